This is an optimization exercise on Yosys and OpenROAD, whose aim is small area, not a production implementation. Where RTL was checked, it was by simulation tests only, not by an equivalence proof against the original. Order is by start time. A run may have started before the one above it ended, and the first run may already hold edits. Some runs may be left out. An edit can pass the tests and still lose a function that they never use. Function not checked in runs 1, 2, 5 and 6: the RTL went through the layout flow alone. Power and IR drop assume default switching activity.

## design/flow/design.v

```verilog
`timescale 1ns/1ps
package lockstep_pkg;
    typedef logic [15:0] addr_t;
    typedef logic [7:0]  data_t;
    typedef logic [1:0]  module_id_t;
    typedef enum logic [1:0]
    {
        BEAT_IDLE  = 2'd0,
        BEAT_SCAN  = 2'd1,
        BEAT_WRITE = 2'd2
    } beat_e;
    typedef struct packed
    {
        logic  ok;
        beat_e beat;
        addr_t addr;
        data_t data;
        logic  sync;
    } bcast_t;
    typedef enum logic [1:0]
    {
        RL_REBUILD = 2'd0,
        RL_ALIGN   = 2'd1,
        RL_REJOIN  = 2'd2,
        RL_RUN     = 2'd3
    } run_level_e;
    localparam int SYNC_DELAY = 3;
    localparam int REBUILD_PASSES = 2;
endpackage
`timescale 1ns/1ps
module state_ram
#(
    parameter int ADDR_W = 9
)
(
    input  logic  CORE_CLK,
    input  logic  a_we,
    input  lockstep_pkg::addr_t a_addr,
    input  lockstep_pkg::data_t a_wdata,
    output lockstep_pkg::data_t a_rdata,
    input  logic  b_we,
    input  lockstep_pkg::addr_t b_addr,
    input  lockstep_pkg::data_t b_wdata
);
    localparam int DEPTH = 1 << ADDR_W;
    lockstep_pkg::data_t mem [DEPTH];
    logic [ADDR_W-1:0] a_idx;
    logic [ADDR_W-1:0] b_idx;
    assign a_idx = a_addr[ADDR_W-1:0];
    assign b_idx = b_addr[ADDR_W-1:0];
    always_ff @(posedge CORE_CLK)
    begin
        if (a_we)
            mem[a_idx] <= a_wdata;
        if (b_we)
            mem[b_idx] <= b_wdata;
    end
    always_ff @(posedge CORE_CLK)
    begin
        if (a_we)
            a_rdata <= a_wdata;
        else
            a_rdata <= mem[a_idx];
    end
endmodule
`timescale 1ns/1ps
module bcast_scanner
#(
    parameter int ADDR_W = 9
)
(
    input  logic       CORE_CLK,
    input  logic       RST_n,
    input  lockstep_pkg::module_id_t module_id,
    input  lockstep_pkg::run_level_e run_level,
    input  logic       vote_good,
    input  logic       align_load,
    input  lockstep_pkg::addr_t      align_addr,
    input  logic       wr_valid,
    input  lockstep_pkg::addr_t      wr_addr,
    input  lockstep_pkg::data_t      wr_data,
    output logic       wr_ready,
    output logic       a_we,
    output lockstep_pkg::addr_t      a_addr,
    output lockstep_pkg::data_t      a_wdata,
    input  lockstep_pkg::data_t      a_rdata,
    output lockstep_pkg::bcast_t     bcast_out
);
    localparam logic [ADDR_W-1:0] STEP_ONE = {{(ADDR_W-1){1'b0}}, 1'b1};
    localparam logic [ADDR_W-1:0] STEP_TWO = {{(ADDR_W-2){1'b0}}, 2'b10};
    logic [ADDR_W-1:0] scan_cnt;
    logic [ADDR_W-1:0] rd_addr;
    logic [ADDR_W-1:0] beat_addr;
    logic              scan_fresh;
    logic              wr_beat_vld;
    logic [ADDR_W-1:0] wr_beat_addr;
    lockstep_pkg::data_t             wr_beat_data;
    logic              in_run;
    logic              wr_accept;
    assign in_run    = (run_level == lockstep_pkg::RL_RUN);
    assign wr_ready  = in_run && vote_good && !wr_beat_vld;
    assign wr_accept = wr_valid && wr_ready;
    assign rd_addr = wr_beat_vld ? wr_beat_addr : scan_cnt;
    assign a_we    = wr_beat_vld;
    assign a_addr  = lockstep_pkg::addr_t'(rd_addr);
    assign a_wdata = wr_beat_data;
    always_ff @(posedge CORE_CLK)
    begin
        if (!RST_n)
        begin
            scan_cnt    <= '0;
            beat_addr   <= '0;
            scan_fresh  <= 1'b1;
            wr_beat_vld <= 1'b0;
        end
        else
        begin
            wr_beat_vld <= wr_accept;
            beat_addr   <= rd_addr;
            scan_fresh  <= !wr_beat_vld;
            if (wr_beat_vld)
                scan_cnt <= scan_cnt - STEP_TWO;
            else if (align_load)
                scan_cnt <= align_addr[ADDR_W-1:0] + STEP_TWO;
            else
                scan_cnt <= scan_cnt + STEP_ONE;
        end
    end
    always_ff @(posedge CORE_CLK)
    begin
        if (wr_accept)
        begin
            wr_beat_addr <= wr_addr[ADDR_W-1:0];
            wr_beat_data <= wr_data;
        end
    end
    always_comb
    begin
        if (!in_run)
        begin
            bcast_out.beat = lockstep_pkg::BEAT_IDLE;
            bcast_out.addr = lockstep_pkg::addr_t'(module_id);
            bcast_out.data = lockstep_pkg::data_t'(module_id);
            bcast_out.sync = 1'b0;
        end
        else if (wr_beat_vld)
        begin
            bcast_out.beat = lockstep_pkg::BEAT_WRITE;
            bcast_out.addr = lockstep_pkg::addr_t'(wr_beat_addr);
            bcast_out.data = wr_beat_data;
            bcast_out.sync = 1'b0;
        end
        else
        begin
            bcast_out.beat = lockstep_pkg::BEAT_SCAN;
            bcast_out.addr = lockstep_pkg::addr_t'(beat_addr);
            bcast_out.data = a_rdata;
            bcast_out.sync = scan_fresh && (beat_addr == '0);
        end
        bcast_out.ok = in_run && vote_good;
    end
endmodule
`timescale 1ns/1ps
module lockstep_voter
(
    input  lockstep_pkg::bcast_t bcast_out,
    input  lockstep_pkg::bcast_t nbr_in0,
    input  lockstep_pkg::bcast_t nbr_in1,
    input  lockstep_pkg::bcast_t nbr_in2,
    output logic   vote_good,
    output lockstep_pkg::bcast_t nbr_sel
);
    localparam lockstep_pkg::bcast_t NO_NBR = '0;
    logic [2:0] agree;
    assign agree[0] = (bcast_out.addr == nbr_in0.addr) &&
                      (bcast_out.data == nbr_in0.data) &&
                      (bcast_out.sync == nbr_in0.sync);
    assign agree[1] = (bcast_out.addr == nbr_in1.addr) &&
                      (bcast_out.data == nbr_in1.data) &&
                      (bcast_out.sync == nbr_in1.sync);
    assign agree[2] = (bcast_out.addr == nbr_in2.addr) &&
                      (bcast_out.data == nbr_in2.data) &&
                      (bcast_out.sync == nbr_in2.sync);
    assign vote_good = |agree;
    always_comb
    begin
        if (nbr_in0.ok)
            nbr_sel = nbr_in0;
        else if (nbr_in1.ok)
            nbr_sel = nbr_in1;
        else if (nbr_in2.ok)
            nbr_sel = nbr_in2;
        else
            nbr_sel = NO_NBR;
    end
endmodule
`timescale 1ns/1ps
module rebuild_ctrl
#(
    parameter int ADDR_W = 9
)
(
    input  logic       CORE_CLK,
    input  logic       RST_n,
    input  logic       vote_good,
    input  lockstep_pkg::bcast_t     nbr_sel,
    output lockstep_pkg::run_level_e run_level,
    output logic       align_load,
    output lockstep_pkg::addr_t      align_addr,
    output logic       b_we,
    output lockstep_pkg::addr_t      b_addr,
    output lockstep_pkg::data_t      b_wdata
);
    localparam int WRAP_W = $clog2(lockstep_pkg::REBUILD_PASSES + 1);
    localparam logic [WRAP_W-1:0] WRAP_ONE  = {{(WRAP_W-1){1'b0}}, 1'b1};
    localparam logic [WRAP_W-1:0] WRAP_DONE = WRAP_W'(lockstep_pkg::REBUILD_PASSES);
    lockstep_pkg::run_level_e            rl_nxt;
    logic [WRAP_W-1:0]     wrap_cnt;
    logic [lockstep_pkg::SYNC_DELAY-1:0] sync_dly;
    logic                  nbr_live;
    logic                  nbr_scan;
    logic                  nbr_wrap;
    logic                  nbr_was_write;
    logic                  copying;
    assign nbr_live = nbr_sel.ok && (nbr_sel.beat != lockstep_pkg::BEAT_IDLE);
    assign nbr_scan = nbr_sel.ok && (nbr_sel.beat == lockstep_pkg::BEAT_SCAN);
    assign nbr_wrap = nbr_scan && (nbr_sel.addr[ADDR_W-1:0] == '0);
    assign copying  = (run_level == lockstep_pkg::RL_REBUILD) || (run_level == lockstep_pkg::RL_ALIGN);
    assign b_we    = copying && nbr_live;
    assign b_addr  = lockstep_pkg::addr_t'(nbr_sel.addr[ADDR_W-1:0]);
    assign b_wdata = nbr_sel.data;
    assign align_load = (run_level == lockstep_pkg::RL_ALIGN) && nbr_scan && !nbr_was_write;
    assign align_addr = nbr_sel.addr;
    always_comb
    begin
        rl_nxt = run_level;
        case (run_level)
            lockstep_pkg::RL_RUN:
                if (!vote_good)
                    rl_nxt = lockstep_pkg::RL_REBUILD;
            lockstep_pkg::RL_REBUILD:
                if (wrap_cnt == WRAP_DONE)
                    rl_nxt = lockstep_pkg::RL_ALIGN;
            lockstep_pkg::RL_ALIGN:
                if (nbr_sel.ok && nbr_sel.sync)
                    rl_nxt = lockstep_pkg::RL_REJOIN;
            lockstep_pkg::RL_REJOIN:
                if (sync_dly[lockstep_pkg::SYNC_DELAY-1])
                    rl_nxt = lockstep_pkg::RL_RUN;
            default:
                rl_nxt = lockstep_pkg::RL_RUN;
        endcase
    end
    always_ff @(posedge CORE_CLK)
    begin
        if (!RST_n)
        begin
            run_level     <= lockstep_pkg::RL_RUN;
            wrap_cnt      <= '0;
            sync_dly      <= '0;
            nbr_was_write <= 1'b0;
        end
        else
        begin
            run_level     <= rl_nxt;
            sync_dly      <= {sync_dly[lockstep_pkg::SYNC_DELAY-2:0], nbr_sel.sync};
            nbr_was_write <= nbr_sel.ok && (nbr_sel.beat == lockstep_pkg::BEAT_WRITE);
            if (run_level == lockstep_pkg::RL_RUN)
                wrap_cnt <= '0;
            else if ((run_level == lockstep_pkg::RL_REBUILD) && nbr_wrap && (wrap_cnt != WRAP_DONE))
                wrap_cnt <= wrap_cnt + WRAP_ONE;
        end
    end
endmodule
`timescale 1ns/1ps
module lockstep_module
#(
    parameter int ADDR_W = 9
)
(
    input  logic       CORE_CLK,
    input  logic       RST_n,
    input  logic [1:0]  module_id,
    input  logic        wr_valid,
    input  logic [15:0] wr_addr,
    input  logic [7:0]  wr_data,
    output logic        wr_ready,
    output logic [27:0] bcast_out,
    input  logic [27:0] nbr_in0,
    input  logic [27:0] nbr_in1,
    input  logic [27:0] nbr_in2
);
    lockstep_pkg::bcast_t     bcast_w;
    lockstep_pkg::bcast_t     nbr_w0;
    lockstep_pkg::bcast_t     nbr_w1;
    lockstep_pkg::bcast_t     nbr_w2;
    assign bcast_out = bcast_w;
    assign nbr_w0    = nbr_in0;
    assign nbr_w1    = nbr_in1;
    assign nbr_w2    = nbr_in2;
    lockstep_pkg::run_level_e run_level;
    logic       vote_good;
    lockstep_pkg::bcast_t     nbr_sel;
    logic       align_load;
    lockstep_pkg::addr_t      align_addr;
    logic       a_we;
    lockstep_pkg::addr_t      a_addr;
    lockstep_pkg::data_t      a_wdata;
    lockstep_pkg::data_t      a_rdata;
    logic       b_we;
    lockstep_pkg::addr_t      b_addr;
    lockstep_pkg::data_t      b_wdata;
    state_ram #(
        .ADDR_W (ADDR_W)
    ) u_state_ram (
        .CORE_CLK (CORE_CLK),
        .a_we     (a_we),
        .a_addr   (a_addr),
        .a_wdata  (a_wdata),
        .a_rdata  (a_rdata),
        .b_we     (b_we),
        .b_addr   (b_addr),
        .b_wdata  (b_wdata)
    );
    bcast_scanner #(
        .ADDR_W (ADDR_W)
    ) u_bcast_scanner (
        .CORE_CLK   (CORE_CLK),
        .RST_n      (RST_n),
        .module_id  (module_id),
        .run_level  (run_level),
        .vote_good  (vote_good),
        .align_load (align_load),
        .align_addr (align_addr),
        .wr_valid   (wr_valid),
        .wr_addr    (wr_addr),
        .wr_data    (wr_data),
        .wr_ready   (wr_ready),
        .a_we       (a_we),
        .a_addr     (a_addr),
        .a_wdata    (a_wdata),
        .a_rdata    (a_rdata),
        .bcast_out  (bcast_w)
    );
    lockstep_voter u_lockstep_voter (
        .bcast_out (bcast_w),
        .nbr_in0   (nbr_w0),
        .nbr_in1   (nbr_w1),
        .nbr_in2   (nbr_w2),
        .vote_good (vote_good),
        .nbr_sel   (nbr_sel)
    );
    rebuild_ctrl #(
        .ADDR_W (ADDR_W)
    ) u_rebuild_ctrl (
        .CORE_CLK   (CORE_CLK),
        .RST_n      (RST_n),
        .vote_good  (vote_good),
        .nbr_sel    (nbr_sel),
        .run_level  (run_level),
        .align_load (align_load),
        .align_addr (align_addr),
        .b_we       (b_we),
        .b_addr     (b_addr),
        .b_wdata    (b_wdata)
    );
endmodule
```

## design/flow/run.sh

```bash
#!/bin/bash
# synth_recipe.tcl (not shown) runs the flow's synth.tcl, then flattens the netlist and writes it again
# the make line also repeats each setting of config.mk as NAME=value (left out here)
make -C /OpenROAD-flow-scripts/flow DESIGN_CONFIG=/design/flow/config.mk WORK_HOME=/design/flow/orfs CLKGATE_MAP_FILE= SYNTH_SCRIPT=/design/flow/synth_recipe.tcl finish
```

## design/flow/config.mk

```make
export PLATFORM = sky130hd
export DESIGN_NAME = lockstep_module
export DESIGN_NICKNAME = lockstep_module
export VERILOG_FILES = /design/flow/design.v
export SDC_FILE = /design/flow/constraint.sdc
export NUM_CORES = 8
export LEC_CHECK = 0
export CAP_MARGIN = 20
export CORE_MARGIN = 2
export CORE_UTILIZATION = 40
export SLEW_MARGIN = 20
```

## design/flow/constraint.sdc

```tcl
create_clock -name core_clock -period 10.0 [get_ports {CORE_CLK}]
set_input_delay 2.0000 -clock core_clock [delete_from_list [all_inputs] [get_ports {CORE_CLK}]]
set_output_delay 2.0000 -clock core_clock [all_outputs]
set_load 0.01 [all_outputs]
```

==> out/qor.csv, run 1 <==
stage;metric;value;unit
cells_and_area;area growth from synthesis to layout;10.4;%
cells_and_area;final core occ;44.3;%
floorplanning;DIE HEIGHT;727;um
synthesis;ys flop type;edfxtp_1;
synthesis;number of flops mapped to enable cells by yosys;4113;
critical_path;Critical Path Source Type;flop;
sta;Min Clock Period, post-route;7.44;ns
clock_network;clk slew on worst S/H paths;0.06;ns
cells_and_area;Layout fillers;46511;
cells_and_area;commonest non-fill, non-tap cell in the layout;edfxtp_1;
global_route;largest net degree at the start of global routing;171;
sta;final hold viol count;0;
sta;crit share post-route;74.4;%
floorplanning;# rows;265;
cells_and_area;share of cells above drive strength 1;23.7;%
cells_and_area;most frequent cells in the layout;edfxtp_1 (4,113), nand2_1 (3,087), o21ai_0 (2,789);
global_route;total track usage;26.0;%
clock_network;CTS tree;built;
clock_network;cts hold-fix bufs;0;
outcome;status;timing/DRC/antenna clean;
clock_network;CTS Root Cell;clkbuf_16;
cells_and_area;flip-flop and latch area;124000;sq um
pwr;Cell Pwr Density;175;nW/um^2
synthesis;Syn Inst Count;16219;
sta;setup violators final;0;
critical_path;worst path cell trace;ha_1, inv_2, buf_4, o21ai_0, or4b_1, or4_1, nor3_1, nor3_1, nor3_1, clkdlybuf4s50_1;
pwr;leakage power;75.0;nW
worst_hold_path;Min-Delay Path Class;flop to flop;
critical_path;arrival time worst endpoint;5.44;ns
synthesis;asr flop ratio synth;0;%
detailed_routing;final WL;708000;um
detailed_routing;post-DR wirelength/cell;30.9;um
synthesis;Ys Warns;4;
global_route;gr ovfl total;0;
clock_network;cts bufs inserted;427;
cells_and_area;Final nets;15619;
sta;RSZ-0062 raised after global routing;no;
worst_hold_path;hold-critical path depth;1;
synthesis;library cells used by synthesis;66;
placement;hpwl dp;423000;um
floorplanning;Initial Utilization;40.1;%
critical_path;largest stage delay on the critical path;0.68;ns
detailed_routing;First DRT Iteration DRCs;20291;
sta;Hold Slack;0.448;ns
detailed_routing;via count;142019;
job;Max-Cap Viols;0;
clock_network;Clock Path Buffers;4;
global_route;first-pass GRT wire length;1000000;um
sta;clk_skew;0.113;ns
clock_network;CTS resizes;0;
critical_path;Reg2Reg Depth;9;
placement;RePlAce Congestion;0.871;
synthesis;Synth Register Bits;4149;
synthesis;mapped cell area;209000;sq um
cells_and_area;Finished Layout Cells;22877;
floorplanning;Die W;727;um
pwr;Tot Pwr;40.3;mW
critical_path;CP max FO;59;
critical_path;crit path max-delay cell type;ha_1;
critical_path;reg2reg start;u_bcast_scanner.wr_beat_vld$_SDFF_PN0_;
clock_network;CTS Sinks;4149;
global_route;number of global-route vias before repair;135000;
synthesis;Syn Area/Cell;12.9;sq um
sta;FMAX;134;MHz
clock_network;worst skew pair latency;1.07;ns
cells_and_area;Multi-input gate area;77900;sq um
detailed_routing;Routed Antenna Nets;0;
critical_path;critical path class;flop to output pin;
worst_hold_path;HP Start;u_rebuild_ctrl.sync_dly[0]$_SDFF_PN0_;
sta;worst-margin pin slew;1.42;ns
synthesis;register area share after synthesis;59.5;%
placement;Port-buffer cells;127;
floorplanning;Die Area;528000;sq um
floorplanning;core area;521000;sq um
floorplanning;# IOs;142;
clock_network;H-tree levels;5;
critical_path;worst endpoint required time;8.00;ns
critical_path;Critical Path Start;u_rebuild_ctrl.run_level[1]$_SDFFE_PN1P_;
sta;Setup TNS;0;ns
placement;dpl cells;22008;
sta;Max-slew headroom;5.18;%
clock_network;number of setup buffers added after CTS;0;
critical_path;Top cell by count, worst path;nor3_1;
pwr;VDD IR max;162;uV
global_route;antenna violations before repair;50;
detailed_routing;Vias/cell;6.21;
detailed_routing;Initial DRT Pass Iterations;6;
detailed_routing;DRC violations left;0;
critical_path;Worst setup EP type;output pin;
sta;Final Max Tran Viols;0;
worst paths after layout:
path                            slack, ns                                    end
worst min-delay path                 0.45  u_rebuild_ctrl.sync_dly[1]$_SDFF_PN0_
worst max register to register       3.71         u_state_ram.a_rdata[6]$_DFF_P_
worst min register to register       0.45  u_rebuild_ctrl.sync_dly[1]$_SDFF_PN0_
worst max-delay path                 2.56                               wr_ready
Yosys cell counts, types with 33 or more instances:
cell type  instances  area share (%)
a22o_1            67            0.28
a41oi_1           42            0.18
nand2_1         3109             5.6
o22ai_1          251            0.75
buf_2            116            0.28
nand3_1           54            0.13
nor2_2            71            0.21
mux2_2          1487             8.0
a21oi_1          144            0.35
edfxtp_1        4113              59
nor2_1           226            0.41
a221oi_1          67            0.28
mux4_2           982              11
dfxtp_1           36            0.35
o21ai_0         2864             6.9
clkbuf_1        1502             2.7
buf_1            111            0.20
buf_6             36            0.19
a22oi_1          270            0.97
or3_1             33           0.099
nand4_1           38            0.11
nor3_1            41           0.098
a31oi_1           59            0.18
mux2i_1          213             1.0
registers in the layout, summed over array words and instances, names as in the netlist, 2 cells and up:
signal / flops
u_state_ram.a_rdata: 8
u_state_ram.mem: 4096
u_rebuild_ctrl.run_level: 2
u_bcast_scanner.scan_cnt: 9
u_bcast_scanner.wr_beat_data: 8
u_bcast_scanner.beat_addr: 9
u_bcast_scanner.wr_beat_addr: 9
u_rebuild_ctrl.wrap_cnt: 2
u_rebuild_ctrl.sync_dly: 3
metal layers:
| metal | up-vias | GRT usage [%] | routed length [um] |
|---|---|---|---|
| met1 | 71658 | 35.0 | 271000 |
| met2 | 8701 | 40.1 | 323000 |
| met4 | 22 | 11.5 | 32900 |
| met3 | 1423 | 5.99 | 80200 |
| li1 | 60215 | - | - |
| met5 | - | 0 | 140 |
where the power goes:
part           total (mW)  switching (mW)  internal [mW]
Sequential           18.9          0.0514           18.9
Clock                16.2            7.19           9.00
Combinational        5.24            3.39           1.86
Total                40.3            10.6           29.7
stage by stage:
| step | worst slack, ns | area [sq um] |
|---|---|---|
| 4_1_cts | 2.51 | 230000 |
| 3_5_place_dp | 2.14 | 217000 |
| 3_3_place_gp | 2.20 | 216000 |
| 5_1_grt | 2.31 | 230000 |
| 2_1_floorplan | 4.32 | 209000 |
| 6_report | 2.56 | 230000 |
cell families after synthesis:
family | synth area share (%)
other cells | 0.00180
buf+inv | 3.52
simple gates | 7.09
fa+ha+maj | 0.0539
compound gates | 10.1
flops | 59.5
xor+xnor | 0.147
mux | 19.6
final cells by class:
type	instances	share of cell area, %
diodes	78	0.0847
clock buffers	527	4.92
clock inverters	262	1.04
inverters	17	0.0309
multi-input cells	10262	33.8
flip-flops and latches	4149	53.9
well taps	6942	3.77
repair buffers	640	2.44
worst max-delay path: cells and delay by family, from the launching register on:
| kind | cells | cell delay [ns] |
|---|---|---|
| AOI/OAI and AO/OA | 1 | 0.20 |
| and+or+nand+nor | 5 | 1.75 |
| buffers and inverters | 3 | 1.37 |
| DFF | 1 | 0.38 |
| adders and majority gates | 1 | 0.68 |
==> run 2, diff against run 1 <==
--- a/design/flow/design.v
+++ b/design/flow/design.v
@@ -28,6 +28,29 @@
     localparam int REBUILD_PASSES = 2;
 endpackage
 `timescale 1ns/1ps
+module state_word
+(
+    input  logic       CORE_CLK,
+    input  logic       w_set,
+    input  logic       w_hold,
+    input  logic [7:0] col,
+    output logic [7:0] q
+);
+    always_ff @(posedge CORE_CLK)
+        q <= ~((q | {8{w_set}}) & (col | {8{w_hold}}));
+endmodule
+module state_rd3
+(
+    input  logic [7:0] d0,
+    input  logic [7:0] d1,
+    input  logic [7:0] d2,
+    input  logic       s0,
+    input  logic       s1,
+    input  logic       s2,
+    output logic [7:0] y_n
+);
+    assign y_n = ~((d0 & {8{s0}}) | (d1 & {8{s1}}) | (d2 & {8{s2}}));
+endmodule
 module state_ram
 #(
     parameter int ADDR_W = 9
@@ -37,30 +60,71 @@
     input  logic  a_we,
     input  lockstep_pkg::addr_t a_addr,
     input  lockstep_pkg::data_t a_wdata,
+    input  logic [ADDR_W-1:0] r_addr,
     output lockstep_pkg::data_t a_rdata,
     input  logic  b_we,
     input  lockstep_pkg::addr_t b_addr,
     input  lockstep_pkg::data_t b_wdata
 );
-    localparam int DEPTH = 1 << ADDR_W;
-    lockstep_pkg::data_t mem [DEPTH];
-    logic [ADDR_W-1:0] a_idx;
-    logic [ADDR_W-1:0] b_idx;
-    assign a_idx = a_addr[ADDR_W-1:0];
-    assign b_idx = b_addr[ADDR_W-1:0];
+    localparam int DEPTH  = 1 << ADDR_W;
+    localparam int GROUPS = (DEPTH + 2) / 3;
+    logic [7:0] st [DEPTH];
+    logic       par;
+    logic              we;
+    logic [ADDR_W-1:0] w_idx;
+    logic [7:0]        w_col;
+    logic [DEPTH-1:0]  w_sel;
+    logic [3*GROUPS-1:0] r_sel;
+    logic [7:0]        g_n [GROUPS];
+    logic [7:0]        r_raw;
+    assign we    = a_we || b_we;
+    assign w_idx = a_we ? a_addr[ADDR_W-1:0] : b_addr[ADDR_W-1:0];
+    assign w_col = (a_we ? a_wdata : b_wdata) ^ {8{par}};
+    always_comb
+    begin
+        r_sel = '0;
+        for (int i = 0; i < DEPTH; i++)
+        begin
+            w_sel[i] = we && (w_idx == ADDR_W'(i));
+            r_sel[i] = (r_addr == ADDR_W'(i));
+        end
+    end
     always_ff @(posedge CORE_CLK)
+        par <= !par;
+    for (genvar i = 0; i < DEPTH; i++)
+    begin : g_word
+        state_word u_word (
+            .CORE_CLK (CORE_CLK),
+            .w_set    (w_sel[i]),
+            .w_hold   (!w_sel[i]),
+            .col      (w_col),
+            .q        (st[i])
+        );
+    end
+    for (genvar g = 0; g < GROUPS; g++)
+    begin : g_rd
+        state_rd3 u_rd (
+            .d0  (st[3*g]),
+            .d1  ((3*g+1 < DEPTH) ? st[(3*g+1) % DEPTH] : 8'd0),
+            .d2  ((3*g+2 < DEPTH) ? st[(3*g+2) % DEPTH] : 8'd0),
+            .s0  (r_sel[3*g]),
+            .s1  (r_sel[3*g+1]),
+            .s2  (r_sel[3*g+2]),
+            .y_n (g_n[g])
+        );
+    end
+    always_comb
     begin
-        if (a_we)
-            mem[a_idx] <= a_wdata;
-        if (b_we)
-            mem[b_idx] <= b_wdata;
+        r_raw = '0;
+        for (int g = 0; g < GROUPS; g++)
+            r_raw = r_raw | ~g_n[g];
     end
     always_ff @(posedge CORE_CLK)
     begin
         if (a_we)
             a_rdata <= a_wdata;
         else
-            a_rdata <= mem[a_idx];
+            a_rdata <= r_raw ^ {8{par}};
     end
 endmodule
 `timescale 1ns/1ps
@@ -84,6 +148,7 @@
     output lockstep_pkg::addr_t      a_addr,
     output lockstep_pkg::data_t      a_wdata,
     input  lockstep_pkg::data_t      a_rdata,
+    output logic [ADDR_W-1:0] r_addr,
     output lockstep_pkg::bcast_t     bcast_out
 );
     localparam logic [ADDR_W-1:0] STEP_ONE = {{(ADDR_W-1){1'b0}}, 1'b1};
@@ -104,6 +169,7 @@
     assign a_we    = wr_beat_vld;
     assign a_addr  = lockstep_pkg::addr_t'(rd_addr);
     assign a_wdata = wr_beat_data;
+    assign r_addr  = scan_cnt;
     always_ff @(posedge CORE_CLK)
     begin
         if (!RST_n)
@@ -307,6 +373,7 @@
     lockstep_pkg::addr_t      a_addr;
     lockstep_pkg::data_t      a_wdata;
     lockstep_pkg::data_t      a_rdata;
+    logic [ADDR_W-1:0] r_addr;
     logic       b_we;
     lockstep_pkg::addr_t      b_addr;
     lockstep_pkg::data_t      b_wdata;
@@ -318,6 +385,7 @@
         .a_addr   (a_addr),
         .a_wdata  (a_wdata),
         .a_rdata  (a_rdata),
+        .r_addr   (r_addr),
         .b_we     (b_we),
         .b_addr   (b_addr),
         .b_wdata  (b_wdata)
@@ -340,6 +408,7 @@
         .a_addr     (a_addr),
         .a_wdata    (a_wdata),
         .a_rdata    (a_rdata),
+        .r_addr     (r_addr),
         .bcast_out  (bcast_w)
     );
     lockstep_voter u_lockstep_voter (
--- a/design/flow/config.mk
+++ b/design/flow/config.mk
@@ -7,5 +7,6 @@
 export LEC_CHECK = 0
 export CAP_MARGIN = 20
 export CORE_MARGIN = 2
-export CORE_UTILIZATION = 40
+export CORE_UTILIZATION = 65
 export SLEW_MARGIN = 20
+export SYNTH_HIERARCHICAL = 1
==> out/qor.csv, run 2 <==
stage;metric;value;unit;change
outcome;status;timing/DRC/antenna clean;;unchanged
cells_and_area;share of cells above drive strength 1;38.6;%;was 23.7%
cells_and_area;commonest non-fill, non-tap cell in the layout;dfxtp_1;;was edfxtp_1
worst_hold_path;Min-Delay Path Class;flop to flop;;unchanged
critical_path;CP max FO;64;;was 59
placement;hpwl dp;398000;um;was 423,000 um
critical_path;reg2reg setup slack;3.18;ns;was 3.71 ns
critical_path;Critical Path Start;u_bcast_scanner.wr_beat_vld$_SDFF_PN0_;;was u_rebuild_ctrl.run_level[1]$_SDFFE_PN1P_
detailed_routing;via count;133583;;was 142,019
clock_network;clk slew on worst S/H paths;0.06;ns;about the same
floorplanning;# IOs;142;;unchanged
job;Max-Cap Viols;0;;unchanged
clock_network;CTS Sinks;4150;;was 4,149
clock_network;CTS Root Cell;clkbuf_16;;unchanged
floorplanning;DIE HEIGHT;521;um;was 727 um
global_route;antenna violations before repair;58;;was 50
floorplanning;Initial Utilization;65.5;%;was 40.1%
sta;Hold Slack;0.434;ns;was 0.448 ns
sta;RSZ-0062 raised after global routing;no;;unchanged
worst_hold_path;hold-critical path depth;1;;unchanged
critical_path;critical path class;flop to output pin;;unchanged
cells_and_area;max reg flops;4096;;unchanged
critical_path;worst endpoint required time;8.00;ns;about the same
clock_network;CTS resizes;0;;unchanged
floorplanning;core area;266000;sq um;was 521,000 sq um
pwr;VDD IR max;177;uV;was 162 uV
cells_and_area;area growth from synthesis to layout;5.89;%;was 10.4%
detailed_routing;Routed Antenna Nets;0;;unchanged
sta;final hold viol count;0;;unchanged
floorplanning;Die W;521;um;was 727 um
critical_path;arrival time worst endpoint;4.92;ns;was 5.44 ns
synthesis;Syn Inst Count;13957;;was 16,219
pwr;Cell Pwr Density;206;nW/um^2;was 175 nW/um^2
sta;crit share post-route;69.2;%;was 74.4%
cells_and_area;most frequent cells in the layout;dfxtp_1 (4,131), o22ai_2 (4,097), a222oi_1 (1,368);;was edfxtp_1 (4,113), nand2_1 (3,087), o21ai_0 (2,789)
critical_path;reg2reg start;u_bcast_scanner.scan_cnt[3]$_SDFF_PN0_;;was u_bcast_scanner.wr_beat_vld$_SDFF_PN0_
synthesis;Ys Warns;13;;was 4
sta;Max-slew headroom;15.2;%;was 5.18%
sta;worst-margin pin slew;1.27;ns;was 1.42 ns
synthesis;mapped cell area;174000;sq um;was 209,000 sq um
clock_network;Clock Path Buffers;4;;unchanged
floorplanning;Die Area;272000;sq um;was 528,000 sq um
detailed_routing;final WL;630000;um;was 708,000 um
critical_path;Worst setup EP type;output pin;;unchanged
critical_path;Reg2Reg Depth;10;;was 9
sta;Final Max Tran Viols;0;;unchanged
clock_network;number of setup buffers added after CTS;0;;unchanged
worst_hold_path;Hold EP;u_rebuild_ctrl.sync_dly[1]$_SDFF_PN0_;;unchanged
detailed_routing;Initial DRT Pass Iterations;15;;was 6
sta;Min Clock Period, post-route;6.92;ns;was 7.44 ns
clock_network;worst skew pair latency;1.02;ns;was 1.07 ns
sta;clk_skew;0.0385;ns;was 0.113 ns
detailed_routing;DRC violations left;0;;unchanged
global_route;gr ovfl total;0;;unchanged
cells_and_area;final core occ;69.4;%;was 44.3%
critical_path;Critical Path Source Type;flop;;unchanged
worst_hold_path;HP Start;u_rebuild_ctrl.sync_dly[0]$_SDFF_PN0_;;unchanged
detailed_routing;post-DR wirelength/cell;37.0;um;was 30.9 um
sta;setup violators final;0;;unchanged
cells_and_area;Reg with most FFs;u_state_ram.g_word.u_word.q;;was u_state_ram.mem
clock_network;cts hold-fix bufs;0;;unchanged
global_route;first-pass GRT wire length;888000;um;was 1,000,000 um
placement;Port-buffer cells;127;;unchanged
placement;RePlAce Congestion;0.998;;was 0.871
clock_network;cts bufs inserted;413;;was 427
synthesis;Syn Area/Cell;12.5;sq um;was 12.9 sq um
detailed_routing;Vias/cell;7.86;;was 6.21
global_route;total track usage;43.8;%;was 26.0%
detailed_routing;First DRT Iteration DRCs;24934;;was 20,291
global_route;largest net degree at the start of global routing;115;;was 171
critical_path;Worst R2R End;u_state_ram.a_rdata[4]$_DFF_P_;;was u_state_ram.a_rdata[6]$_DFF_P_
clock_network;CTS tree;built;;unchanged
cells_and_area;Final nets;13212;;was 15,619
clock_network;H-tree levels;5;;unchanged
pwr;leakage power;59.1;nW;was 75.0 nW
global_route;number of global-route vias before repair;125669;;was 135,000
sta;Setup TNS;0;ns;unchanged
floorplanning;# rows;189;;was 265
sta;FMAX;144;MHz;was 134 MHz
-- run 2: cell types whose count changed in the layout (fill, tap and decap cells not counted), moves of 200 or more --
| cell | before | now |
|---|---|---|
| a222oi_1 | 0 | 1368 |
| a22oi_1 | 262 | 22 |
| buf_4 | 466 | 210 |
| dfxtp_1 | 35 | 4131 |
| edfxtp_1 | 4113 | 17 |
| mux2_2 | 1486 | 1 |
| mux2i_1 | 211 | 11 |
| mux4_2 | 982 | 0 |
| nand2_1 | 3087 | 636 |
| nand4_1 | 38 | 363 |
| nor2_1 | 216 | 1068 |
| o21ai_0 | 2789 | 24 |
| o22ai_1 | 251 | 3 |
| o22ai_2 | 0 | 4097 |
-- run 2: routing by layer --
layer	track usage [%]	part of all wire (%)	up-vias
li1	-	-	54438
met5	0	0.054	-
met3	12.9	12	2240
met2	63.9	43	9697
met4	29.5	7.4	44
met1	56.2	38	67164
-- run 2: worst max-delay path: stages, from the launching register on --
cell and delay [ns]:
dfxtp_4 0.67, buf_4 0.64, nand2_1 0.25, a21oi_1 0.52, xnor2_1 0.22, nand4_1 0.13, nor4_1 0.38, nand4_1 0.16
o211ai_2 0.18, and3_1 0.20, clkdlybuf4s50_1 0.55
-- run 2: worst max-delay path by stage --
stage | endpoint | slack, ns | cells after the start
2_1_floorplan | u_state_ram.g_word[0].u_word.q[1]$_DFF_P_ | -12.97 | 8
3_3_place_gp | u_state_ram.g_word[372].u_word.q[7]$_DFF_P_ | 2.88 | 11
3_5_place_dp | u_state_ram.g_word[150].u_word.q[4]$_DFF_P_ | 2.80 | 13
4_1_cts | bcast_out[27] | 3.12 | 10
5_1_grt | bcast_out[27] | 2.89 | 9
6_report | bcast_out[27] | 3.08 | 10
-- run 2: area by class of cell --
class | instances | area (sq um)
Antenna cell | 47 | 118
Fill cell | 18794 | 81400
Clock inverter | 155 | 1810
Multi-Input combinational cell | 8119 | 78500
Sequential cell | 4150 | 83300
Clock buffer | 596 | 12200
Inverter | 18 | 67.6
Timing Repair Buffer | 388 | 3820
Tap cell | 3533 | 4420
-- run 2: metrics by stage --
stage	instance area [sq um]	setup WS [ns]	cells	total power, mW
after floorplan	174000	-12.97	13971	20.9
after global placement	170000	2.88	16202	22.0
after detailed placement	170000	2.80	16205	22.1
after CTS	184000	3.12	16956	37.8
after global routing	184000	2.89	16963	38.7
final	184000	3.08	17006	38.0
-- run 2: where the power goes --
| group | switching, mW | total (mW) | internal [mW] | leakage [nW] |
|---|---|---|---|---|
| Sequential | 0.774 | 18.3 | 17.5 | 37.6 |
| Clock | 6.74 | 16.0 | 9.28 | 6.89 |
| Combinational | 2.24 | 3.66 | 1.42 | 14.6 |
| Total | 9.76 | 38.0 | 28.2 | 59.1 |
==> run 3, diff against run 2 <==
--- a/design/flow/design.v
+++ b/design/flow/design.v
@@ -194,11 +194,8 @@
     end
     always_ff @(posedge CORE_CLK)
     begin
-        if (wr_accept)
-        begin
-            wr_beat_addr <= wr_addr[ADDR_W-1:0];
-            wr_beat_data <= wr_data;
-        end
+        wr_beat_addr <= wr_addr[ADDR_W-1:0];
+        wr_beat_data <= wr_data;
     end
     always_comb
     begin
==> design/flow/flow/run.sh (new file) <==
#!/bin/bash
# Standard synthesis, then the standard layout with: every cell downsized to
# its smallest drive strength before floorplan, a clock tree of mid-size
# buffers without dummy loads, and small port buffers.
set -euo pipefail
W=$(pwd)
F=$W/flow
bash standard.sh synth > $W/synth.log 2>&1
bash standard.sh \
  PRE_FLOORPLAN_TCL=$F/downsize.tcl \
  "CTS_ARGS=-sink_clustering_enable -repair_clock_nets -dont_use_dummy_load -buf_list sky130_fd_sc_hd__clkbuf_8 -sink_clustering_size 16 -sink_clustering_max_diameter 50" \
  "BUFFER_PORTS_ARGS=-buffer_cell sky130_fd_sc_hd__buf_1" \
  finish > $W/layout.log 2>&1
==> design/flow/flow/downsize.tcl (new file) <==
# Before floorplan: give every cell the smallest drive strength of its family.
# Synthesis sizes cells for speed; the period leaves plenty of slack, and
# repair_design upsizes or buffers again wherever slew or load needs it.
set db [ord::get_db]
set block [ord::get_db_block]
array set best {}
foreach lib [$db getLibs] {
  foreach m [$lib getMasters] {
    set n [$m getName]
    if {![regexp {^(sky130_fd_sc_hd__[a-z0-9]+)_([0-9]+)$} $n -> base drv]} { continue }
    if {[regexp {lpflow|probe|tap|fill|decap|diode|dlygate|dlymetal|clkdlybuf|conb} $n]} { continue }
    set a [expr {[$m getWidth] * [$m getHeight]}]
    if {![info exists best($base)] || $a < [lindex $best($base) 1]} {
      set best($base) [list $m $a]
    }
  }
}
set cnt 0
foreach inst [$block getInsts] {
  set m [$inst getMaster]
  if {![regexp {^(sky130_fd_sc_hd__[a-z0-9]+)_([0-9]+)$} [$m getName] -> base drv]} { continue }
  if {![info exists best($base)]} { continue }
  set nm [lindex $best($base) 0]
  if {[$nm getWidth] < [$m getWidth]} {
    $inst swapMaster $nm
    incr cnt
  }
}
puts "downsize: swapped $cnt instances to smaller drive strengths"
==> design/flow/standard.sh (new file) <==
#!/bin/bash
# synth_recipe.tcl (not shown) runs the flow's synth.tcl, then flattens the netlist and writes it again
# the make line also repeats each setting of config.mk as NAME=value (left out here)
make -C /OpenROAD-flow-scripts/flow DESIGN_CONFIG=/design/flow/config.mk WORK_HOME=/design/flow/orfs CLKGATE_MAP_FILE= SYNTH_SCRIPT=/design/flow/synth_recipe.tcl "${@:-finish}"
==> design/flow/config.mk (replaced) <==
export PLATFORM = sky130hd
export DESIGN_NAME = lockstep_module
export DESIGN_NICKNAME = lockstep_module
export VERILOG_FILES = /design/flow/design.v
export SDC_FILE = /design/flow/constraint.sdc
export NUM_CORES = 8
export LEC_CHECK = 0
export CAP_MARGIN = 35
export CORE_MARGIN = 2
export CORE_UTILIZATION = 60
export PLACE_DENSITY = 0.7
export SLEW_MARGIN = 25
export SYNTH_HIERARCHICAL = 1
removed: design/flow/run.sh
==> out/qor.csv, run 3 <==
stage;metric;value;unit;change
clock_network;number of setup buffers added after CTS;0;;unchanged
placement;RePlAce Congestion;1.02;;was 0.998
pwr;leakage power;50.1;nW;was 59.1 nW
critical_path;reg2reg start;u_bcast_scanner.scan_cnt[0]$_SDFFE_PN0N_;;was u_bcast_scanner.scan_cnt[3]$_SDFF_PN0_
global_route;largest net degree at the start of global routing;175;;was 115
detailed_routing;First DRT Iteration DRCs;31754;;was 24,934
sta;Setup TNS;0;ns;unchanged
global_route;number of global-route vias before repair;119222;;was 125,669
floorplanning;Die W;489;um;was 521 um
detailed_routing;via count;131212;;was 133,583
critical_path;worst path bufs/invs;2;;unchanged
pwr;Cell Pwr Density;199;nW/um^2;was 206 nW/um^2
floorplanning;# rows;178;;was 189
critical_path;Critical Path Source Type;flop;;unchanged
cells_and_area;share of cells above drive strength 1;5.66;%;was 38.6%
sta;final setup margin;3.00;ns;was 3.08 ns
clock_network;worst skew pair latency;1.14;ns;was 1.02 ns
cells_and_area;flip-flop and latch area;83100;sq um;was 83,300 sq um
global_route;antenna violations before repair;42;;was 58
floorplanning;core area;235000;sq um;was 266,000 sq um
pwr;Tot Pwr;29.4;mW;was 38.0 mW
sta;clk_skew;0.123;ns;was 0.0385 ns
cells_and_area;max reg flops;4096;;unchanged
critical_path;largest stage delay on the critical path;0.74;ns;was 0.67 ns
synthesis;mapped cell area;141000;sq um;was 174,000 sq um
critical_path;Worst setup EP type;output pin;;unchanged
critical_path;cell depth of the worst setup path;9;;was 10
sta;Max-slew headroom;13.0;%;was 15.2%
cells_and_area;final core occ;63.1;%;was 69.4%
placement;Port-buffer cells;127;;unchanged
critical_path;worst endpoint required time;8.00;ns;about the same
detailed_routing;Initial DRT Pass Iterations;15;;unchanged
sta;RSZ-0062 raised after global routing;no;;unchanged
sta;final hold viol count;0;;unchanged
critical_path;Setup crit end;bcast_out[27];;unchanged
synthesis;Ys Warns;13;;unchanged
global_route;gr ovfl total;0;;unchanged
cells_and_area;area growth from synthesis to layout;4.75;%;was 5.89%
sta;setup violators final;0;;unchanged
critical_path;critical path class;flop to output pin;;unchanged
detailed_routing;final WL;571000;um;was 630,000 um
outcome;status;timing/DRC/antenna clean;;unchanged
floorplanning;# IOs;142;;unchanged
cells_and_area;Finished Cell Area;148000;sq um;was 184,000 sq um
sta;Final Max Tran Viols;0;;unchanged
worst_hold_path;Min-Delay Path Class;flop to flop;;unchanged
placement;Placed Area;143000;sq um;was 170,000 sq um
global_route;first-pass GRT wire length;811000;um;was 888,000 um
pwr;VDD IR max;148;uV;was 177 uV
clock_network;CTS resizes;0;;unchanged
critical_path;crit path max-delay cell type;dfxtp_4;;unchanged
cells_and_area;most frequent cells in the layout;dfxtp_1 (4,148), o22ai_1 (4,100), a222oi_1 (1,368);;was dfxtp_1 (4,131), o22ai_2 (4,097), a222oi_1 (1,368)
sta;Min Clock Period, post-route;7.00;ns;was 6.92 ns
clock_network;CTS Root Cell;clkbuf_8;;was clkbuf_16
clock_network;cts hold-fix bufs;0;;unchanged
cells_and_area;Reg with most FFs;u_state_ram.g_word.u_word.q;;unchanged
sta;worst-margin pin slew;1.31;ns;was 1.27 ns
critical_path;arrival time worst endpoint;5.00;ns;was 4.92 ns
detailed_routing;Vias/cell;8.08;;was 7.86
critical_path;CP top delay family;compound AO/OA/AOI/OAI gates;;was buffers and inverters
detailed_routing;post-DR wirelength/cell;35.2;um;was 37.0 um
critical_path;Worst R2R End;u_state_ram.a_rdata[0]$_DFF_P_;;was u_state_ram.a_rdata[4]$_DFF_P_
critical_path;Reg2Reg Depth;11;;was 10
clock_network;Clock Path Buffers;4;;unchanged
critical_path;Critical Path Start;u_bcast_scanner.wr_beat_vld$_SDFF_PN0_;;unchanged
critical_path;reg2reg setup slack;3.09;ns;was 3.18 ns
cells_and_area;commonest non-fill, non-tap cell in the layout;dfxtp_1;;unchanged
placement;hpwl dp;360000;um;was 398,000 um
clock_network;CTS Sinks;4150;;unchanged
clock_network;H-tree levels;5;;unchanged
sta;FMAX;143;MHz;was 144 MHz
synthesis;Syn Inst Count;13957;;unchanged
floorplanning;Initial Utilization;60.2;%;was 65.5%
clock_network;CTS tree;built;;unchanged
detailed_routing;DRC violations left;0;;unchanged
global_route;total track usage;45.2;%;was 43.8%
clock_network;cts bufs inserted;363;;was 413
detailed_routing;Routed Antenna Nets;0;;unchanged
cells_and_area;Layout fillers;18827;;was 18,794
sta;crit share post-route;70.0;%;was 69.2%
cells_and_area;Final nets;13181;;was 13,212
synthesis;Syn Area/Cell;10.1;sq um;was 12.5 sq um
critical_path;CP max FO;65;;was 64
floorplanning;DIE HEIGHT;489;um;was 521 um
floorplanning;Die Area;239000;sq um;was 272,000 sq um
job;Max-Cap Viols;0;;unchanged
cells_and_area;Multi-input gate area;52600;sq um;was 78,500 sq um
placement;Place WS;3.65;ns;was 2.80 ns
clock_network;clk slew on worst S/H paths;0.06;ns;about the same
critical_path;worst path cell trace;buf_4, mux2i_1, a21oi_1, xor2_1, nor4_1, nand3_1, o211ai_1, and3_1, buf_1;;was buf_4, nand2_1, a21oi_1, xnor2_1, nand4_1, nor4_1, nand4_1, o211ai_2, and3_1, clkdlybuf4s50_1
run 3: where the power goes:
part           total (mW)  switching [mW]  internal (mW)
logic                2.73            1.89          0.837
registers            18.1           0.612           17.5
clock network        8.54            5.30           3.24
run 3: layout make-up:
| cell class | instances | area share [%] |
|---|---|---|
| Timing Repair Buffer | 409 | 2.20 |
| Antenna cell | 37 | 0.0626 |
| Inverter | 16 | 0.0406 |
| Tap cell | 3150 | 2.66 |
| Multi-Input combinational cell | 8119 | 35.5 |
| Sequential cell | 4150 | 56.1 |
| Clock buffer | 363 | 3.38 |
run 3: worst min-delay path by stage:
stage / end / slack (ns) / depth (start not counted) / startpoint
after CTS: u_state_ram.g_word[374].u_word.q[2]$_DFF_P_ / 0.44 / 1 / u_state_ram.g_word[374].u_word.q[2]$_DFF_P_
after global placement: u_rebuild_ctrl.sync_dly[1]$_SDFF_PN0_ / 0.42 / 1 / u_rebuild_ctrl.sync_dly[0]$_SDFF_PN0_
after floorplan: u_rebuild_ctrl.sync_dly[1]$_SDFF_PN0_ / 0.41 / 1 / u_rebuild_ctrl.sync_dly[0]$_SDFF_PN0_
after detailed placement: u_rebuild_ctrl.sync_dly[1]$_SDFF_PN0_ / 0.42 / 1 / u_rebuild_ctrl.sync_dly[0]$_SDFF_PN0_
final: u_state_ram.g_word[98].u_word.q[0]$_DFF_P_ / 0.44 / 1 / u_state_ram.g_word[98].u_word.q[0]$_DFF_P_
after global routing: u_state_ram.g_word[236].u_word.q[0]$_DFF_P_ / 0.45 / 1 / u_state_ram.g_word[236].u_word.q[0]$_DFF_P_
run 3: per-stage QoR:
step / std cells / hold WS, ns
2_1_floorplan: 13971 / 0.412
3_3_place_gp: 15779 / 0.420
3_5_place_dp: 15820 / 0.423
4_1_cts: 16183 / 0.444
5_1_grt: 16213 / 0.453
6_report: 16244 / 0.444
run 3: metal layers:
layer,GRT usage (%),vias up,wire (um)
li1,-,54182,-
met1,57.5,62574,203000
met2,62.8,11782,232000
met3,15.7,2612,86500
met4,34.0,62,49600
met5,0.201,-,487
==> run 4, diff against run 3 <==
==> design/flow/flow/run.sh (replaced) <==
#!/bin/bash
# Standard synthesis, then the standard layout with: every cell downsized to
# its smallest drive strength before floorplan, a clock tree of mid-size
# buffers without dummy loads, and small port buffers.
set -euo pipefail
W=$(pwd)
F=$W/flow
bash standard.sh synth > $W/synth.log 2>&1
bash standard.sh \
  PRE_FLOORPLAN_TCL=$F/downsize.tcl \
  "CTS_ARGS=-sink_clustering_enable -repair_clock_nets -dont_use_dummy_load -buf_list sky130_fd_sc_hd__clkbuf_8 -sink_clustering_size 18 -sink_clustering_max_diameter 55" \
  "BUFFER_PORTS_ARGS=-buffer_cell sky130_fd_sc_hd__buf_1" \
  finish > $W/layout.log 2>&1
--- a/design/flow/config.mk
+++ b/design/flow/config.mk
@@ -7,7 +7,7 @@
 export LEC_CHECK = 0
 export CAP_MARGIN = 35
 export CORE_MARGIN = 2
-export CORE_UTILIZATION = 60
-export PLACE_DENSITY = 0.7
+export CORE_UTILIZATION = 70
+export PLACE_DENSITY = 0.8
 export SLEW_MARGIN = 25
 export SYNTH_HIERARCHICAL = 1
==> out/qor.csv, run 4 <==
stage;metric;value;unit;change
clock_network;CTS tree;built;;unchanged
cells_and_area;Reg with most FFs;u_state_ram.g_word.u_word.q;;unchanged
sta;RSZ-0062 raised after global routing;no;;unchanged
sta;final hold viol count;0;;unchanged
critical_path;largest stage delay on the critical path;1.13;ns;was 0.74 ns
critical_path;worst path cell trace;nor2b_1, nand3_4, buf_4, nor2_1, a222oi_1, nand4_1, nor3_1, nand3_1, o31a_1, o31ai_1;;was buf_4, mux2i_1, a21oi_1, xor2_1, nor4_1, nand3_1, o211ai_1, and3_1, buf_1
global_route;largest net degree at the start of global routing;171;;was 175
cells_and_area;Layout fillers;14117;;was 18,827
job;Max-Cap Viols;0;;unchanged
floorplanning;# rows;164;;was 178
cells_and_area;final core occ;73.2;%;was 63.1%
pwr;Cell Pwr Density;195;nW/um^2;was 199 nW/um^2
synthesis;Syn Area/Cell;10.1;sq um;unchanged
critical_path;worst endpoint required time;10.96;ns;was 8.00 ns
clock_network;worst skew pair latency;1.15;ns;was 1.14 ns
detailed_routing;Initial DRT Pass Iterations;23;;was 15
pwr;Tot Pwr;28.6;mW;was 29.4 mW
placement;RePlAce Congestion;1.05;;was 1.02
global_route;gr ovfl total;0;;unchanged
critical_path;Worst setup EP type;flop;;was output pin
sta;Hold Slack;0.447;ns;was 0.444 ns
sta;Max-slew headroom;10.7;%;was 13.0%
detailed_routing;via count;132980;;was 131,212
placement;Port-buffer cells;127;;unchanged
worst_hold_path;hold-critical path depth;1;;unchanged
critical_path;CP top delay family;simple AND/OR/NAND/NOR gates;;was compound AO/OA/AOI/OAI gates
sta;setup violators final;0;;unchanged
critical_path;Critical Path Source Type;flop;;unchanged
global_route;antenna violations before repair;54;;was 42
cells_and_area;area growth from synthesis to layout;3.74;%;was 4.75%
detailed_routing;Vias/cell;8.48;;was 8.08
critical_path;Reg2Reg Depth;10;;was 11
sta;FMAX;147;MHz;was 143 MHz
critical_path;CP max FO;22;;was 65
critical_path;cell depth of the worst setup path;10;;was 9
clock_network;CTS resizes;0;;unchanged
floorplanning;core area;200000;sq um;was 235,000 sq um
critical_path;crit path max-delay cell type;a222oi_1;;was dfxtp_4
clock_network;H-tree levels;5;;unchanged
clock_network;number of setup buffers added after CTS;0;;unchanged
sta;crit share post-route;68.2;%;was 70.0%
detailed_routing;final WL;552000;um;was 571,000 um
pwr;leakage power;49.6;nW;was 50.1 nW
detailed_routing;Routed Antenna Nets;0;;unchanged
worst_hold_path;Min-Delay Path Class;flop to flop;;unchanged
sta;Final Max Tran Viols;0;;unchanged
synthesis;Ys Warns;13;;unchanged
floorplanning;Die W;453;um;was 489 um
critical_path;arrival time worst endpoint;7.78;ns;was 5.00 ns
clock_network;cts bufs inserted;287;;was 363
critical_path;worst path bufs/invs;1;;was 2
detailed_routing;post-DR wirelength/cell;35.2;um;about the same
floorplanning;Die Area;205000;sq um;was 239,000 sq um
global_route;total track usage;50.9;%;was 45.2%
floorplanning;DIE HEIGHT;453;um;was 489 um
sta;Min Clock Period, post-route;6.82;ns;was 7.00 ns
clock_network;clk slew on worst S/H paths;0.07;ns;was 0.06 ns
cells_and_area;share of cells above drive strength 1;5.07;%;was 5.66%
cells_and_area;Final nets;13099;;was 13,181
clock_network;cts hold-fix bufs;0;;unchanged
cells_and_area;most frequent cells in the layout;dfxtp_1 (4,148), o22ai_1 (4,101), a222oi_1 (1,368);;was dfxtp_1 (4,148), o22ai_1 (4,100), a222oi_1 (1,368)
placement;hpwl dp;350000;um;was 360,000 um
detailed_routing;First DRT Iteration DRCs;34672;;was 31,754
critical_path;critical path class;flop to flop;;was flop to output pin
clock_network;CTS Sinks;4150;;unchanged
synthesis;Syn Inst Count;13957;;unchanged
global_route;number of global-route vias before repair;119548;;was 119,222
global_route;first-pass GRT wire length;791000;um;was 811,000 um
sta;clk_skew;0.103;ns;was 0.123 ns
detailed_routing;DRC violations left;0;;unchanged
clock_network;CTS Root Cell;clkbuf_8;;unchanged
pwr;VDD IR max;181;uV;was 148 uV
floorplanning;Initial Utilization;70.6;%;was 60.2%
cells_and_area;commonest non-fill, non-tap cell in the layout;dfxtp_1;;unchanged
floorplanning;# IOs;142;;unchanged
clock_network;Clock Path Buffers;4;;unchanged
sta;worst-margin pin slew;1.34;ns;was 1.31 ns
outcome;status;timing/DRC/antenna clean;;unchanged
cells_and_area;max reg flops;4096;;unchanged
synthesis;mapped cell area;141000;sq um;unchanged
run 4: metrics by stage:
stage	std cells	setup TNS (ns)	cell area, sq um	setup slack (ns)
finish	15688	0	147000	3.18
global route	15636	0	146000	3.33
CTS	15605	0	146000	3.49
detailed placement	15318	0	142000	3.85
global placement	15257	0	141000	3.86
floorplan	13971	-5097.66	141000	-4.65
run 4: area by class of cell:
type,count,area (sq um),area share (%)
sequential,4150,83100,56.7
inverter,16,60.1,0.0410
clock buffer,287,3950,2.69
antenna,57,143,0.0973
timing repair buffer,403,3430,2.34
tap,2656,3320,2.27
multi-input combinational,8119,52600,35.9
run 4: per-layer routing:
metal	vias to the layer above	wire, um	part of all wire (%)	track usage [%]
li1	54077	-	-	-
met1	62837	188000	34	63.8
met2	12882	219000	40	69.2
met3	3134	92400	17	21.0
met4	50	51800	9.4	38.7
met5	-	490	0.089	0.490
run 4: worst paths after layout:
kind | start | to | slack [ns]
max | u_bcast_scanner.scan_cnt[1]$_SDFF_PN0_ | u_state_ram.a_rdata[4]$_DFF_P_ | 3.18
min | u_state_ram.g_word[191].u_word.q[4]$_DFF_P_ | u_state_ram.g_word[191].u_word.q[4]$_DFF_P_ | 0.45
max reg2reg | u_bcast_scanner.scan_cnt[1]$_SDFF_PN0_ | u_state_ram.a_rdata[4]$_DFF_P_ | 3.18
min reg2reg | u_state_ram.g_word[191].u_word.q[4]$_DFF_P_ | u_state_ram.g_word[191].u_word.q[4]$_DFF_P_ | 0.45
run 4: power breakdown:
group          switching [mW]  internal (mW)  total (mW)
Clock                    5.09           2.60        7.69
Sequential              0.618           17.5        18.1
Combinational            1.93          0.841        2.77
Total                    7.64           20.9        28.6
run 4: worst reg2reg max path, stage by stage, from the launching register on:
cell,delay (ns)
dfxtp_1,0.74
nor2b_1,0.35
nand3_4,0.50
buf_4,0.87
nor2_1,0.41
a222oi_1,1.13
nand4_1,0.45
nor3_1,0.68
nand3_1,0.74
o31a_1,0.51
o31ai_1,0.35
==> run 5, diff against run 4 <==
--- a/design/flow/design.v
+++ b/design/flow/design.v
@@ -67,7 +67,8 @@
     input  lockstep_pkg::data_t b_wdata
 );
     localparam int DEPTH  = 1 << ADDR_W;
-    localparam int GROUPS = (DEPTH + 2) / 3;
+    localparam int QUADS  = DEPTH / 4;
+    localparam int GROUPS = (QUADS + 2) / 3;
     logic [7:0] st [DEPTH];
     logic       par;
     logic              we;
@@ -75,7 +76,8 @@
     logic [7:0]        w_col;
     logic [DEPTH-1:0]  w_sel;
     logic [3*GROUPS-1:0] r_sel;
-    logic [7:0]        g_n [GROUPS];
+    logic [7:0]        gq_n [4][GROUPS];
+    logic [7:0]        r_q [4];
     logic [7:0]        r_raw;
     assign we    = a_we || b_we;
     assign w_idx = a_we ? a_addr[ADDR_W-1:0] : b_addr[ADDR_W-1:0];
@@ -84,10 +86,9 @@
     begin
         r_sel = '0;
         for (int i = 0; i < DEPTH; i++)
-        begin
             w_sel[i] = we && (w_idx == ADDR_W'(i));
-            r_sel[i] = (r_addr == ADDR_W'(i));
-        end
+        for (int p = 0; p < QUADS; p++)
+            r_sel[p] = (r_addr[ADDR_W-1:2] == (ADDR_W-2)'(p));
     end
     always_ff @(posedge CORE_CLK)
         par <= !par;
@@ -101,23 +102,30 @@
             .q        (st[i])
         );
     end
-    for (genvar g = 0; g < GROUPS; g++)
-    begin : g_rd
-        state_rd3 u_rd (
-            .d0  (st[3*g]),
-            .d1  ((3*g+1 < DEPTH) ? st[(3*g+1) % DEPTH] : 8'd0),
-            .d2  ((3*g+2 < DEPTH) ? st[(3*g+2) % DEPTH] : 8'd0),
-            .s0  (r_sel[3*g]),
-            .s1  (r_sel[3*g+1]),
-            .s2  (r_sel[3*g+2]),
-            .y_n (g_n[g])
-        );
+    for (genvar k = 0; k < 4; k++)
+    begin : g_lane
+        for (genvar g = 0; g < GROUPS; g++)
+        begin : g_rd
+            state_rd3 u_rd (
+                .d0  (st[12*g+k]),
+                .d1  ((3*g+1 < QUADS) ? st[(12*g+4+k) % DEPTH] : 8'd0),
+                .d2  ((3*g+2 < QUADS) ? st[(12*g+8+k) % DEPTH] : 8'd0),
+                .s0  (r_sel[3*g]),
+                .s1  (r_sel[3*g+1]),
+                .s2  (r_sel[3*g+2]),
+                .y_n (gq_n[k][g])
+            );
+        end
     end
     always_comb
     begin
-        r_raw = '0;
-        for (int g = 0; g < GROUPS; g++)
-            r_raw = r_raw | ~g_n[g];
+        for (int k = 0; k < 4; k++)
+        begin
+            r_q[k] = '0;
+            for (int g = 0; g < GROUPS; g++)
+                r_q[k] = r_q[k] | ~gq_n[k][g];
+        end
+        r_raw = r_q[r_addr[1:0]];
     end
     always_ff @(posedge CORE_CLK)
     begin
==> out/qor.csv, run 5 <==
stage;metric;value;unit;change
clock_network;Clock Path Buffers;4;;unchanged
detailed_routing;post-DR wirelength/cell;36.3;um;was 35.2 um
cells_and_area;Finished Cell Area;146000;sq um;was 147,000 sq um
placement;hpwl dp;355000;um;was 350,000 um
sta;Final Max Tran Viols;0;;unchanged
global_route;gr ovfl total;0;;unchanged
clock_network;number of setup buffers added after CTS;0;;unchanged
cells_and_area;max reg flops;4096;;unchanged
floorplanning;# IOs;142;;unchanged
cells_and_area;Layout fillers;13967;;was 14,117
detailed_routing;Routed Antenna Nets;0;;unchanged
placement;Place WS;2.90;ns;was 3.85 ns
pwr;VDD IR max;172;uV;was 181 uV
cells_and_area;share of cells above drive strength 1;7.04;%;was 5.07%
synthesis;Ys Warns;15;;was 13
global_route;first-pass GRT wire length;802000;um;was 791,000 um
placement;Placed Area;142000;sq um;about the same
cells_and_area;most frequent cells in the layout;dfxtp_1 (4,149), o22ai_1 (4,101), a222oi_1 (1,376);;was dfxtp_1 (4,148), o22ai_1 (4,101), a222oi_1 (1,368)
sta;Max-slew headroom;15.5;%;was 10.7%
detailed_routing;Vias/cell;8.48;;about the same
sta;final setup margin;2.44;ns;was 3.18 ns
clock_network;CTS resizes;0;;unchanged
pwr;leakage power;49.8;nW;was 49.6 nW
floorplanning;core area;199000;sq um;was 200,000 sq um
detailed_routing;First DRT Iteration DRCs;33811;;was 34,672
sta;RSZ-0062 raised after global routing;no;;unchanged
sta;worst-margin pin slew;1.27;ns;was 1.34 ns
synthesis;mapped cell area;140000;sq um;was 141,000 sq um
sta;FMAX;132;MHz;was 147 MHz
critical_path;worst endpoint required time;8.00;ns;was 10.96 ns
cells_and_area;flip-flop and latch area;83100;sq um;about the same
pwr;Cell Pwr Density;193;nW/um^2;was 195 nW/um^2
sta;Setup TNS;0;ns;unchanged
floorplanning;Die Area;203000;sq um;was 205,000 sq um
job;Max-Cap Viols;0;;unchanged
pwr;Psw;7.42;mW;was 7.64 mW
detailed_routing;Initial DRT Pass Iterations;17;;was 23
critical_path;worst path bufs/invs;2;;was 1
critical_path;CP top delay family;simple AND/OR/NAND/NOR gates;;unchanged
critical_path;worst path cell trace;nand2_1, nor2_1, nand2_1, nor4_2, xnor2_1, nand4_1, nor3_1, nand4_1, o211ai_1, buf_4, and3_1, buf_1;;was nor2b_1, nand3_4, buf_4, nor2_1, a222oi_1, nand4_1, nor3_1, nand3_1, o31a_1, o31ai_1
cells_and_area;commonest non-fill, non-tap cell in the layout;dfxtp_1;;unchanged
critical_path;CP max FO;14;;was 22
sta;final hold viol count;0;;unchanged
clock_network;cts bufs inserted;289;;was 287
clock_network;CTS Sinks;4150;;unchanged
critical_path;critical path class;flop to output pin;;was flop to flop
sta;Min Clock Period, post-route;7.56;ns;was 6.82 ns
sta;crit share post-route;75.6;%;was 68.2%
floorplanning;# rows;164;;unchanged
floorplanning;Die W;451;um;was 453 um
critical_path;largest stage delay on the critical path;0.67;ns;was 1.13 ns
pwr;sw frac;26.2;%;was 26.7%
pwr;Pint;20.9;mW;about the same
sta;clk_skew;0.0980;ns;was 0.103 ns
synthesis;Syn Inst Count;13528;;was 13,957
clock_network;cts hold-fix bufs;0;;unchanged
global_route;antenna violations before repair;54;;unchanged
critical_path;reg2reg start;u_bcast_scanner.scan_cnt[3]$_SDFF_PN0_;;was u_bcast_scanner.scan_cnt[1]$_SDFF_PN0_
clock_network;CTS tree;built;;unchanged
floorplanning;Initial Utilization;70.2;%;was 70.6%
critical_path;arrival time worst endpoint;5.56;ns;was 7.78 ns
critical_path;crit path max-delay cell type;nand2_1;;was a222oi_1
synthesis;Syn Area/Cell;10.3;sq um;was 10.1 sq um
global_route;number of global-route vias before repair;120345;;was 119,548
detailed_routing;DRC violations left;0;;unchanged
critical_path;Critical Path Start;u_rebuild_ctrl.run_level[0]$_SDFFE_PN1P_;;was u_bcast_scanner.scan_cnt[1]$_SDFF_PN0_
critical_path;Critical Path Source Type;flop;;unchanged
global_route;total track usage;52.2;%;was 50.9%
pwr;combinational share of power;9.2;%;was 9.7%
cells_and_area;Multi-input gate area;51600;sq um;was 52,600 sq um
clock_network;CTS Root Cell;clkbuf_8;;unchanged
placement;Port-buffer cells;127;;unchanged
worst_hold_path;HP Start;u_state_ram.g_word[246].u_word.q[7]$_DFF_P_;;was u_state_ram.g_word[191].u_word.q[4]$_DFF_P_
pwr;sequential share of power;63.6;%;was 63.4%
clock_network;H-tree levels;5;;unchanged
pwr;clock group share of total power;27.3;%;was 26.9%
cells_and_area;Final nets;12874;;was 13,099
detailed_routing;via count;130892;;was 132,980
worst_hold_path;Min-Delay Path Class;flop to flop;;unchanged
sta;setup violators final;0;;unchanged
placement;RePlAce Congestion;1.18;;was 1.05
floorplanning;DIE HEIGHT;451;um;was 453 um
outcome;status;timing/DRC/antenna clean;;unchanged
cells_and_area;area growth from synthesis to layout;4.69;%;was 3.74%
global_route;largest net degree at the start of global routing;183;;was 171
critical_path;Worst setup EP type;output pin;;was flop
sta;Hold Slack;0.444;ns;was 0.447 ns
clock_network;worst skew pair latency;1.16;ns;was 1.15 ns
detailed_routing;final WL;560000;um;was 552,000 um
clock_network;clk slew on worst S/H paths;0.11;ns;was 0.07 ns
cells_and_area;Reg with most FFs;u_state_ram.g_word.u_word.q;;unchanged
==> run 5: cell type report <==
class / instances / share of cell area, %
Antenna cell: 21 / 0.0359
Sequential cell: 4150 / 56.8
Tap cell: 2656 / 2.27
Timing Repair Buffer: 513 / 2.86
Clock buffer: 289 / 2.72
Multi-Input combinational cell: 7776 / 35.3
Inverter: 22 / 0.0564
==> run 5: power by group through the flow <==
stage,Clock (mW),Combinational (mW),Sequential (mW)
2_1_floorplan,0,1.47,18.2
3_3_place_gp,0,2.29,18.3
3_5_place_dp,0,2.39,18.3
4_1_cts,7.62,2.39,17.9
5_1_grt,8.18,2.62,18.1
6_report,7.72,2.59,18.0
==> run 5: worst paths after layout <==
check / to / slack [ns] / cells after the start
setup reg to reg: u_state_ram.a_rdata[1]$_DFF_P_ / 3.91 / 11
setup / recovery: bcast_out[27] / 2.44 / 12
hold reg to reg: u_state_ram.g_word[246].u_word.q[7]$_DFF_P_ / 0.44 / 1
hold / removal: u_state_ram.g_word[246].u_word.q[7]$_DFF_P_ / 0.44 / 1
==> run 5: stage by stage <==
stage | utilization (%) | std cells | power, mW
after detailed placement | 71.1 | 15072 | 20.7
after global placement | 70.8 | 15025 | 20.5
final | 73.5 | 15427 | 28.3
after CTS | 73.1 | 15361 | 27.9
after floorplan | - | 13569 | 19.6
after global routing | 73.5 | 15411 | 28.9
==> run 5: metal layers <==
| metal | global-route usage (%) | share of wire, % | vias up |
|---|---|---|---|
| met5 | 0.473 | 0.12 | - |
| met4 | 41.5 | 9.8 | 69 |
| met3 | 23.9 | 17 | 2742 |
| met2 | 70.4 | 40 | 12472 |
| met1 | 64.0 | 33 | 62512 |
| li1 | - | - | 53097 |
==> run 6, diff against run 5 <==
--- a/design/flow/design.v
+++ b/design/flow/design.v
@@ -51,6 +51,16 @@
 );
     assign y_n = ~((d0 & {8{s0}}) | (d1 & {8{s1}}) | (d2 & {8{s2}}));
 endmodule
+module state_rd2
+(
+    input  logic [7:0] d0,
+    input  logic [7:0] d1,
+    input  logic       s0,
+    input  logic       s1,
+    output logic [7:0] y_n
+);
+    assign y_n = ~((d0 & {8{s0}}) | (d1 & {8{s1}}));
+endmodule
 module state_ram
 #(
     parameter int ADDR_W = 9
@@ -104,18 +114,25 @@
     end
     for (genvar k = 0; k < 4; k++)
     begin : g_lane
-        for (genvar g = 0; g < GROUPS; g++)
+        for (genvar g = 0; g < GROUPS - 1; g++)
         begin : g_rd
             state_rd3 u_rd (
                 .d0  (st[12*g+k]),
-                .d1  ((3*g+1 < QUADS) ? st[(12*g+4+k) % DEPTH] : 8'd0),
-                .d2  ((3*g+2 < QUADS) ? st[(12*g+8+k) % DEPTH] : 8'd0),
+                .d1  (st[12*g+4+k]),
+                .d2  (st[12*g+8+k]),
                 .s0  (r_sel[3*g]),
                 .s1  (r_sel[3*g+1]),
                 .s2  (r_sel[3*g+2]),
                 .y_n (gq_n[k][g])
             );
         end
+        state_rd2 u_rd_last (
+            .d0  (st[12*(GROUPS-1)+k]),
+            .d1  (st[12*(GROUPS-1)+4+k]),
+            .s0  (r_sel[3*(GROUPS-1)]),
+            .s1  (r_sel[3*(GROUPS-1)+1]),
+            .y_n (gq_n[k][GROUPS-1])
+        );
     end
     always_comb
     begin
--- a/design/flow/config.mk
+++ b/design/flow/config.mk
@@ -5,9 +5,9 @@
 export SDC_FILE = /design/flow/constraint.sdc
 export NUM_CORES = 8
 export LEC_CHECK = 0
-export CAP_MARGIN = 35
+export CAP_MARGIN = 20
 export CORE_MARGIN = 2
 export CORE_UTILIZATION = 70
 export PLACE_DENSITY = 0.8
-export SLEW_MARGIN = 25
+export SLEW_MARGIN = 20
 export SYNTH_HIERARCHICAL = 1
==> out/qor.csv, run 6 <==
stage;metric;value;unit;change
outcome;status;timing/DRC/antenna clean;;unchanged
critical_path;worst endpoint required time;8.00;ns;about the same
floorplanning;Die W;451;um;about the same
detailed_routing;Vias/cell;8.45;;was 8.48
synthesis;Ys Warns;15;;unchanged
placement;Place WS;3.22;ns;was 2.90 ns
global_route;M2 GR Usage;68.9;%;was 70.4%
sta;Hold Slack;0.448;ns;was 0.444 ns
clock_network;cts hold-fix bufs;0;;unchanged
critical_path;Critical Path Source Type;flop;;unchanged
placement;hpwl dp;340000;um;was 355,000 um
clock_network;clk slew on worst S/H paths;0.10;ns;was 0.11 ns
cells_and_area;Multi-input gate area;51400;sq um;was 51,600 sq um
detailed_routing;Routed Antenna Nets;0;;unchanged
clock_network;cts bufs inserted;288;;was 289
pwr;VDD IR max;163;uV;was 172 uV
cells_and_area;share of cells above drive strength 1;6.44;%;was 7.04%
cells_and_area;most frequent cells in the layout;dfxtp_1 (4,149), o22ai_1 (4,101), a222oi_1 (1,344);;was dfxtp_1 (4,149), o22ai_1 (4,101), a222oi_1 (1,376)
clock_network;CTS Root Cell;clkbuf_8;;unchanged
sta;worst-margin pin slew;1.41;ns;was 1.27 ns
sta;FMAX;138;MHz;was 132 MHz
placement;Placed Area;141000;sq um;was 142,000 sq um
global_route;layer with the highest usage;met2;;unchanged
global_route;met3 Resource Use GR;20.0;%;was 23.9%
sta;RSZ-0062 raised after global routing;no;;unchanged
worst_hold_path;Min-Delay Path Class;flop to flop;;unchanged
global_route;first-pass GRT wire length;774000;um;was 802,000 um
floorplanning;DIE HEIGHT;451;um;about the same
placement;Port-buffer cells;127;;unchanged
pwr;Cell Pwr Density;194;nW/um^2;was 193 nW/um^2
sta;crit share post-route;72.7;%;was 75.6%
floorplanning;Die Area;203000;sq um;about the same
detailed_routing;Initial DRT Pass Iterations;17;;unchanged
global_route;number of global-route vias before repair;118952;;was 120,345
synthesis;mapped cell area;140000;sq um;about the same
critical_path;Worst setup EP type;output pin;;unchanged
sta;Min Clock Period, post-route;7.27;ns;was 7.56 ns
cells_and_area;flip-flop and latch area;83100;sq um;unchanged
detailed_routing;post-DR wirelength/cell;35.1;um;was 36.3 um
pwr;leakage power;49.1;nW;was 49.8 nW
clock_network;worst skew pair latency;1.13;ns;was 1.16 ns
clock_network;CTS tree;built;;unchanged
clock_network;CTS Sinks;4150;;unchanged
sta;clk_skew;0.115;ns;was 0.0980 ns
critical_path;critical path class;flop to output pin;;unchanged
clock_network;CTS resizes;0;;unchanged
cells_and_area;Final nets;12755;;was 12,874
clock_network;H-tree levels;5;;unchanged
sta;final hold viol count;0;;unchanged
synthesis;Syn Inst Count;13527;;was 13,528
sta;Max-slew headroom;5.38;%;was 15.5%
clock_network;number of setup buffers added after CTS;0;;unchanged
cells_and_area;area growth from synthesis to layout;3.84;%;was 4.69%
critical_path;crit path max-delay cell type;buf_4;;was nand2_1
floorplanning;# rows;163;;was 164
cells_and_area;commonest non-fill, non-tap cell in the layout;dfxtp_1;;unchanged
global_route;antenna violations before repair;24;;was 54
cells_and_area;Finished Cell Area;145000;sq um;was 146,000 sq um
sta;setup violators final;0;;unchanged
cells_and_area;final core occ;73.3;%;was 73.5%
detailed_routing;via count;129215;;was 130,892
floorplanning;# IOs;142;;unchanged
cells_and_area;Reg with most FFs;u_state_ram.g_word.u_word.q;;unchanged
sta;final setup margin;2.73;ns;was 2.44 ns
critical_path;worst path cell trace;buf_4, nand2_1, a21oi_1, xor2_1, nor4_1, nand3_1, o211ai_1, and2_1, buf_1;;was nand2_1, nor2_1, nand2_1, nor4_2, xnor2_1, nand4_1, nor3_1, nand4_1, o211ai_1, buf_4, and3_1, buf_1
clock_network;Clock Path Buffers;4;;unchanged
job;Max-Cap Viols;0;;unchanged
critical_path;largest stage delay on the critical path;0.74;ns;was 0.67 ns
global_route;total track usage;49.8;%;was 52.2%
detailed_routing;First DRT Iteration DRCs;31197;;was 33,811
cells_and_area;Finished Layout Cells;15296;;was 15,427
global_route;largest net degree at the start of global routing;204;;was 183
critical_path;CP max FO;101;;was 14
global_route;gr ovfl total;0;;unchanged
cells_and_area;max reg flops;4096;;unchanged
cells_and_area;Layout fillers;13943;;was 13,967
placement;RePlAce Congestion;1.03;;was 1.18
floorplanning;Initial Utilization;70.6;%;was 70.2%
sta;Setup TNS;0;ns;unchanged
synthesis;Syn Area/Cell;10.3;sq um;about the same
critical_path;arrival time worst endpoint;5.27;ns;was 5.56 ns
pwr;Tot Pwr;28.1;mW;was 28.3 mW
global_route;GRT met1 Usage;61.3;%;was 64.0%
detailed_routing;DRC violations left;0;;unchanged
floorplanning;core area;198000;sq um;was 199,000 sq um
placement;dpl cells;14977;;was 15,072
sta;Final Max Tran Viols;0;;unchanged
detailed_routing;final WL;536000;um;was 560,000 um
==> run 6: path summary, 6_finish.rpt <==
path	from	end	slack, ns	cells past startpoint
max	u_bcast_scanner.wr_beat_vld$_SDFF_PN0_	wr_ready	2.73	9
min	u_rebuild_ctrl.sync_dly[0]$_SDFF_PN0_	u_rebuild_ctrl.sync_dly[1]$_SDFF_PN0_	0.45	1
max reg2reg	u_bcast_scanner.scan_cnt[3]$_SDFF_PN0_	u_state_ram.a_rdata[7]$_DFF_P_	3.43	11
min reg2reg	u_rebuild_ctrl.sync_dly[0]$_SDFF_PN0_	u_rebuild_ctrl.sync_dly[1]$_SDFF_PN0_	0.45	1
==> run 6: area by class of cell <==
type	count	area share, %
sequential	4150	57.3
multi-input combinational	7740	35.4
clock buffer	288	2.73
tap	2640	2.28
timing repair buffer	431	2.19
inverter	22	0.0569
antenna	25	0.0431
==> run 6: where the power goes <==
group	total (mW)	switching, mW	internal (mW)
Combinational	2.47	1.66	0.807
Sequential	18.0	0.536	17.4
Clock	7.68	5.07	2.61
==> run 6: worst max-delay path: cells and delay by family, from the launching register on <==
| family | cells | cell delay (ns) |
|---|---|---|
| AND/OR/NAND/NOR | 4 | 1.61 |
| AO/OA/AOI/OAI | 2 | 1.04 |
| buffers and inverters | 2 | 0.95 |
| flip-flops | 1 | 0.43 |
| XOR/XNOR | 1 | 0.13 |
==> run 6: per-layer routing <==
layer	part of all wire (%)	vias up
met5	0.18	-
met4	9.5	28
met3	16	2532
met1	34	61813
li1	-	52940
met2	40	11902
==> run 7, diff against run 6 <==
--- a/design/flow/design.v
+++ b/design/flow/design.v
@@ -39,6 +39,13 @@
     always_ff @(posedge CORE_CLK)
         q <= ~((q | {8{w_set}}) & (col | {8{w_hold}}));
 endmodule
+module state_hold
+(
+    input  logic w_set,
+    output logic w_hold
+);
+    assign w_hold = !w_set;
+endmodule
 module state_rd3
 (
     input  logic [7:0] d0,
@@ -104,10 +111,15 @@
         par <= !par;
     for (genvar i = 0; i < DEPTH; i++)
     begin : g_word
+        logic w_hold;
+        state_hold u_hold (
+            .w_set  (w_sel[i]),
+            .w_hold (w_hold)
+        );
         state_word u_word (
             .CORE_CLK (CORE_CLK),
             .w_set    (w_sel[i]),
-            .w_hold   (!w_sel[i]),
+            .w_hold   (w_hold),
             .col      (w_col),
             .q        (st[i])
         );
==> out/qor.csv, run 7 <==
stage;metric;value;unit;change
cells_and_area;max reg flops;4096;;unchanged
placement;Placed Area;140000;sq um;was 141,000 sq um
detailed_routing;Routed Antenna Nets;0;;unchanged
clock_network;CTS tree;built;;unchanged
critical_path;worst path bufs/invs;2;;unchanged
global_route;largest net degree at the start of global routing;198;;was 204
cells_and_area;area growth from synthesis to layout;3.52;%;was 3.84%
critical_path;Top cell by count, worst path;nand4_1;;
floorplanning;# rows;163;;unchanged
placement;Place WS;3.20;ns;was 3.22 ns
clock_network;worst skew pair latency;1.15;ns;was 1.13 ns
pwr;leakage power;48.7;nW;was 49.1 nW
critical_path;Critical Path Source Type;flop;;unchanged
detailed_routing;Initial DRT Pass Iterations;15;;was 17
clock_network;cts bufs inserted;289;;was 288
clock_network;cts hold-fix bufs;0;;unchanged
clock_network;clk slew on worst S/H paths;0.07;ns;was 0.10 ns
sta;crit share post-route;74.4;%;was 72.7%
pwr;clock group share of total power;27.6;%;was 27.3%
global_route;first-pass GRT wire length;711000;um;was 774,000 um
critical_path;Worst setup EP type;output pin;;unchanged
floorplanning;# IOs;142;;unchanged
floorplanning;DIE HEIGHT;450;um;was 451 um
critical_path;crit path max-delay cell type;dfxtp_2;;was buf_4
critical_path;critical path class;flop to output pin;;unchanged
sta;FMAX;134;MHz;was 138 MHz
worst_hold_path;Min-Delay Path Class;flop to flop;;unchanged
global_route;number of global-route vias before repair;113137;;was 118,952
outcome;status;timing/DRC/antenna clean;;unchanged
sta;Min Clock Period, post-route;7.44;ns;was 7.27 ns
clock_network;CTS Sinks;4150;;unchanged
global_route;gr ovfl total;0;;unchanged
synthesis;mapped cell area;139000;sq um;was 140,000 sq um
placement;RePlAce Congestion;1.04;;was 1.03
critical_path;CP max FO;58;;was 101
cells_and_area;Final nets;12614;;was 12,755
detailed_routing;First DRT Iteration DRCs;29132;;was 31,197
sta;Setup TNS;0;ns;unchanged
pwr;Tot Pwr;27.7;mW;was 28.1 mW
floorplanning;Die Area;202000;sq um;was 203,000 sq um
sta;worst-margin pin slew;1.41;ns;about the same
job;Max-Cap Viols;0;;unchanged
floorplanning;Die W;450;um;was 451 um
sta;RSZ-0062 raised after global routing;no;;unchanged
detailed_routing;post-DR wirelength/cell;31.9;um;was 35.1 um
detailed_routing;DRC violations left;0;;unchanged
placement;hpwl dp;305000;um;was 340,000 um
global_route;antenna violations before repair;28;;was 24
pwr;sw frac;25.3;%;was 25.8%
critical_path;arrival time worst endpoint;5.44;ns;was 5.27 ns
detailed_routing;Vias/cell;8.14;;was 8.45
clock_network;CTS resizes;0;;unchanged
clock_network;Clock Path Buffers;4;;unchanged
global_route;total track usage;45.1;%;was 49.8%
sta;Hold Slack;0.444;ns;was 0.448 ns
synthesis;Syn Inst Count;13356;;was 13,527
pwr;combinational share of power;8.1;%;was 8.8%
detailed_routing;final WL;483000;um;was 536,000 um
pwr;Psw;7.01;mW;was 7.27 mW
cells_and_area;most frequent cells in the layout;dfxtp_1 (4,149), o22ai_1 (4,101), a222oi_1 (1,344);;unchanged
sta;clk_skew;0.130;ns;was 0.115 ns
pwr;VDD IR max;182;uV;was 163 uV
cells_and_area;Finished Cell Area;144000;sq um;was 145,000 sq um
sta;Max-slew headroom;5.32;%;was 5.38%
clock_network;number of setup buffers added after CTS;0;;unchanged
floorplanning;Initial Utilization;70.5;%;was 70.6%
floorplanning;core area;197000;sq um;was 198,000 sq um
sta;Final Max Tran Viols;0;;unchanged
cells_and_area;share of cells above drive strength 1;5.76;%;was 6.44%
pwr;sequential share of power;64.3;%;was 63.9%
critical_path;worst path cell trace;buf_4, nand2_1, a21oi_1, xnor2_1, nand4_1, nor4_1, nand4_1, o211ai_1, and3_1, clkbuf_2;;was buf_4, nand2_1, a21oi_1, xor2_1, nor4_1, nand3_1, o211ai_1, and2_1, buf_1
cells_and_area;Reg with most FFs;u_state_ram.g_word.u_word.q;;unchanged
synthesis;Ys Warns;15;;unchanged
sta;final setup margin;2.56;ns;was 2.73 ns
clock_network;CTS Root Cell;clkbuf_8;;unchanged
synthesis;Syn Area/Cell;10.4;sq um;was 10.3 sq um
pwr;Pint;20.7;mW;was 20.9 mW
critical_path;largest stage delay on the critical path;0.81;ns;was 0.74 ns
cells_and_area;commonest non-fill, non-tap cell in the layout;dfxtp_1;;unchanged
sta;setup violators final;0;;unchanged
pwr;Cell Pwr Density;193;nW/um^2;was 194 nW/um^2
detailed_routing;via count;123248;;was 129,215
critical_path;CP top delay family;simple AND/OR/NAND/NOR gates;;unchanged
placement;Port-buffer cells;127;;unchanged
sta;final hold viol count;0;;unchanged
critical_path;worst endpoint required time;8.00;ns;about the same
clock_network;H-tree levels;5;;unchanged
[run 7: cell type report]
| cell class | count | area (sq um) |
|---|---|---|
| Antenna cell | 19 | 47.5 |
| Clock buffer | 289 | 3980 |
| Fill cell | 13938 | 53400 |
| Inverter | 544 | 2040 |
| Multi-Input combinational cell | 7140 | 48900 |
| Sequential cell | 4150 | 83100 |
| Tap cell | 2640 | 3300 |
| Timing Repair Buffer | 367 | 2480 |
[run 7: through the flow]
step / utilization (%) / instances
finish: 72.9 / 15149
global route: 72.9 / 15140
CTS: 72.8 / 15125
detailed placement: 70.8 / 14836
global placement: 70.8 / 14834
floorplan: - / 13362
[run 7: worst register-to-register path: cells and delay by family, from the launching register on]
kind | cells | cell delay [ns]
AND/OR/NAND/NOR | 6 | 3.67
buffers and inverters | 1 | 0.32
flip-flops | 1 | 0.72
multiplexers | 1 | 0.30
AO/OA/AOI/OAI | 2 | 1.27
[run 7: power by group through the flow]
stage | Combinational, mW | Sequential [mW] | Clock (mW)
after CTS | 2.12 | 17.8 | 7.60
after global routing | 2.31 | 17.9 | 8.21
final | 2.25 | 17.8 | 7.64
after floorplan | 1.40 | 18.1 | 0
after detailed placement | 2.12 | 18.2 | 0
after global placement | 2.04 | 18.1 | 0
[run 7: path summary, 6_finish.rpt]
path	from	to	slack, ns	depth (start not counted)
worst max register to register	u_bcast_scanner.scan_cnt[5]$_SDFF_PN0_	u_state_ram.a_rdata[1]$_DFF_P_	3.54	10
worst min register to register	u_state_ram.g_word[326].u_word.q[1]$_DFF_P_	u_state_ram.g_word[326].u_word.q[1]$_DFF_P_	0.44	1
worst min-delay path	u_state_ram.g_word[326].u_word.q[1]$_DFF_P_	u_state_ram.g_word[326].u_word.q[1]$_DFF_P_	0.44	1
worst max-delay path	u_bcast_scanner.wr_beat_vld$_SDFF_PN0_	bcast_out[27]	2.56	10
[run 7: per-layer routing]
layer | track usage, % | up-vias | part of all wire, %
li1 | - | 51891 | -
met1 | 59.1 | 59403 | 36
met2 | 64.6 | 10074 | 42
met3 | 14.5 | 1850 | 15
met4 | 28.4 | 30 | 7.3
met5 | 0 | - | 0.046

-- port drivers added, routing unchanged --
The results above use ideal ports. As a check the final layouts listed here were re-extracted and re-timed, cells and wires unchanged.
Step 1: set_driving_cell puts a clkbuf_16 on CORE_CLK and a buf_2 on each other input, an assumption about the parent block.
Step 2, shift: input delay + t, output delay - t, t = (earliest + latest rising clock arrival at the registers) / 2. This alone moves slack from input paths to output paths.
Slacks: ideal ports / drivers / drivers and shift; pairs: ideal ports / drivers.
run	t, ns	setup slack, ns	worst hold slack (ns)	worst register clock-pin slew, ns
run 1	1.133	2.559 / 2.443 / 1.871	0.448 / 0.448 / 0.448	0.07 / 0.07
run 2	1.090	3.075 / 2.987 / 2.486	0.434 / 0.434 / 0.434	0.07 / 0.07
run 3	1.187	2.996 / 2.904 / 3.085	0.444 / 0.444 / 0.444	0.11 / 0.11
run 4	1.204	3.184 / 3.184 / 3.184	0.447 / 0.447 / 0.447	0.12 / 0.12
run 5	1.204	2.440 / 2.347 / 2.942	0.444 / 0.444 / 0.444	0.12 / 0.12
run 6	1.179	2.729 / 2.623 / 3.017	0.448 / 0.448 / 0.448	0.12 / 0.12
run 7	1.188	2.558 / 2.456 / 3.008	0.444 / 0.444 / 0.444	0.12 / 0.12
After both steps every run listed still meets setup and hold. The setup slack of run 1, which loses most, moves by -0.116 ns with the drivers and by -0.688 ns with both steps.
